This design comes from an exercise in tuning for small area on the open sky130 flow, not from production work.
Only simulation tests tie the RTL to the original design; equivalence was not proved.
Runs are listed by start time; runs that overlapped did not see each other's results, and the first one shown may already differ from the original design.
The series may have gaps, and a smaller design here may also do less where the tests do not look.
Power is estimated from default activity; no workload was simulated. No driver is modelled on the clock port, so clocking that relies on it looks cheaper here than on a real chip.

`run.sh`:
```
#!/bin/bash
# synth_recipe.tcl (not shown) runs the flow's synth.tcl, then flattens the netlist and writes it again
# the make line also repeats each setting of config.mk as NAME=value (left out here)
make -C /OpenROAD-flow-scripts/flow DESIGN_CONFIG=/design/flow/config.mk WORK_HOME=/design/flow/orfs CLKGATE_MAP_FILE= SYNTH_SCRIPT=/design/flow/synth_recipe.tcl finish
```
`constraint.sdc`:
```
create_clock -name core_clock -period 12.0 [get_ports {clk}]
set_input_delay 2.4000 -clock core_clock [delete_from_list [all_inputs] [get_ports {clk}]]
set_output_delay 2.4000 -clock core_clock [all_outputs]
set_load 0.01 [all_outputs]
```
`design.v`:
```
package gdo_pkg;
    localparam int GDO_DATA_SIZE = 16;
    localparam int GDO_SIZE      = 3;
    typedef logic signed [GDO_DATA_SIZE-1:0]  elem_t;
    typedef logic signed [GDO_DATA_SIZE:0]    wide_t;
    typedef logic [GDO_DATA_SIZE*GDO_SIZE-1:0] row_t;
    typedef enum logic [1:0] {
        ST_IDLE,
        ST_APPLY,
        ST_READ
    } state_e;
    function automatic elem_t gdo_clamp(input wide_t v);
        if (v[GDO_DATA_SIZE] != v[GDO_DATA_SIZE-1]) begin
            if (v[GDO_DATA_SIZE])
                gdo_clamp = {1'b1, {(GDO_DATA_SIZE-1){1'b0}}};
            else
                gdo_clamp = {1'b0, {(GDO_DATA_SIZE-1){1'b1}}};
        end else begin
            gdo_clamp = v[GDO_DATA_SIZE-1:0];
        end
    endfunction
    function automatic elem_t gdo_sat_add(input elem_t a, input elem_t b);
        wide_t s;
        s = {a[GDO_DATA_SIZE-1], a} + {b[GDO_DATA_SIZE-1], b};
        gdo_sat_add = gdo_clamp(s);
    endfunction
    function automatic elem_t gdo_shift_sub(input elem_t w, input elem_t g, input integer sh);
        elem_t gs;
        wide_t d;
        gs = g >>> sh;
        d  = {w[GDO_DATA_SIZE-1], w} - {gs[GDO_DATA_SIZE-1], gs};
        gdo_shift_sub = gdo_clamp(d);
    endfunction
    function automatic elem_t gdo_lane(input row_t r, input integer j);
        gdo_lane = r[(GDO_SIZE-j)*GDO_DATA_SIZE-1 -: GDO_DATA_SIZE];
    endfunction
endpackage
module weight_row_lane #(
    parameter int ROWS     = 3,
    parameter int LR_SHIFT = 4
) (
    input  logic [gdo_pkg::GDO_DATA_SIZE-1:0]      acc_grad_i,
    input  logic [gdo_pkg::GDO_DATA_SIZE-1:0]      acc_beat_i,
    output logic [gdo_pkg::GDO_DATA_SIZE-1:0]      acc_grad_o,
    input  logic [ROWS*gdo_pkg::GDO_DATA_SIZE-1:0] apply_weight_i,
    input  logic [ROWS*gdo_pkg::GDO_DATA_SIZE-1:0] apply_grad_i,
    output logic [ROWS*gdo_pkg::GDO_DATA_SIZE-1:0] apply_weight_o
);
    assign acc_grad_o = gdo_pkg::gdo_sat_add(acc_grad_i, acc_beat_i);
    generate
        for (genvar gi = 0; gi < ROWS; gi++) begin : g_row
            assign apply_weight_o[gi*gdo_pkg::GDO_DATA_SIZE +: gdo_pkg::GDO_DATA_SIZE] =
                gdo_pkg::gdo_shift_sub(apply_weight_i[gi*gdo_pkg::GDO_DATA_SIZE +: gdo_pkg::GDO_DATA_SIZE],
                              apply_grad_i[gi*gdo_pkg::GDO_DATA_SIZE +: gdo_pkg::GDO_DATA_SIZE], LR_SHIFT);
        end
    endgenerate
endmodule
module weight_update_stack #(
    parameter int data_size      = gdo_pkg::GDO_DATA_SIZE,
    parameter int size           = gdo_pkg::GDO_SIZE,
    parameter int max_layer_size = 4,
    parameter int lr_shift       = 4
) (
    input  logic                        clk,
    input  logic                        reset,
    input  logic [data_size*size-1:0]   dc_dw_stream,
    input  logic                        dc_dw_valid,
    input  logic [31:0]                 dc_dw_layer_index,
    input  logic                        batch_end,
    input  logic                        read_req,
    input  logic [31:0]                 read_layer_index,
    input  logic                        wr_en,
    input  logic [31:0]                 wr_layer,
    input  logic [31:0]                 wr_row,
    input  logic [data_size*size-1:0]   wr_data,
    output logic                        ready,
    output logic [data_size*size-1:0]   weight_stream,
    output logic                        weight_valid,
    output logic [31:0]                 weight_row,
    output logic                        drop_err
);
    localparam int LW = (max_layer_size > 1) ? $clog2(max_layer_size) : 1;
    localparam int RW = $clog2(size + 1);
    localparam int DW = data_size;
    localparam int LAYER_BITS = size * size * DW;
    localparam int ROW_BITS   = size * DW;
    localparam int STORE_BITS = max_layer_size * LAYER_BITS;
    logic [STORE_BITS-1:0]          weight_q;
    logic [STORE_BITS-1:0]          grad_q;
    logic [max_layer_size*RW-1:0]   row_cnt_q;
    gdo_pkg::state_e        state_q;
    logic [LW-1:0] lc_q;
    logic [RW-1:0] rc_q;
    logic [LW-1:0] rl_q;
    logic [data_size*size-1:0] weight_stream_q;
    logic          weight_valid_q;
    logic [31:0]   weight_row_q;
    logic          drop_err_q;
    logic [LW-1:0]       acc_layer_d;
    logic [RW-1:0]       acc_row_d;
    logic [ROW_BITS-1:0] acc_grad_row_d;
    logic [ROW_BITS-1:0] grad_acc_d;      
    logic [LAYER_BITS-1:0] apply_w_d;     
    logic [LAYER_BITS-1:0] apply_g_d;
    logic [LAYER_BITS-1:0] weight_apply_d;
    logic [LW-1:0]       rd_layer_d;
    logic [RW-1:0]       rd_row_d;
    logic [ROW_BITS-1:0] read_row_d;      
    logic                acc_ok_d;
    logic                wr_ok_d;
    logic                rd_ok_d;
    assign acc_ok_d = dc_dw_layer_index < 32'(max_layer_size);
    assign wr_ok_d  = (wr_layer < 32'(max_layer_size)) && (wr_row < 32'(size));
    assign rd_ok_d  = read_layer_index < 32'(max_layer_size);
    assign acc_layer_d = dc_dw_layer_index[LW-1:0];
    assign acc_row_d   = row_cnt_q[acc_layer_d*RW +: RW];
    assign rd_layer_d = (state_q == gdo_pkg::ST_IDLE) ? read_layer_index[LW-1:0] : rl_q;
    assign rd_row_d   = (state_q == gdo_pkg::ST_IDLE) ? '0 : rc_q;
    assign apply_w_d = weight_q[0 +: LAYER_BITS];
    assign apply_g_d = grad_q[0 +: LAYER_BITS];
    assign acc_grad_row_d = grad_q[(acc_layer_d*size + acc_row_d)*ROW_BITS +: ROW_BITS];
    generate
        for (genvar gi = 0; gi < size; gi++) begin : g_lane
            logic [size*DW-1:0] col_weight;
            logic [size*DW-1:0] col_grad;
            logic [size*DW-1:0] col_new;
            assign read_row_d[(size-1-gi)*DW +: DW] =
                weight_q[((rd_layer_d*size + rd_row_d)*size + gi)*DW +: DW];
            for (genvar gr = 0; gr < size; gr++) begin : g_col
                assign col_weight[gr*DW +: DW] = apply_w_d[(gr*size + gi)*DW +: DW];
                assign col_grad[gr*DW +: DW]   = apply_g_d[(gr*size + gi)*DW +: DW];
                assign weight_apply_d[(gr*size + gi)*DW +: DW] = col_new[gr*DW +: DW];
            end
            weight_row_lane #(
                .ROWS     (size),
                .LR_SHIFT (lr_shift)
            ) u_lane (
                .acc_grad_i     (acc_grad_row_d[gi*DW +: DW]),
                .acc_beat_i     (dc_dw_stream[(size-1-gi)*DW +: DW]),
                .acc_grad_o     (grad_acc_d[gi*DW +: DW]),
                .apply_weight_i (col_weight),
                .apply_grad_i   (col_grad),
                .apply_weight_o (col_new)
            );
        end
    endgenerate
    always_ff @(posedge clk) begin
        if (reset) begin
            state_q         <= gdo_pkg::ST_IDLE;
            lc_q            <= '0;
            rc_q            <= '0;
            rl_q            <= '0;
            weight_stream_q <= '0;
            weight_valid_q  <= 1'b0;
            weight_row_q    <= '0;
            drop_err_q      <= 1'b0;
            row_cnt_q       <= '0;
            weight_q        <= '0;
            grad_q          <= '0;
        end else begin
            case (state_q)
                gdo_pkg::ST_IDLE: begin
                    if (batch_end) begin
                        state_q <= gdo_pkg::ST_APPLY;
                        lc_q    <= '0;
                        if (dc_dw_valid || wr_en)
                            drop_err_q <= 1'b1;
                    end else if (read_req) begin
                        if (rd_ok_d) begin
                            state_q         <= gdo_pkg::ST_READ;
                            rl_q            <= read_layer_index[LW-1:0];
                            weight_stream_q <= read_row_d;
                            weight_valid_q  <= 1'b1;
                            weight_row_q    <= '0;
                            rc_q            <= RW'(1);
                        end else begin
                            drop_err_q <= 1'b1;
                        end
                        if (dc_dw_valid || wr_en)
                            drop_err_q <= 1'b1;
                    end else if (wr_en) begin
                        if (wr_ok_d) begin
                            for (int j = 0; j < size; j++)
                                weight_q[((wr_layer[LW-1:0]*size + wr_row[RW-1:0])*size + j)*DW +: DW]
                                    <= wr_data[(size-1-j)*DW +: DW];
                        end else begin
                            drop_err_q <= 1'b1;
                        end
                        if (dc_dw_valid)
                            drop_err_q <= 1'b1;
                    end else if (dc_dw_valid) begin
                        if (acc_ok_d) begin
                            grad_q[(acc_layer_d*size + acc_row_d)*ROW_BITS +: ROW_BITS] <= grad_acc_d;
                            row_cnt_q[acc_layer_d*RW +: RW] <=
                                (acc_row_d == RW'(size - 1)) ? '0 : acc_row_d + RW'(1);
                        end else begin
                            drop_err_q <= 1'b1;
                        end
                    end
                end
                gdo_pkg::ST_APPLY: begin
                    weight_q <= {weight_apply_d, weight_q[STORE_BITS-1:LAYER_BITS]};
                    grad_q   <= {{LAYER_BITS{1'b0}}, grad_q[STORE_BITS-1:LAYER_BITS]};
                    row_cnt_q <= '0;
                    if (lc_q == LW'(max_layer_size - 1))
                        state_q <= gdo_pkg::ST_IDLE;
                    else
                        lc_q <= lc_q + LW'(1);
                    if (dc_dw_valid || wr_en)
                        drop_err_q <= 1'b1;
                end
                gdo_pkg::ST_READ: begin
                    if (rc_q == RW'(size)) begin
                        weight_valid_q <= 1'b0;
                        state_q        <= gdo_pkg::ST_IDLE;
                    end else begin
                        weight_stream_q <= read_row_d;
                        weight_row_q    <= 32'(rc_q);
                        rc_q            <= rc_q + RW'(1);
                    end
                    if (dc_dw_valid || wr_en)
                        drop_err_q <= 1'b1;
                end
                default: state_q <= gdo_pkg::ST_IDLE;
            endcase
        end
    end
    assign ready         = (state_q == gdo_pkg::ST_IDLE);
    assign weight_stream = weight_stream_q;
    assign weight_valid  = weight_valid_q;
    assign weight_row    = weight_row_q;
    assign drop_err      = drop_err_q;
endmodule
```
`config.mk`:
```
export PLATFORM = sky130hd
export DESIGN_NAME = weight_update_stack
export DESIGN_NICKNAME = weight_update_stack
export VERILOG_FILES = /design/flow/design.v
export SDC_FILE = /design/flow/constraint.sdc
export NUM_CORES = 4
export LEC_CHECK = 0
export CAP_MARGIN = 20
export CELL_PAD_IN_SITES_DETAIL_PLACEMENT = 1
export CELL_PAD_IN_SITES_GLOBAL_PLACEMENT = 3
export CORE_MARGIN = 2
export CORE_UTILIZATION = 12
export PLACE_DENSITY = 0.25
export SLEW_MARGIN = 20
```
==> results.json, run 1 <==
{
  "skew_ns": 0.0672,
  "syn_inst": 11800,
  "clk_latency_ns": 1.06,
  "grt_pass1_vias": 119000,
  "finish.instance_area_um2": 126000,
  "nFillCells": 91800,
  "fin_crit_ns": 11.29,
  "postCtsSetupBuffers": 0,
  "worst_hold_path_type": "flop to flop",
  "drcViolationCount": 0,
  "routed_wirelength_um": 1300000,
  "synthFlopType": "dfxtp_1",
  "relSlewSlack": 0.0416,
  "cts_sinks": 1220,
  "viasPerCell": 5.11,
  "p_int_mw": 10.5,
  "detail_route.iter0.violations": 11000,
  "p_leak_nw": 40.4,
  "grt_use_total": 0.314,
  "antenna_found_initial": 217,
  "die_h_um": 894,
  "cts.clk_slew.worst_paths_ns": 0.06,
  "setup_tns_ns": 0,
  "fp.dieW_um": 894,
  "worstPathRequired_ns": 12.86,
  "row_count": 326,
  "rrSetupSlack_ns": 2.55,
  "fmax_mhz": 88.6,
  "num_io_pins": 313,
  "crit_slowest_cell": "o21ai_0",
  "cts_buffers": 218,
  "synth_area_um2": 95000,
  "start_util": 0.120,
  "synth-seq-cells": 1220,
  "power.density_nw_per_um2": 182,
  "switching_power_mw": 12.4,
  "seq_power_share": 0.191,
  "final_common_cell": "dfxtp_1",
  "hold_slack_ns": 0.451,
  "detailed_place_hpwl_um": 1010000,
  "post_dp_cell_area_um2": 118000,
  "ys_async_sr_fraction": 0,
  "ys_types": 104,
  "pwr-share-comb": 0.507,
  "vias": 119000,
  "instances_no_fill": 23200,
  "port_buffers": 282,
  "cts_root_buf": "clkbuf_16",
  "grt_max_degree": 98,
  "dp_cells": 22700,
  "ant_nets": 0,
  "power.share.clock": 0.302,
  "cts_tree": "done",
  "cpMostUsedCell": "o21ai_0",
  "critPathMaxFanout": 16,
  "status": "no timing/DRC/antenna violations",
  "synth_seq_area_share": 0.257,
  "syn_avg_cell_area_um2": 8.05,
  "maxCapViolCount": 0,
  "area_delta_synth_final_pct": 32.3,
  "crit_chain": "clkdlybuf4s50_1 -> buf_4 -> mux4_2 -> fa_1 -> ha_4 -> fa_4 -> inv_4 -> buf_4 -> mux2i_1 -> o21ai_0 -> ha_1 -> o21ai_0 -> o211ai_1 -> and2_1 -> a31o_2 -> and2_1 -> buf_4 -> maj3_1 -> a22oi_1 -> o21ai_0 -> a211oi_1 -> o21ai_0",
  "coreArea_um2": 788000,
  "wl_per_cell_um": 56.0,
  "yosysWarnings": 2,
  "layout_common_cells": "dfxtp_1 (1220), buf_4 (1201), nand2_1 (1147)",
  "ir_drop_mv": 0.157,
  "die_area_um2": 799000,
  "hold_viol_final": 0,
  "maxSlewViolCount": 0,
  "cts_resized": 0,
  "tightest_slew_ns": 1.44,
  "total_power_mw": 22.8,
  "ctsHoldBuffers": 0,
  "drtPass1Iterations": 9,
  "h-tree-depth": 4,
  "fin_crit_sh": 0.941,
  "critical-path-max-stage-delay_ns": 0.95,
  "endpoint_kind": "flop",
  "crit_type": "primary input to flop",
  "rsz0062_at_grt": "no",
  "startpoint_type": "primary input",
  "finalNetCount": 12900,
  "grt_pass1_wl_um": 1600000,
  "setup_viol": 0,
  "crit_arrival_ns": 12.15,
  "switching_share": 0.542,
  "final_layout_size_suffix_gt1_frac": 0.208,
  "gr-total-overflow": 0,
  "globalplace.congestion": 0.903,
  "synth_edf_count": 0,
  "clockBufferDepth": 4
}
==> critical path: cells and delay by family <==
family	cells	cell delay, ns
AOI/OAI and AO/OA	8	3.41
adders and majority gates	5	2.61
buffers and inverters	5	2.12
muxes	2	0.71
and+or+nand+nor	2	0.65
==> per-stage QoR <==
stage	setup slack [ns]	util
5_1_grt	0.885	0.159
2_1_floorplan	3.44	-
3_5_place_dp	-0.180	0.150
6_report	0.711	0.159
3_3_place_gp	-0.271	0.149
4_1_cts	0.938	0.159
==> registers in the layout, summed over array words and instances (netlist names) <==
signal / count
weight_q: 576
lc_q: 2
weight_valid_q: 1
grad_q: 576
weight_row_q: 2
drop_err_q: 1
row_cnt_q: 8
weight_stream_q: 48
rl_q: 2
rc_q: 2
state_q: 2
==> final timing paths <==
kind | start | endpoint | cells after the start
setup / recovery | dc_dw_layer_index[0] | grad_q[154] | 22
hold / removal | weight_stream_q[18] | weight_stream_q[18] | 2
setup reg to reg | row_cnt_q[7] | grad_q[154] | 20
hold reg to reg | weight_stream_q[18] | weight_stream_q[18] | 2
==> area by class of cell <==
class | instances | area [um2] | area share
Antenna cell | 169 | 423 | 0.00337
Sequential cell | 1220 | 24400 | 0.194
Clock inverter | 49 | 566 | 0.00450
Inverter | 218 | 836 | 0.00665
Timing Repair Buffer | 1544 | 12800 | 0.102
Clock buffer | 340 | 6530 | 0.0520
Multi-Input combinational cell | 9186 | 66900 | 0.532
Tap cell | 10500 | 13100 | 0.105
==> kinds of logic (layout without fill, tap and decap cells) <==
group,Yosys count,in the layout,share of synthesized area
AOI/OAI and AO/OA,4869,4869,0.347
and+or+nand+nor,3123,3123,0.151
DFF,1220,1220,0.257
buffers and inverters,1423,2151,0.0582
xor gates and xnor gates,187,187,0.0190
other,1,199,0.0000395
muxes,667,667,0.126
adders and majority gates,310,310,0.0416
==> Yosys cell counts (all sizes together), types with 56 or more instances <==
master	instances	area (um2)
o21ai	1204	6030
mux2	102	1150
ha	256	3200
a31oi	206	1290
a32oi	57	499
o22ai	228	1430
a21oi	901	4510
nor3	392	2020
xor2	80	727
xnor2	104	1010
and2	65	407
o21a	72	541
a211oi	58	435
nand2b	71	444
a221o	57	571
a22oi	557	4180
dfxtp	1220	24400
o221ai	252	2210
mux4	415	9350
nand2	1178	4430
a22o	113	990
buf	167	811
a32o	87	871
a21o	65	488
nor4	162	1060
nor2	678	2560
nand3	207	1040
inv	217	815
o211ai	289	2170
or3	184	1150
o221a	95	1070
a221oi	240	2130
nor2b	56	350
clkbuf	1038	3900
mux2i	150	1500
==> layer usage <==
layer  wire [um]  vias up  GRT usage
li1            -    47500          -
met4      145000       20      0.282
met3       42700     1966     0.0264
met1      479000    64100      0.339
met2      635000     5176      0.548
met5         128        -          0
==> power groups by stage <==
| stage | Clock [mW] | Sequential [mW] | Combinational (mW) |
|---|---|---|---|
| after global routing | 7.19 | 4.35 | 11.5 |
| final | 6.89 | 4.36 | 11.6 |
| after floorplan | 0 | 4.29 | 3.96 |
| after global placement | 0 | 4.45 | 11.4 |
| after detailed placement | 0 | 4.45 | 11.4 |
| after CTS | 7.14 | 4.36 | 11.4 |
==> run 2, diff against run 1 <==
==> design.v (replaced) <==
package gdo_pkg;
    localparam int GDO_DATA_SIZE = 16;
    localparam int GDO_SIZE      = 3;
    typedef logic signed [GDO_DATA_SIZE-1:0]  elem_t;
    typedef logic signed [GDO_DATA_SIZE:0]    wide_t;
    typedef logic [GDO_DATA_SIZE*GDO_SIZE-1:0] row_t;
    typedef enum logic [1:0] {
        ST_IDLE,
        ST_APPLY,
        ST_READ
    } state_e;
    function automatic elem_t gdo_clamp(input wide_t v);
        if (v[GDO_DATA_SIZE] != v[GDO_DATA_SIZE-1]) begin
            if (v[GDO_DATA_SIZE])
                gdo_clamp = {1'b1, {(GDO_DATA_SIZE-1){1'b0}}};
            else
                gdo_clamp = {1'b0, {(GDO_DATA_SIZE-1){1'b1}}};
        end else begin
            gdo_clamp = v[GDO_DATA_SIZE-1:0];
        end
    endfunction
    function automatic elem_t gdo_sat_add(input elem_t a, input elem_t b);
        wide_t s;
        s = {a[GDO_DATA_SIZE-1], a} + {b[GDO_DATA_SIZE-1], b};
        gdo_sat_add = gdo_clamp(s);
    endfunction
    function automatic elem_t gdo_shift_sub(input elem_t w, input elem_t g, input integer sh);
        elem_t gs;
        wide_t d;
        gs = g >>> sh;
        d  = {w[GDO_DATA_SIZE-1], w} - {gs[GDO_DATA_SIZE-1], gs};
        gdo_shift_sub = gdo_clamp(d);
    endfunction
    function automatic elem_t gdo_lane(input row_t r, input integer j);
        gdo_lane = r[(GDO_SIZE-j)*GDO_DATA_SIZE-1 -: GDO_DATA_SIZE];
    endfunction
endpackage
module weight_row_lane #(
    parameter int ROWS     = 3,
    parameter int LR_SHIFT = 4
) (
    input  logic [gdo_pkg::GDO_DATA_SIZE-1:0]      acc_grad_i,
    input  logic [gdo_pkg::GDO_DATA_SIZE-1:0]      acc_beat_i,
    output logic [gdo_pkg::GDO_DATA_SIZE-1:0]      acc_grad_o,
    input  logic [ROWS*gdo_pkg::GDO_DATA_SIZE-1:0] apply_weight_i,
    input  logic [ROWS*gdo_pkg::GDO_DATA_SIZE-1:0] apply_grad_i,
    output logic [ROWS*gdo_pkg::GDO_DATA_SIZE-1:0] apply_weight_o
);
    assign acc_grad_o = gdo_pkg::gdo_sat_add(acc_grad_i, acc_beat_i);
    generate
        for (genvar gi = 0; gi < ROWS; gi++) begin : g_row
            assign apply_weight_o[gi*gdo_pkg::GDO_DATA_SIZE +: gdo_pkg::GDO_DATA_SIZE] =
                gdo_pkg::gdo_shift_sub(apply_weight_i[gi*gdo_pkg::GDO_DATA_SIZE +: gdo_pkg::GDO_DATA_SIZE],
                              apply_grad_i[gi*gdo_pkg::GDO_DATA_SIZE +: gdo_pkg::GDO_DATA_SIZE], LR_SHIFT);
        end
    endgenerate
endmodule
module weight_update_stack #(
    parameter int data_size      = gdo_pkg::GDO_DATA_SIZE,
    parameter int size           = gdo_pkg::GDO_SIZE,
    parameter int max_layer_size = 4,
    parameter int lr_shift       = 4
) (
    input  logic                        clk,
    input  logic                        reset,
    input  logic [data_size*size-1:0]   dc_dw_stream,
    input  logic                        dc_dw_valid,
    input  logic [31:0]                 dc_dw_layer_index,
    input  logic                        batch_end,
    input  logic                        read_req,
    input  logic [31:0]                 read_layer_index,
    input  logic                        wr_en,
    input  logic [31:0]                 wr_layer,
    input  logic [31:0]                 wr_row,
    input  logic [data_size*size-1:0]   wr_data,
    output logic                        ready,
    output logic [data_size*size-1:0]   weight_stream,
    output logic                        weight_valid,
    output logic [31:0]                 weight_row,
    output logic                        drop_err
);
    localparam int NL = max_layer_size;
    localparam int LW = (NL > 1) ? $clog2(NL) : 1;
    localparam int RW = 2;
    localparam int DW = data_size;
    localparam int ROW_BITS   = size * DW;
    localparam int LAYER_BITS = size * ROW_BITS;
    localparam int STORE_BITS = NL * LAYER_BITS;
    logic [STORE_BITS-1:0] weight_q;
    logic [STORE_BITS-1:0] grad_q;
    logic [NL*RW-1:0]      row_cnt_q;
    logic          ready_q;    
    logic          rd_q;       
    logic [RW-1:0] cnt_q;      
    logic [LW-1:0] rl_q;       
    logic          drop_err_q;
    logic busy_apply, busy_read;
    assign busy_apply = !ready_q && !rd_q;
    assign busy_read  = !ready_q &&  rd_q;
    logic acc_ok, wr_ok, rd_ok;
    assign acc_ok = dc_dw_layer_index < 32'(NL);
    assign wr_ok  = (wr_layer < 32'(NL)) && (wr_row < 32'(size));
    assign rd_ok  = read_layer_index < 32'(NL);
    logic go_apply, go_read, do_wr, do_acc, drop_d;
    assign go_apply = ready_q && batch_end;
    assign go_read  = ready_q && !batch_end && read_req && rd_ok;
    assign do_wr    = ready_q && !batch_end && !read_req && wr_en && wr_ok;
    assign do_acc   = ready_q && !batch_end && !read_req && !wr_en && dc_dw_valid && acc_ok;
    assign drop_d   = ready_q ? ((batch_end || read_req || wr_en) ? (dc_dw_valid || wr_en) && !(!batch_end && !read_req && !dc_dw_valid)
                                                                 || (!batch_end && read_req && !rd_ok)
                                                                 || (!batch_end && !read_req && !wr_ok)
                                                              : (dc_dw_valid && !acc_ok))
                              : (dc_dw_valid || wr_en);
    logic [LW-1:0] acc_layer;
    logic [NL-1:0] wsel, gsel;
    assign acc_layer = dc_dw_layer_index[LW-1:0];
    always_comb begin
        for (int l = 0; l < NL; l++) begin
            wsel[l] = !reset && (busy_apply ? (cnt_q == LW'(l)) : (rl_q == LW'(l)));
            gsel[l] = !reset && (busy_apply ? (cnt_q == LW'(l)) : (acc_layer == LW'(l)));
        end
    end
    logic [LAYER_BITS-1:0] wlayer, glayer;
    always_comb begin
        wlayer = '0;
        glayer = '0;
        for (int l = 0; l < NL; l++) begin
            wlayer = wlayer | (weight_q[l*LAYER_BITS +: LAYER_BITS] & {LAYER_BITS{wsel[l]}});
            glayer = glayer | (grad_q[l*LAYER_BITS +: LAYER_BITS]   & {LAYER_BITS{gsel[l]}});
        end
    end
    logic [RW-1:0] acc_row;
    assign acc_row = row_cnt_q[acc_layer*RW +: RW];
    logic [ROW_BITS-1:0] acc_grad_row, read_row;
    always_comb begin
        acc_grad_row = '0;
        read_row     = '0;
        for (int r = 0; r < size; r++) begin
            acc_grad_row = acc_grad_row | (glayer[r*ROW_BITS +: ROW_BITS] & {ROW_BITS{acc_row == RW'(r)}});
            read_row     = read_row     | (wlayer[r*ROW_BITS +: ROW_BITS] & {ROW_BITS{cnt_q == RW'(r)}});
        end
    end
    logic [ROW_BITS-1:0]   grad_acc;       
    logic [LAYER_BITS-1:0] weight_apply;   
    generate
        for (genvar gi = 0; gi < size; gi++) begin : g_lane
            logic [size*DW-1:0] col_weight;
            logic [size*DW-1:0] col_grad;
            logic [size*DW-1:0] col_new;
            for (genvar gr = 0; gr < size; gr++) begin : g_col
                assign col_weight[gr*DW +: DW] = wlayer[(gr*size + gi)*DW +: DW];
                assign col_grad[gr*DW +: DW]   = glayer[(gr*size + gi)*DW +: DW];
                assign weight_apply[(gr*size + gi)*DW +: DW] = col_new[gr*DW +: DW];
            end
            weight_row_lane #(
                .ROWS     (size),
                .LR_SHIFT (lr_shift)
            ) u_lane (
                .acc_grad_i     (acc_grad_row[gi*DW +: DW]),
                .acc_beat_i     (dc_dw_stream[(size-1-gi)*DW +: DW]),
                .acc_grad_o     (grad_acc[gi*DW +: DW]),
                .apply_weight_i (col_weight),
                .apply_grad_i   (col_grad),
                .apply_weight_o (col_new)
            );
        end
    endgenerate
    logic [LAYER_BITS-1:0] wbus;
    logic [ROW_BITS-1:0]   gbus;
    logic                  wbus_apply;
    assign wbus_apply = reset || busy_apply;
    generate
        for (genvar gr = 0; gr < size; gr++) begin : g_wbus
            for (genvar gj = 0; gj < size; gj++) begin : g_lane
                assign wbus[(gr*size + gj)*DW +: DW] = wbus_apply ? weight_apply[(gr*size + gj)*DW +: DW]
                                                                  : wr_data[(size-1-gj)*DW +: DW];
            end
        end
    endgenerate
    assign gbus = grad_acc & {ROW_BITS{do_acc && !reset}};
    logic [NL*size-1:0] wen, gen;
    always_comb begin
        for (int l = 0; l < NL; l++) begin
            for (int r = 0; r < size; r++) begin
                wen[l*size + r] = reset || (busy_apply && cnt_q == LW'(l))
                               || (do_wr && wr_layer[LW-1:0] == LW'(l) && wr_row[RW-1:0] == RW'(r));
                gen[l*size + r] = reset || (busy_apply && cnt_q == LW'(l))
                               || (do_acc && acc_layer == LW'(l) && acc_row == RW'(r));
            end
        end
    end
    generate
        for (genvar gl = 0; gl < NL; gl++) begin : g_layer
            for (genvar gr = 0; gr < size; gr++) begin : g_row
                always_ff @(posedge clk) begin
                    if (wen[gl*size + gr])
                        weight_q[(gl*size + gr)*ROW_BITS +: ROW_BITS] <= wbus[gr*ROW_BITS +: ROW_BITS];
                    if (gen[gl*size + gr])
                        grad_q[(gl*size + gr)*ROW_BITS +: ROW_BITS] <= gbus;
                end
            end
        end
    endgenerate
    always_ff @(posedge clk) begin
        if (reset) begin
            ready_q    <= 1'b1;
            rd_q       <= 1'b0;
            cnt_q      <= '0;
            rl_q       <= '0;
            drop_err_q <= 1'b0;
            row_cnt_q  <= '0;
        end else begin
            if (drop_d)
                drop_err_q <= 1'b1;
            if (ready_q) begin
                cnt_q <= '0;
                if (go_apply) begin
                    ready_q <= 1'b0;
                    rd_q    <= 1'b0;
                end else if (go_read) begin
                    ready_q <= 1'b0;
                    rd_q    <= 1'b1;
                    rl_q    <= read_layer_index[LW-1:0];
                end
            end else begin
                cnt_q <= cnt_q + RW'(1);
                if (rd_q ? (cnt_q == RW'(size - 1)) : (cnt_q == RW'(NL - 1))) begin
                    ready_q <= 1'b1;
                    cnt_q   <= '0;
                end
            end
            if (busy_apply)
                row_cnt_q <= '0;
            else if (do_acc)
                row_cnt_q[acc_layer*RW +: RW] <= (acc_row == RW'(size - 1)) ? '0 : acc_row + RW'(1);
        end
    end
    assign ready         = ready_q;
    assign weight_valid  = busy_read;
    generate
        for (genvar gj = 0; gj < size; gj++) begin : g_out
            assign weight_stream[(size-1-gj)*DW +: DW] = read_row[gj*DW +: DW];
        end
    endgenerate
    assign weight_row    = {{(32-RW){1'b0}}, cnt_q};
    assign drop_err      = drop_err_q;
endmodule
==> results.json, run 2 <==
{
  "crit_slowest_cell": "a21oi_2",
  "hold_viol_final": 0,
  "grt_max_degree": 75,
  "post_dp_cell_area_um2": 66400,
  "crit_arrival_ns": 10.25,
  "finalNetCount": 4893,
  "port_buffers": 282,
  "worstPathRequired_ns": 12.61,
  "cts_resized": 0,
  "synth_area_leader_cell": "edfxtp_1",
  "synthFlopType": "edfxtp_1",
  "fp.dieW_um": 680,
  "fmax_mhz": 104,
  "grt_pass1_vias": 40800,
  "crit_type": "primary input to flop",
  "hold_start": "drop_err_q",
  "setup_viol": 0,
  "syn_inst": 3983,
  "critPathMaxFanout": 32,
  "ctsHoldBuffers": 0,
  "maxSlewViolCount": 0,
  "crit_chain": "clkdlybuf4s50_1 -> inv_1 -> ha_1 -> nand2_1 -> a21oi_4 -> buf_4 -> a22oi_1 -> nand2_1 -> o21ai_0 -> o2bb2ai_1 -> ha_1 -> nor3_1 -> nor2_1 -> a31oi_1 -> o31ai_1 -> a31o_2 -> a21o_1 -> a21oi_1 -> xnor2_1 -> ha_1 -> a21oi_2 -> o21a_1",
  "synth_seq_area_share": 0.636,
  "coreArea_um2": 456000,
  "rsz0062_at_grt": "no",
  "crit-reg2reg-launch": "cnt_q[0]",
  "crit_start": "dc_dw_layer_index[0]",
  "synth_area_leaders": "edfxtp_1 (63%), ha_1 (4.8%), a22o_1 (4.1%), a221o_1 (2.7%), a221oi_1 (2.0%)",
  "syn_avg_cell_area_um2": 13.8,
  "finish.instance_area_um2": 71900,
  "setup_tns_ns": 0,
  "synth_most_common_cell": "edfxtp_1",
  "drcViolationCount": 0,
  "critical-path-max-stage-delay_ns": 0.89,
  "switching_share": 0.346,
  "routed_wirelength_um": 306000,
  "grt_use_total": 0.130,
  "clockBufferDepth": 4,
  "maxCapViolCount": 0,
  "power.share.clock": 0.320,
  "seq_power_share": 0.383,
  "yosysWarnings": 2,
  "vias": 37900,
  "synth-seq-cells": 1167,
  "wl_per_cell_um": 28.9,
  "tightest_slew_ns": 1.24,
  "skew_ns": 0.0582,
  "ir_drop_mv": 0.0971,
  "area_delta_synth_final_pct": 31.1,
  "fin_crit_ns": 9.64,
  "power.density_nw_per_um2": 221,
  "ant_nets": 0,
  "layout_common_cells": "edfxtp_1 (1152), clkdlybuf4s50_1 (281), a22o_1 (256)",
  "synthTopCellsByCount": "edfxtp_1 (1152), a22o_1 (256), ha_1 (209)",
  "die_h_um": 680,
  "synth_top_area_frac": 0.631,
  "synthXorXnorAreaFrac": 0.0231,
  "synthMuxAreaShare": 0.0100,
  "synth_comb_area_leader": "compound AO/OA/AOI/OAI gates",
  "drtPass1Iterations": 5,
  "gr-total-overflow": 0,
  "cts_buffers": 177,
  "cts.clk_slew.worst_paths_ns": 0.06,
  "synthSimpleGateAreaFrac": 0.0543,
  "p_leak_nw": 24.4,
  "cpMostUsedCell": "ha_1",
  "cts_root_buf": "clkbuf_16",
  "ys_types": 91,
  "cts_tree": "done",
  "cts_sinks": 1167,
  "clk_latency_ns": 0.88,
  "switching_power_mw": 5.50,
  "start_util": 0.120,
  "synth-adder-area-share": 0.0526,
  "worst-r2r-cell-count": 20,
  "endpoint_kind": "flop",
  "p_int_mw": 10.4,
  "viasPerCell": 3.59,
  "final_layout_size_suffix_gt1_frac": 0.133,
  "pwr-share-comb": 0.297,
  "worstHoldPathCells": 2,
  "num_io_pins": 313,
  "postCtsSetupBuffers": 0,
  "fin_util": 0.158,
  "synth_compound_area_frac": 0.195,
  "synth_edf_count": 1152,
  "globalplace.congestion": 0.683,
  "antenna_found_initial": 64,
  "fin_crit_sh": 0.803,
  "grt_pass1_wl_um": 403000,
  "reg.largest.list": "grad_q: 576 flops, weight_q: 576 flops, row_cnt_q: 8 flops",
  "die_area_um2": 463000,
  "worst_hold_path_type": "flop to flop",
  "h-tree-depth": 4,
  "status": "no timing/DRC/antenna violations",
  "row_count": 248,
  "ys_async_sr_fraction": 0,
  "synth_area_um2": 54900,
  "detailed_place_hpwl_um": 209000,
  "relSlewSlack": 0.172,
  "final_common_cell": "edfxtp_1",
  "startpoint_type": "primary input",
  "detail_route.iter0.violations": 2230
}
## run 2: changes by cell type after synthesis, sizes merged, moves of 174 or more
| cell | change |
|---|---|
| o221ai | -249 |
| o211ai | -277 |
| nor3 | -357 |
| edfxtp | +1152 |
| a31oi | -184 |
| dfxtp | -1205 |
| nand2 | -985 |
| mux4 | -413 |
| o21ai | -994 |
| clkbuf | -936 |
| a22oi | -483 |
| nor2 | -481 |
| or3 | -174 |
| a21oi | -684 |
## run 2: logic make-up after synthesis
family,count (synthesis)
xor gates and xnor gates,145
buffers and inverters,349
muxes,48
and+or+nand+nor,637
AOI/OAI and AO/OA,1412
other,1
DFF,1167
adders and majority gates,224
## run 2: power by group through the flow
stage,clock [mW],combinational (mW),sequential (mW)
4_1_cts,5.37,4.90,6.10
5_1_grt,5.48,5.22,6.19
6_report,5.09,4.73,6.09
3_5_place_dp,0,4.87,6.18
3_3_place_gp,0,4.92,6.16
2_1_floorplan,0,2.66,6.11
## run 2: layer usage
layer,vias up,part of all wire,global-route usage,routed length (um)
met1,20000,0.50,0.189,154000
li1,17000,-,-,-
met5,-,0.000042,0,13
met4,2,0.016,0.0235,4940
met3,228,0.035,0.0172,10700
met2,696,0.45,0.204,137000
## run 2: through the flow
| stage | hold slack (ns) | total power [mW] | cells | setup slack, ns |
|---|---|---|---|---|
| after floorplan | 0.460 | 8.77 | 4012 | 4.42 |
| after global placement | 0.496 | 11.1 | 10200 | 1.28 |
| after detailed placement | 0.495 | 11.1 | 10300 | 1.17 |
| after CTS | 0.509 | 16.4 | 10600 | 2.18 |
| after global routing | 0.543 | 16.9 | 10600 | 1.75 |
| final | 0.500 | 15.9 | 10600 | 2.36 |
## run 2: area by class of cell
cell class / instances / area (um2)
multi-input combinational: 2496 / 19100
sequential: 1167 / 34900
timing repair buffer: 489 / 4490
clock inverter: 90 / 852
tap: 6000 / 7510
clock buffer: 220 / 4610
antenna: 9 / 22.5
fill: 50900 / 384000
inverter: 111 / 417
## run 2: critical path: cells and delay by family
kind                       cells  cell delay [ns]
xor gates and xnor gates       1             0.12
AOI/OAI and AO/OA             11             4.30
and+or+nand+nor                4             0.70
buffers and inverters          3             1.56
adders and majority gates      3             1.10
## run 2: final timing paths
| check | to | slack (ns) |
|---|---|---|
| worst max register to register | grad_q[76] | 4.01 |
| worst min register to register | drop_err_q | 0.50 |
| worst max-delay path | grad_q[76] | 2.36 |
| worst min-delay path | drop_err_q | 0.50 |
==> run 3, diff against run 2 <==
--- a/design.v
+++ b/design.v
@@ -10,25 +10,28 @@
         ST_READ
     } state_e;
-    function automatic elem_t gdo_clamp(input wide_t v);
-        if (v[GDO_DATA_SIZE] != v[GDO_DATA_SIZE-1]) begin
-            if (v[GDO_DATA_SIZE])
-                gdo_clamp = {1'b1, {(GDO_DATA_SIZE-1){1'b0}}};
-            else
-                gdo_clamp = {1'b0, {(GDO_DATA_SIZE-1){1'b1}}};
-        end else begin
-            gdo_clamp = v[GDO_DATA_SIZE-1:0];
-        end
+    function automatic elem_t gdo_sat_add_c(input elem_t a, input elem_t b, input logic cin);
+        elem_t s;
+        logic  c, c_top, ovf, force1, force0;
+        c = cin;
+        c_top = 1'b0;
+        for (int i = 0; i < GDO_DATA_SIZE; i++) begin
+            s[i] = a[i] ^ b[i] ^ c;
+            if (i == GDO_DATA_SIZE-1)
+                c_top = c;
+            c = (a[i] & b[i]) | (a[i] & c) | (b[i] & c);
+        end
+        ovf   = c ^ c_top;
+        force1 = ovf &  s[GDO_DATA_SIZE-1];
+        force0 = ovf & ~s[GDO_DATA_SIZE-1];
+        gdo_sat_add_c = (s | {1'b0, {(GDO_DATA_SIZE-1){force1}}}) & ~{force1, {(GDO_DATA_SIZE-1){force0}}};
+        gdo_sat_add_c[GDO_DATA_SIZE-1] = (s[GDO_DATA_SIZE-1] | force0) & ~force1;
     endfunction
     function automatic elem_t gdo_sat_add(input elem_t a, input elem_t b);
-        wide_t s;
-        s = {a[GDO_DATA_SIZE-1], a} + {b[GDO_DATA_SIZE-1], b};
-        gdo_sat_add = gdo_clamp(s);
+        gdo_sat_add = gdo_sat_add_c(a, b, 1'b0);
     endfunction
     function automatic elem_t gdo_shift_sub(input elem_t w, input elem_t g, input integer sh);
         elem_t gs;
-        wide_t d;
         gs = g >>> sh;
-        d  = {w[GDO_DATA_SIZE-1], w} - {gs[GDO_DATA_SIZE-1], gs};
-        gdo_shift_sub = gdo_clamp(d);
+        gdo_shift_sub = gdo_sat_add_c(w, ~gs, 1'b1);
     endfunction
     function automatic elem_t gdo_lane(input row_t r, input integer j);
@@ -114,9 +117,11 @@
     logic [LW-1:0] acc_layer;
     logic [NL-1:0] wsel, gsel;
+    logic          wsel_wr;
     assign acc_layer = dc_dw_layer_index[LW-1:0];
+    assign wsel_wr   = !reset && ready_q;
     always_comb begin
         for (int l = 0; l < NL; l++) begin
-            wsel[l] = !reset && (busy_apply ? (cnt_q == LW'(l)) : (rl_q == LW'(l)));
-            gsel[l] = !reset && (busy_apply ? (cnt_q == LW'(l)) : (acc_layer == LW'(l)));
+            wsel[l] = !reset && !ready_q && (cnt_q == LW'(l) && !rd_q || rl_q == LW'(l) && rd_q);
+            gsel[l] = !reset && (busy_apply ? (cnt_q == LW'(l)) : (!wr_en && acc_layer == LW'(l)));
         end
     end
@@ -129,4 +134,8 @@
             glayer = glayer | (grad_q[l*LAYER_BITS +: LAYER_BITS]   & {LAYER_BITS{gsel[l]}});
         end
+        for (int r = 0; r < size; r++)
+            for (int j = 0; j < size; j++)
+                wlayer[(r*size + j)*DW +: DW] = wlayer[(r*size + j)*DW +: DW]
+                                              | (wr_data[(size-1-j)*DW +: DW] & {DW{wsel_wr}});
     end
     logic [RW-1:0] acc_row;
@@ -168,14 +177,5 @@
     logic [LAYER_BITS-1:0] wbus;
     logic [ROW_BITS-1:0]   gbus;
-    logic                  wbus_apply;
-    assign wbus_apply = reset || busy_apply;
-    generate
-        for (genvar gr = 0; gr < size; gr++) begin : g_wbus
-            for (genvar gj = 0; gj < size; gj++) begin : g_lane
-                assign wbus[(gr*size + gj)*DW +: DW] = wbus_apply ? weight_apply[(gr*size + gj)*DW +: DW]
-                                                                  : wr_data[(size-1-gj)*DW +: DW];
-            end
-        end
-    endgenerate
+    assign wbus = weight_apply;
     assign gbus = grad_acc & {ROW_BITS{do_acc && !reset}};
     logic [NL*size-1:0] wen, gen;
--- a/config.mk
+++ b/config.mk
@@ -7,8 +7,8 @@
 export LEC_CHECK = 0
 export CAP_MARGIN = 20
-export CELL_PAD_IN_SITES_DETAIL_PLACEMENT = 1
-export CELL_PAD_IN_SITES_GLOBAL_PLACEMENT = 3
+export CELL_PAD_IN_SITES_DETAIL_PLACEMENT = 0
+export CELL_PAD_IN_SITES_GLOBAL_PLACEMENT = 1
 export CORE_MARGIN = 2
-export CORE_UTILIZATION = 12
-export PLACE_DENSITY = 0.25
+export CORE_UTILIZATION = 55
+export PLACE_DENSITY = 0.65
 export SLEW_MARGIN = 20
==> results.json, run 3 <==
{
  "seqCellArea_um2": 34900,
  "grt_pass1_vias": 32200,
  "switching_power_mw": 3.04,
  "relSlewSlack": 0.281,
  "fin_crit_sh": 0.976,
  "area_delta_synth_final_pct": 18.9,
  "crit_arrival_ns": 12.14,
  "power.density_nw_per_um2": 194,
  "worst_hold_path_type": "flop to flop",
  "pre_cts_slack_ns": -0.477,
  "clockBufferDepth": 3,
  "die_area_um2": 93500,
  "rrSetupSlack_ns": 1.56,
  "worstHoldPathCells": 2,
  "tightest_slew_ns": 1.08,
  "maxSlewViolCount": 0,
  "synthFlopType": "edfxtp_1",
  "finalNetCount": 4217,
  "row_count": 110,
  "switching_share": 0.262,
  "synth_area_um2": 50100,
  "final_common_cell": "edfxtp_1",
  "synth_area_leaders": "edfxtp_1 (69%), fa_1 (7.6%), a22oi_1 (4.0%), a222oi_1 (3.8%), nand2_1 (2.4%)",
  "crit-reg2reg-launch": "cnt_q[0]",
  "viasPerCell": 6.36,
  "critPathMaxFanout": 15,
  "skew_ns": 0.0223,
  "layout_setup_ws_ns": 0.287,
  "start_util": 0.556,
  "cts_sinks": 1167,
  "final_layout_size_suffix_gt1_frac": 0.133,
  "maxCapViolCount": 0,
  "multi_input_area_um2": 14000,
  "antenna_found_initial": 1,
  "diodes": 0,
  "hold_slack_ns": 0.526,
  "hold_start": "row_cnt_q[4]",
  "synth_most_common_cell": "edfxtp_1",
  "h-tree-depth": 3,
  "synth_edf_count": 1152,
  "clk_latency_ns": 0.71,
  "fp.dieW_um": 306,
  "syn_inst": 3328,
  "setup_viol": 0,
  "startpoint_type": "primary input",
  "grt_pass1_wl_um": 211000,
  "fmax_mhz": 85.4,
  "synth_area_leader_cell": "edfxtp_1",
  "grt_max_degree": 51,
  "cts.clk_slew.worst_paths_ns": 0.06,
  "cts_tree": "done",
  "synthTopCellsByCount": "edfxtp_1 (1152), nand2_1 (321), a22oi_1 (266)",
  "syn_avg_cell_area_um2": 15.1,
  "cts_root_buf": "clkbuf_16",
  "status": "no timing/DRC/antenna violations",
  "wl_per_cell_um": 28.7,
  "fin_crit_ns": 11.71,
  "ir_drop_mv": 0.174,
  "port_buffers": 282,
  "drcViolationCount": 0,
  "ant_nets": 0,
  "drtPass1Iterations": 10,
  "setup_tns_ns": 0,
  "synth_seq_area_share": 0.696,
  "synth_top_area_frac": 0.690,
  "rsz0062_at_grt": "yes",
  "ys_types": 59,
  "cts_buffers": 117,
  "postCtsSetupBuffers": 0,
  "synth-seq-cells": 1167,
  "r2r_end": "weight_q[520]",
  "coreArea_um2": 90100,
  "worst-r2r-cell-count": 28,
  "p_leak_nw": 21.8,
  "min_to": "row_cnt_q[4]",
  "detailed_place_hpwl_um": 91900,
  "hold_viol_final": 0,
  "layout_common_cells": "edfxtp_1 (1152), nand2_1 (308), clkdlybuf4s50_1 (281)",
  "num_io_pins": 313,
  "worstPathRequired_ns": 12.43,
  "die_h_um": 306,
  "yosysWarnings": 2,
  "endpoint_kind": "flop",
  "seq_power_share": 0.532,
  "reg.largest.list": "grad_q: 576 flops, weight_q: 576 flops, row_cnt_q: 8 flops",
  "gr-total-overflow": 0,
  "p_int_mw": 8.53,
  "power.share.clock": 0.302,
  "grt_use_total": 0.309,
  "ys_async_sr_fraction": 0,
  "vias": 32100,
  "routed_wirelength_um": 145000,
  "globalplace.congestion": 0.843,
  "crit_type": "primary input to flop",
  "nFillCells": 6405,
  "detail_route.iter0.violations": 4367,
  "pwr-share-comb": 0.166
}
==> run 3: cell types whose count changed after synthesis, moves of 125 or more <==
cell | before | now
a22oi_1 | 74 | 266
nand3_1 | 45 | 170
a222oi_1 | 45 | 188
fa_1 | 12 | 190
a221o_1 | 150 | 0
ha_1 | 209 | 25
a22o_1 | 256 | 14
nand2_1 | 193 | 321
==> run 3: layer usage <==
metal	GRT usage	wire (um)	part of all wire
met4	0.0824	3290	0.023
met2	0.478	66600	0.46
met3	0.0678	15300	0.11
met1	0.450	59400	0.41
met5	0	0	0
==> run 3: worst max-delay path by stage <==
| stage | cells after the start | slack (ns) | startpoint | to |
|---|---|---|---|---|
| floorplan | 27 | -0.02 | reset | weight_q[164] |
| global placement | 28 | -0.33 | dc_dw_layer_index[1] | weight_q[507] |
| detailed placement | 28 | -0.48 | dc_dw_layer_index[0] | weight_q[363] |
| CTS | 28 | 0.21 | dc_dw_layer_index[0] | weight_q[219] |
| global route | 29 | -0.05 | dc_dw_layer_index[1] | weight_q[441] |
| finish | 27 | 0.29 | dc_dw_layer_index[1] | weight_q[66] |
==> run 3: stage by stage <==
step | cell area [um2] | total power [mW] | cells | util
global route | 59600 | 12.0 | 5040 | 0.661
finish | 59600 | 11.6 | 5040 | 0.661
floorplan | 50200 | 7.18 | 3357 | -
detailed placement | 55700 | 8.03 | 4829 | 0.618
CTS | 59300 | 11.5 | 5040 | 0.658
global placement | 55700 | 7.89 | 4829 | 0.618
==> run 3: logic make-up (layout without fill, tap and decap cells) <==
kind of cell | count (synthesis) | after routing | synth area share
multiplexers | 4 | 4 | 0.00130
adder cells (fa/ha/maj) | 215 | 215 | 0.0821
AO/OA/AOI/OAI | 803 | 803 | 0.120
AND/OR/NAND/NOR | 695 | 695 | 0.0630
buffers and inverters | 432 | 939 | 0.0355
flip-flops | 1167 | 1167 | 0.696
other | 1 | 30 | 0.0000748
XOR/XNOR | 11 | 11 | 0.00192
==> run 3: what timing repair did <==
item / in CTS / in global routing
endpoints found under the setup margin: 0 / 331
hold buffers: 0 / 0
resized for setup: 0 / 60
==> run 3: critical path: stages <==
cell and delay [ns]:
clkdlybuf4s50_1 0.52, inv_1 0.09, ha_1 0.23, a22oi_2 0.15, buf_4 0.16, nor2_4 0.11, a22oi_1 0.26, nand2_1 0.11
ha_1 0.22, fa_1 0.48, fa_1 0.48, fa_1 0.48, fa_1 0.48, fa_1 0.49, fa_1 0.49, fa_1 0.47
fa_1 0.49, fa_1 0.49, fa_1 0.46, fa_1 0.46, fa_1 0.46, fa_1 0.46, fa_1 0.52, fa_1 0.45
xnor2_1 0.22, buf_4 0.31, a21oi_1 0.17
==> run 3: cell type report <==
cell class | instances | area share
clock buffers | 145 | 0.0520
clock inverters | 66 | 0.00884
inverters | 209 | 0.0132
multi-input cells | 1758 | 0.235
flip-flops and latches | 1167 | 0.586
well taps | 1176 | 0.0247
repair buffers | 519 | 0.0803
==> run 3: power groups by stage <==
| stage | Combinational (mW) | Sequential, mW | Clock [mW] |
|---|---|---|---|
| after CTS | 1.82 | 6.15 | 3.53 |
| after global routing | 2.10 | 6.23 | 3.68 |
| after detailed placement | 1.81 | 6.23 | 0 |
| after floorplan | 1.04 | 6.14 | 0 |
| final | 1.93 | 6.15 | 3.49 |
| after global placement | 1.73 | 6.16 | 0 |
==> run 4, diff against run 3 <==
==> flow/run.sh (new file) <==
#!/bin/bash
set -euo pipefail
export BUFFER_PORTS_ARGS="-buffer_cell sky130_fd_sc_hd__buf_1"
export CTS_ARGS="-sink_clustering_enable -repair_clock_nets -sink_clustering_size 30 -sink_clustering_max_diameter 120 -dont_use_dummy_load"
bash standard.sh > standard.log 2>&1
==> standard.sh (new file) <==
#!/bin/bash
# synth_recipe.tcl (not shown) runs the flow's synth.tcl, then flattens the netlist and writes it again
# the make line also repeats each setting of config.mk as NAME=value (left out here)
make -C /OpenROAD-flow-scripts/flow DESIGN_CONFIG=/design/flow/config.mk WORK_HOME=/design/flow/orfs CLKGATE_MAP_FILE= SYNTH_SCRIPT=/design/flow/synth_recipe.tcl "${@:-finish}"
--- a/config.mk
+++ b/config.mk
@@ -6,9 +6,11 @@
 export NUM_CORES = 4
 export LEC_CHECK = 0
-export CAP_MARGIN = 20
+export CAP_MARGIN = 5
 export CELL_PAD_IN_SITES_DETAIL_PLACEMENT = 0
 export CELL_PAD_IN_SITES_GLOBAL_PLACEMENT = 1
 export CORE_MARGIN = 2
 export CORE_UTILIZATION = 55
+export CTS_CLUSTER_DIAMETER = 120
+export CTS_CLUSTER_SIZE = 30
 export PLACE_DENSITY = 0.65
-export SLEW_MARGIN = 20
+export SLEW_MARGIN = 5
removed: run.sh
==> results.json, run 4 <==
{
  "h-tree-depth": 2,
  "finalNetCount": 4113,
  "vias": 31200,
  "synth_area_leaders": "edfxtp_1 (69%), fa_1 (7.6%), a22oi_1 (4.0%), a222oi_1 (3.8%), nand2_1 (2.4%)",
  "cts_tree": "done",
  "pwr-share-comb": 0.182,
  "worstHoldPathCells": 2,
  "endpoint_kind": "flop",
  "skew_ns": 0.0392,
  "rrSetupSlack_ns": 1.53,
  "seqCellArea_um2": 34900,
  "ant_nets": 0,
  "clk_latency_ns": 0.64,
  "synth_top_area_frac": 0.690,
  "ir_drop_mv": 0.131,
  "die_h_um": 306,
  "crit_type": "primary input to flop",
  "ys_async_sr_fraction": 0,
  "grt_use_total": 0.303,
  "drcViolationCount": 0,
  "fin_util": 0.608,
  "crit-reg2reg-launch": "cnt_q[1]",
  "synth_edf_count": 1152,
  "synthTopCellsByCount": "edfxtp_1 (1152), nand2_1 (321), a22oi_1 (266)",
  "viasPerCell": 6.44,
  "ys_types": 59,
  "post_dp_cell_area_um2": 53700,
  "fin_crit_ns": 11.61,
  "crit_arrival_ns": 12.02,
  "finish.instance_area_um2": 54800,
  "antenna_found_initial": 8,
  "setup_viol": 0,
  "cts_root_buf": "clkbuf_16",
  "routed_wirelength_um": 143000,
  "hold_start": "row_cnt_q[2]",
  "detail_route.iter0.violations": 4678,
  "p_leak_nw": 19.6,
  "synth_area_leader_cell": "edfxtp_1",
  "syn_avg_cell_area_um2": 15.1,
  "critical-path-max-stage-delay_ns": 0.51,
  "final_layout_size_suffix_gt1_frac": 0.0867,
  "reg.largest.list": "grad_q: 576 flops, weight_q: 576 flops, row_cnt_q: 8 flops",
  "synth_most_common_cell": "edfxtp_1",
  "grt_pass1_wl_um": 208000,
  "num_io_pins": 313,
  "grt_max_degree": 75,
  "synth_area_um2": 50100,
  "rsz0062_at_grt": "yes",
  "critPathMaxFanout": 18,
  "die_area_um2": 93500,
  "fin_crit_sh": 0.967,
  "layout_common_cells": "edfxtp_1 (1152), nand2_1 (309), buf_1 (281)",
  "fmax_mhz": 86.2,
  "hold_viol_final": 0,
  "coreArea_um2": 90100,
  "gr-total-overflow": 0,
  "clockBufferDepth": 3,
  "relSlewSlack": 0.197,
  "maxCapViolCount": 0,
  "synth_seq_area_share": 0.696,
  "min_to": "row_cnt_q[2]",
  "synth-seq-cells": 1167,
  "path_buf_inv": 4,
  "worstPathRequired_ns": 12.41,
  "multi_input_area_um2": 13800,
  "grt_pass1_vias": 31100,
  "cts_buffers": 44,
  "startpoint_type": "primary input",
  "crit_start": "dc_dw_layer_index[1]",
  "final_common_cell": "edfxtp_1",
  "crit_slowest_cell": "fa_1",
  "yosysWarnings": 2,
  "tightest_slew_ns": 1.20,
  "crit_family": "adder cells",
  "switching_power_mw": 2.63,
  "row_count": 110,
  "port_buffers": 282,
  "pre_cts_slack_ns": -0.274,
  "seq_power_share": 0.632,
  "cts.clk_slew.worst_paths_ns": 0.11,
  "power.share.clock": 0.186,
  "nFillCells": 6905,
  "synthFlopType": "edfxtp_1",
  "p_int_mw": 7.07,
  "maxSlewViolCount": 0,
  "layout_setup_ws_ns": 0.395,
  "syn_inst": 3328,
  "r2r_end": "weight_q[274]",
  "globalplace.congestion": 0.856,
  "power.density_nw_per_um2": 177,
  "switching_share": 0.271,
  "fp.dieW_um": 306,
  "area_delta_synth_final_pct": 9.39,
  "cts_sinks": 1167,
  "status": "no timing/DRC/antenna violations",
  "worst-r2r-cell-count": 29,
  "cpMostUsedCell": "fa_1",
  "hold_slack_ns": 0.526,
  "start_util": 0.556,
  "detailed_place_hpwl_um": 90800,
  "worst_hold_path_type": "flop to flop",
  "drtPass1Iterations": 9,
  "wl_per_cell_um": 29.5
}
## run 4: power by group through the flow
stage / clock, mW / sequential [mW] / combinational [mW]
floorplan: 0 / 6.14 / 1.04
global placement: 0 / 6.15 / 1.65
detailed placement: 0 / 6.22 / 1.73
CTS: 1.84 / 6.13 / 1.74
global route: 1.96 / 6.20 / 1.93
finish: 1.81 / 6.13 / 1.76
## run 4: logic make-up (layout without fill, tap and decap cells)
group / Yosys count / in the layout / share of synthesized area
other: 1 / 31 / 0.0000748
DFF: 1167 / 1167 / 0.696
muxes: 4 / 4 / 0.00130
adders and majority gates: 215 / 215 / 0.0821
and+or+nand+nor: 695 / 695 / 0.0630
AOI/OAI and AO/OA: 803 / 803 / 0.120
buffers and inverters: 432 / 741 / 0.0355
xor gates and xnor gates: 11 / 11 / 0.00192
## run 4: area by class of cell
class	count	share of cell area
inverters	209	0.0143
multi-input cells	1758	0.252
repair buffers	488	0.0501
clock buffers	44	0.0201
well taps	1176	0.0268
flip-flops and latches	1167	0.637
diodes	1	0.0000457
## run 4: what timing repair did
action / CTS / global route
hold endpoints to repair: 0 / 0
endpoints found under the setup margin: 0 / 167
setup buffers: 0 / 0
gates resized for setup: 0 / 8
hold buffers: 0 / 0
## run 4: routing by layer
metal / vias up / track usage / share of wire
li1: 13400 / - / -
met1: 16000 / 0.454 / 0.42
met2: 1631 / 0.476 / 0.46
met3: 149 / 0.0566 / 0.099
met4: 14 / 0.0504 / 0.015
met5: - / 0 / 0.00066
## run 4: worst max path at each step
stage,slack (ns),to,cells after the start
2_1_floorplan,-0.02,weight_q[164],27
5_1_grt,-0.02,weight_q[376],28
3_5_place_dp,-0.27,weight_q[562],27
6_report,0.39,weight_q[376],27
4_1_cts,0.35,weight_q[274],27
3_3_place_gp,-0.15,weight_q[516],25
## run 4: worst min-delay path, cell delays in order, from the launching register on
cell     delay (ns)
dfxtp_1        0.34
a22oi_1        0.08
nor2_1         0.08
## run 4: metrics by stage
| step | TNS [ns] | std cells | power [mW] |
|---|---|---|---|
| after floorplan | -0.903 | 3357 | 7.18 |
| after CTS | 0 | 4842 | 9.70 |
| after global placement | -25.46 | 4798 | 7.80 |
| after global routing | -0.393 | 4842 | 10.1 |
| after detailed placement | -105.23 | 4798 | 7.96 |
| final | 0 | 4843 | 9.70 |
==> run 5, diff against run 4 <==
--- a/config.mk
+++ b/config.mk
@@ -6,11 +6,9 @@
 export NUM_CORES = 4
 export LEC_CHECK = 0
-export CAP_MARGIN = 5
+export CAP_MARGIN = 0
 export CELL_PAD_IN_SITES_DETAIL_PLACEMENT = 0
 export CELL_PAD_IN_SITES_GLOBAL_PLACEMENT = 1
 export CORE_MARGIN = 2
 export CORE_UTILIZATION = 55
-export CTS_CLUSTER_DIAMETER = 120
-export CTS_CLUSTER_SIZE = 30
 export PLACE_DENSITY = 0.65
-export SLEW_MARGIN = 5
+export SLEW_MARGIN = 0
==> results.json, run 5 <==
{
  "switching_power_mw": 2.63,
  "crit_type": "primary input to flop",
  "pre_cts_slack_ns": -0.274,
  "synth_most_common_cell": "edfxtp_1",
  "tightest_slew_ns": 1.20,
  "power.density_nw_per_um2": 177,
  "hold_viol_final": 0,
  "ctsHoldBuffers": 0,
  "reg.largest.list": "grad_q: 576 flops, weight_q: 576 flops, row_cnt_q: 8 flops",
  "ant_nets": 0,
  "synth-adder-area-share": 0.0821,
  "port_buffers": 282,
  "antenna_found_initial": 8,
  "syn_inst": 3328,
  "fin_util": 0.608,
  "worstPathRequired_ns": 12.41,
  "synthXorXnorAreaFrac": 0.00192,
  "worstHoldPathCells": 2,
  "worst_hold_path_type": "flop to flop",
  "clockBufferDepth": 3,
  "post_dp_cell_area_um2": 53700,
  "layout_common_cells": "edfxtp_1 (1152), nand2_1 (309), buf_1 (281)",
  "rsz0062_at_grt": "yes",
  "final_layout_size_suffix_gt1_frac": 0.0867,
  "area_delta_synth_final_pct": 9.39,
  "grt_pass1_vias": 31100,
  "fin_crit_ns": 11.61,
  "syn_avg_cell_area_um2": 15.1,
  "setup_viol": 0,
  "switching_share": 0.271,
  "synth_area_um2": 50100,
  "synth_area_leader_cell": "edfxtp_1",
  "total_power_mw": 9.70,
  "synth_area_leaders": "edfxtp_1 (69%), fa_1 (7.6%), a22oi_1 (4.0%), a222oi_1 (3.8%), nand2_1 (2.4%)",
  "wl_per_cell_um": 29.5,
  "synth_comb_area_leader": "compound AO/OA/AOI/OAI gates",
  "maxSlewViolCount": 0,
  "drtPass1Iterations": 9,
  "cts_resized": 0,
  "cts_sinks": 1167,
  "die_area_um2": 93500,
  "skew_ns": 0.0392,
  "num_io_pins": 313,
  "synthMuxAreaShare": 0.00130,
  "cts_buffers": 44,
  "final_common_cell": "edfxtp_1",
  "nFillCells": 6905,
  "detail_route.iter0.violations": 4678,
  "worst-r2r-cell-count": 29,
  "synth_compound_area_frac": 0.120,
  "coreArea_um2": 90100,
  "fin_crit_sh": 0.967,
  "grt_pass1_wl_um": 208000,
  "finish.instance_area_um2": 54800,
  "status": "no timing/DRC/antenna violations",
  "h-tree-depth": 2,
  "synthSimpleGateAreaFrac": 0.0630,
  "crit_arrival_ns": 12.02,
  "synth_edf_count": 1152,
  "grt_use_total": 0.303,
  "cts_root_buf": "clkbuf_16",
  "synthTopCellsByCount": "edfxtp_1 (1152), nand2_1 (321), a22oi_1 (266)",
  "maxCapViolCount": 0,
  "seq_power_share": 0.632,
  "layout_setup_ws_ns": 0.395,
  "endpoint_kind": "flop",
  "ys_types": 59,
  "startpoint_type": "primary input",
  "synth-seq-cells": 1167,
  "die_h_um": 306,
  "synthFlopType": "edfxtp_1",
  "drcViolationCount": 0,
  "vias": 31200,
  "viasPerCell": 6.44,
  "clk_latency_ns": 0.64,
  "hold_slack_ns": 0.526,
  "row_count": 110,
  "synth_seq_area_share": 0.696,
  "cts_tree": "done",
  "p_int_mw": 7.07,
  "ys_async_sr_fraction": 0,
  "gr-total-overflow": 0,
  "critPathMaxFanout": 18,
  "start_util": 0.556,
  "synth_top_area_frac": 0.690,
  "routed_wirelength_um": 143000,
  "p_leak_nw": 19.6,
  "fmax_mhz": 86.2,
  "power.share.clock": 0.186,
  "pwr-share-comb": 0.182,
  "detailed_place_hpwl_um": 90800,
  "yosysWarnings": 2,
  "ir_drop_mv": 0.131,
  "fp.dieW_um": 306,
  "grt_max_degree": 75,
  "globalplace.congestion": 0.856,
  "cts.clk_slew.worst_paths_ns": 0.11,
  "relSlewSlack": 0.197,
  "finalNetCount": 4113,
  "postCtsSetupBuffers": 0
}
[run 5: stage by stage]
stage,setup TNS [ns],instances
final,0,4843
after global routing,-0.393,4842
after CTS,0,4842
after detailed placement,-105.23,4798
after global placement,-25.46,4798
after floorplan,-0.903,3357
[run 5: layout make-up]
type / instances / area, um2 / share of cell area
flip-flops and latches: 1167 / 34900 / 0.637
multi-input cells: 1758 / 13800 / 0.252
repair buffers: 488 / 2750 / 0.0501
well taps: 1176 / 1470 / 0.0268
clock buffers: 44 / 1100 / 0.0201
inverters: 209 / 785 / 0.0143
diodes: 1 / 2.50 / 0.0000457
[run 5: worst paths after layout]
kind	startpoint	endpoint	slack [ns]
setup reg to reg	cnt_q[1]	weight_q[274]	1.53
setup / recovery	dc_dw_layer_index[1]	weight_q[376]	0.39
hold reg to reg	row_cnt_q[2]	row_cnt_q[2]	0.53
hold / removal	row_cnt_q[2]	row_cnt_q[2]	0.53
[run 5: cell families (layout without fill, tap and decap cells)]
| kind of cell | after synthesis | count (layout) |
|---|---|---|
| and+or+nand+nor | 695 | 695 |
| AOI/OAI and AO/OA | 803 | 803 |
| adders and majority gates | 215 | 215 |
| xor gates and xnor gates | 11 | 11 |
| other | 1 | 31 |
| DFF | 1167 | 1167 |
| buffers and inverters | 432 | 741 |
| muxes | 4 | 4 |
[run 5: critical path: stages]
cell and delay (ns):
buf_1 0.17, inv_1 0.11, ha_1 0.25, a22oi_2 0.31
nor2_4 0.20, buf_4 0.24, a22oi_1 0.26, nand2_1 0.14
fa_1 0.47, fa_1 0.47, fa_1 0.47, fa_1 0.49
fa_1 0.47, fa_1 0.47, fa_1 0.47, fa_1 0.47
fa_1 0.47, fa_1 0.48, fa_1 0.48, fa_1 0.47
fa_1 0.46, fa_1 0.51, fa_1 0.43, xnor2_1 0.27
nor2b_1 0.10, buf_4 0.20, a21oi_1 0.29
[run 5: per-layer routing]
layer,share of wire,up-vias,GRT usage
met4,0.015,14,0.0504
li1,-,13400,-
met1,0.42,16000,0.454
met2,0.46,1631,0.476
met3,0.099,149,0.0566
met5,0.00066,-,0
[run 5: power groups by stage]
stage / sequential, mW / combinational [mW] / clock [mW]
2_1_floorplan: 6.14 / 1.04 / 0
5_1_grt: 6.20 / 1.93 / 1.96
4_1_cts: 6.13 / 1.74 / 1.84
3_5_place_dp: 6.22 / 1.73 / 0
6_report: 6.13 / 1.76 / 1.81
3_3_place_gp: 6.15 / 1.65 / 0
==> run 6, diff against run 5 <==
--- a/design.v
+++ b/design.v
@@ -53,7 +53,10 @@
     generate
         for (genvar gi = 0; gi < ROWS; gi++) begin : g_row
+            logic [gdo_pkg::GDO_DATA_SIZE-1:0] g;
+            assign g = apply_grad_i[gi*gdo_pkg::GDO_DATA_SIZE +: gdo_pkg::GDO_DATA_SIZE];
             assign apply_weight_o[gi*gdo_pkg::GDO_DATA_SIZE +: gdo_pkg::GDO_DATA_SIZE] =
-                gdo_pkg::gdo_shift_sub(apply_weight_i[gi*gdo_pkg::GDO_DATA_SIZE +: gdo_pkg::GDO_DATA_SIZE],
-                              apply_grad_i[gi*gdo_pkg::GDO_DATA_SIZE +: gdo_pkg::GDO_DATA_SIZE], LR_SHIFT);
+                ~gdo_pkg::gdo_sat_add_c(~apply_weight_i[gi*gdo_pkg::GDO_DATA_SIZE +: gdo_pkg::GDO_DATA_SIZE],
+                                        {{LR_SHIFT{g[gdo_pkg::GDO_DATA_SIZE-1]}}, g[gdo_pkg::GDO_DATA_SIZE-1:LR_SHIFT]},
+                                        1'b0);
         end
     endgenerate
--- a/config.mk
+++ b/config.mk
@@ -6,9 +6,11 @@
 export NUM_CORES = 4
 export LEC_CHECK = 0
-export CAP_MARGIN = 0
+export CAP_MARGIN = 5
 export CELL_PAD_IN_SITES_DETAIL_PLACEMENT = 0
 export CELL_PAD_IN_SITES_GLOBAL_PLACEMENT = 1
 export CORE_MARGIN = 2
 export CORE_UTILIZATION = 55
+export CTS_CLUSTER_DIAMETER = 120
+export CTS_CLUSTER_SIZE = 30
 export PLACE_DENSITY = 0.65
-export SLEW_MARGIN = 0
+export SLEW_MARGIN = 5
==> results.json, run 6 <==
{
  "status": "no timing/DRC/antenna violations",
  "die_area_um2": 93400,
  "crit_start": "dc_dw_layer_index[0]",
  "yosysWarnings": 2,
  "rsz0062_at_grt": "yes",
  "critPathMaxFanout": 37,
  "detailed_place_hpwl_um": 92900,
  "crit_type": "primary input to flop",
  "viasPerCell": 6.49,
  "seqCellArea_um2": 34900,
  "crit-reg2reg-launch": "cnt_q[1]",
  "final_common_cell": "edfxtp_1",
  "layout_setup_ws_ns": 0.381,
  "synth_edf_count": 1152,
  "setup_tns_ns": 0,
  "pre_cts_slack_ns": -0.331,
  "cts_tree": "done",
  "postCtsSetupBuffers": 0,
  "final_layout_size_suffix_gt1_frac": 0.0821,
  "worstHoldPathCells": 2,
  "fin_crit_sh": 0.968,
  "tightest_slew_ns": 1.40,
  "grt_pass1_wl_um": 210000,
  "nFillCells": 6918,
  "cts_buffers": 44,
  "clk_latency_ns": 0.64,
  "gr-total-overflow": 0,
  "worst_hold_path_type": "flop to flop",
  "finalNetCount": 4101,
  "multi_input_area_um2": 13600,
  "coreArea_um2": 90000,
  "antenna_found_initial": 4,
  "worstPathRequired_ns": 12.35,
  "fp.dieW_um": 306,
  "num_io_pins": 313,
  "cts_root_buf": "clkbuf_16",
  "cts_sinks": 1167,
  "h-tree-depth": 2,
  "synth-seq-cells": 1167,
  "synthTopCellsByCount": "edfxtp_1 (1152), nand2_1 (463), a222oi_1 (331)",
  "crit_arrival_ns": 11.97,
  "start_util": 0.556,
  "synth_top_area_frac": 0.692,
  "ctsHoldBuffers": 0,
  "worst-r2r-cell-count": 28,
  "cts.clk_slew.worst_paths_ns": 0.11,
  "wl_per_cell_um": 30.0,
  "routed_wirelength_um": 145000,
  "die_h_um": 306,
  "hold_slack_ns": 0.533,
  "synth_area_um2": 50000,
  "grt_pass1_vias": 31300,
  "synth_area_leader_cell": "edfxtp_1",
  "area_delta_synth_final_pct": 9.18,
  "skew_ns": 0.0400,
  "drcViolationCount": 0,
  "maxCapViolCount": 0,
  "drtPass1Iterations": 13,
  "p_leak_nw": 19.7,
  "vias": 31300,
  "synthFlopType": "edfxtp_1",
  "ir_drop_mv": 0.148,
  "row_count": 110,
  "ys_async_sr_fraction": 0,
  "setup_viol": 0,
  "grt_max_degree": 50,
  "hold_start": "row_cnt_q[2]",
  "layout_common_cells": "edfxtp_1 (1152), nand2_1 (451), a222oi_1 (331)",
  "syn_inst": 3330,
  "globalplace.congestion": 0.865,
  "fin_crit_ns": 11.62,
  "ant_nets": 0,
  "maxSlewViolCount": 0,
  "power.density_nw_per_um2": 178,
  "clockBufferDepth": 3,
  "syn_avg_cell_area_um2": 15.0,
  "relSlewSlack": 0.0633,
  "synth_area_leaders": "edfxtp_1 (69%), fa_1 (7.6%), a222oi_1 (6.6%), nand2_1 (3.5%), a21oi_1 (1.9%)",
  "detail_route.iter0.violations": 5006,
  "cpMostUsedCell": "fa_1",
  "crit_slowest_cell": "nor2_1",
  "synth_seq_area_share": 0.698,
  "synth_most_common_cell": "edfxtp_1",
  "startpoint_type": "primary input",
  "port_buffers": 282,
  "endpoint_kind": "flop",
  "reg.largest.list": "grad_q: 576 flops, weight_q: 576 flops, row_cnt_q: 8 flops",
  "ys_types": 63,
  "fmax_mhz": 86.1,
  "hold_viol_final": 0,
  "grt_use_total": 0.309,
  "critical-path-max-stage-delay_ns": 0.65
}
## run 6: metrics by stage
step                      power, mW  cell area, um2  cells   util
after global routing           10.1           54600   4830  0.607
after CTS                      9.73           54600   4830  0.607
after floorplan                7.19           50100   3359      -
final                          9.72           54600   4831  0.607
after detailed placement       7.99           53500   4786  0.594
after global placement         7.84           53500   4786  0.594
## run 6: timing repair
| action | 4_1_cts | 5_1_grt |
|---|---|---|
| setup endpoints to repair | 0 | 36 |
| endpoints found under the hold margin | 0 | 0 |
| gates resized for setup | 0 | 2 |
## run 6: path summary, 6_finish.rpt
path / endpoint / slack, ns
worst max-delay path: grad_q[101] / 0.38
worst min-delay path: row_cnt_q[2] / 0.53
worst max register to register: grad_q[101] / 1.79
worst min register to register: row_cnt_q[2] / 0.53
## run 6: routing by layer
layer,track usage,vias up,share of wire
li1,-,13400,-
met2,0.478,1828,0.46
met3,0.0679,190,0.11
met4,0.0844,4,0.028
met5,0,-,0.00022
met1,0.447,15900,0.40
## run 6: area by class of cell
type,count,share of cell area
clock buffer,44,0.0202
antenna,1,0.0000458
multi-input combinational,1757,0.250
tap,1176,0.0269
inverter,212,0.0146
timing repair buffer,474,0.0492
sequential,1167,0.639
## run 6: logic make-up after synthesis
logic type               count (synthesis)  synth area share
AO/OA/AOI/OAI                          662             0.106
other                                    1         0.0000750
multiplexers                            14           0.00358
flip-flops                            1167             0.698
buffers and inverters                  435            0.0365
AND/OR/NAND/NOR                        824            0.0719
adder cells (fa/ha/maj)                215            0.0823
XOR/XNOR                                12           0.00210
## run 6: critical path: cells and delay by family
| family | cells | cell delay, ns |
|---|---|---|
| XOR/XNOR | 1 | 0.18 |
| adder cells (fa/ha/maj) | 17 | 6.52 |
| AND/OR/NAND/NOR | 6 | 1.57 |
| AO/OA/AOI/OAI | 2 | 0.42 |
| buffers and inverters | 3 | 0.57 |
| multiplexers | 1 | 0.28 |
## run 6: where the power goes
part | internal [mW] | switching (mW)
Sequential | 5.86 | 0.261
Clock | 0.665 | 1.13
Combinational | 0.547 | 1.25
Total | 7.08 | 2.64
==> run 7, diff against run 6 <==
--- a/config.mk
+++ b/config.mk
@@ -10,7 +10,5 @@
 export CELL_PAD_IN_SITES_GLOBAL_PLACEMENT = 1
 export CORE_MARGIN = 2
-export CORE_UTILIZATION = 55
-export CTS_CLUSTER_DIAMETER = 120
-export CTS_CLUSTER_SIZE = 30
-export PLACE_DENSITY = 0.65
+export CORE_UTILIZATION = 65
+export PLACE_DENSITY = 0.75
 export SLEW_MARGIN = 5
==> results.json, run 7 <==
{
  "synth_most_common_cell": "edfxtp_1",
  "vias": 31900,
  "synth_area_um2": 50000,
  "crit_type": "primary input to flop",
  "synth_edf_count": 1152,
  "endpoint_kind": "flop",
  "synthTopCellsByCount": "edfxtp_1 (1152), nand2_1 (463), a222oi_1 (331)",
  "dp_cells": 4638,
  "power.density_nw_per_um2": 179,
  "cts_root_buf": "clkbuf_16",
  "critPathMaxFanout": 12,
  "final_common_cell": "edfxtp_1",
  "hold_slack_ns": 0.534,
  "gr-total-overflow": 0,
  "relSlewSlack": 0.191,
  "use_met2": 0.540,
  "post_dp_cell_area_um2": 53300,
  "grt_use_met3": 0.0913,
  "fp.dieW_um": 281,
  "cts_sinks": 1167,
  "coreArea_um2": 76100,
  "rsz0062_at_grt": "no",
  "maxSlewViolCount": 0,
  "antenna_found_initial": 1,
  "maxCapViolCount": 0,
  "instances_no_fill": 4683,
  "ir_drop_mv": 0.151,
  "fin_crit_ns": 11.77,
  "cts.clk_slew.worst_paths_ns": 0.11,
  "grt_max_degree": 51,
  "critical-path-max-stage-delay_ns": 0.63,
  "setup_tns_ns": 0,
  "grt_pass1_vias": 31300,
  "crit_slowest_cell": "nor2_1",
  "layout_setup_ws_ns": 0.232,
  "crit_arrival_ns": 12.11,
  "setup_viol": 0,
  "status": "no timing/DRC/antenna violations",
  "fin_util": 0.716,
  "worstPathRequired_ns": 12.34,
  "finish.instance_area_um2": 54500,
  "cts_buffers": 44,
  "ant_nets": 0,
  "postCtsSetupBuffers": 0,
  "tightest_slew_ns": 1.21,
  "drcViolationCount": 0,
  "worst_hold_path_type": "flop to flop",
  "skew_ns": 0.0378,
  "p_leak_nw": 19.7,
  "routed_wirelength_um": 138000,
  "globalplace.congestion": 0.957,
  "syn_inst": 3330,
  "syn_avg_cell_area_um2": 15.0,
  "ys_types": 63,
  "cpMostUsedCell": "fa_1",
  "start_util": 0.657,
  "viasPerCell": 6.81,
  "synth-seq-cells": 1167,
  "area_delta_synth_final_pct": 8.89,
  "grt-busiest-layer": "met2",
  "h-tree-depth": 2,
  "hold_viol_final": 0,
  "cts_tree": "done",
  "total_power_mw": 9.74,
  "fin_crit_sh": 0.981,
  "reg.largest.list": "grad_q: 576 flops, weight_q: 576 flops, row_cnt_q: 8 flops",
  "die_area_um2": 79200,
  "pre_cts_slack_ns": -0.483,
  "finalNetCount": 4099,
  "row_count": 101,
  "clockBufferDepth": 3,
  "detail_route.iter0.violations": 5827,
  "yosysWarnings": 2,
  "grt_pass1_wl_um": 199000,
  "crit_family": "adder cells",
  "port_buffers": 282,
  "grt_use_total": 0.350,
  "grt_use_met1": 0.495,
  "synth_top_area_frac": 0.692,
  "path_buf_inv": 4,
  "layout_common_cells": "edfxtp_1 (1152), nand2_1 (451), a222oi_1 (331)",
  "wl_per_cell_um": 29.6,
  "fmax_mhz": 85.0,
  "startpoint_type": "primary input",
  "die_h_um": 281,
  "synth_area_leaders": "edfxtp_1 (69%), fa_1 (7.6%), a222oi_1 (6.6%), nand2_1 (3.5%), a21oi_1 (1.9%)",
  "ys_async_sr_fraction": 0,
  "drtPass1Iterations": 13,
  "clk_latency_ns": 0.65,
  "synth_area_leader_cell": "edfxtp_1",
  "synth_seq_area_share": 0.698,
  "final_layout_size_suffix_gt1_frac": 0.0824,
  "detailed_place_hpwl_um": 88100,
  "num_io_pins": 313,
  "synthFlopType": "edfxtp_1"
}
-- run 7: cell counts after synthesis --
Identical to the previous run, type by type.
-- run 7: layer usage --
layer,part of all wire,vias up
met5,0,-
met4,0.034,0
met3,0.14,254
met2,0.46,2214
met1,0.37,16000
li1,-,13400
-- run 7: kinds of logic after synthesis --
kind of cell / synth area share
other: 0.0000750
DFF: 0.698
muxes: 0.00358
xor gates and xnor gates: 0.00210
and+or+nand+nor: 0.0719
AOI/OAI and AO/OA: 0.106
buffers and inverters: 0.0365
adders and majority gates: 0.0823
-- run 7: worst paths after layout --
path / start / to / slack [ns] / cells past startpoint
worst max-delay path: dc_dw_layer_index[1] / grad_q[356] / 0.23 / 31
worst min-delay path: row_cnt_q[6] / row_cnt_q[6] / 0.53 / 2
worst max register to register: cnt_q[0] / weight_q[168] / 1.63 / 29
worst min register to register: row_cnt_q[6] / row_cnt_q[6] / 0.53 / 2
-- run 7: timing repair --
action / 4_1_cts / 5_1_grt
gates resized for setup: 0 / 6
hold buffers: 0 / 0
endpoints found under the setup margin: 0 / 64
-- run 7: worst register-to-register path, delay by kind of cell, from the launching register on --
kind | cells | cell delay [ns]
fa+ha+maj | 17 | 7.40
compound gates | 3 | 0.45
simple gates | 3 | 0.56
buf+inv | 6 | 1.33
flops | 1 | 0.36
-- run 7: report_power, final --
group | leakage [nW] | switching (mW) | internal (mW)
combinational | 7.30 | 1.27 | 0.559
sequential | 11.9 | 0.266 | 5.86
clock | 0.542 | 1.12 | 0.664
-- run 7: final cells by class --
type                            count  area (um2)
Sequential cell                  1167       34900
Inverter                          212         798
Multi-Input combinational cell   1757       13700
Antenna cell                        1        2.50
Timing Repair Buffer              472        2710
Fill cell                        5080       21600
Clock buffer                       44        1100
Tap cell                         1030        1290
==> run 8, diff against run 7 <==
--- a/design.v
+++ b/design.v
@@ -53,10 +53,7 @@
     generate
         for (genvar gi = 0; gi < ROWS; gi++) begin : g_row
-            logic [gdo_pkg::GDO_DATA_SIZE-1:0] g;
-            assign g = apply_grad_i[gi*gdo_pkg::GDO_DATA_SIZE +: gdo_pkg::GDO_DATA_SIZE];
             assign apply_weight_o[gi*gdo_pkg::GDO_DATA_SIZE +: gdo_pkg::GDO_DATA_SIZE] =
-                ~gdo_pkg::gdo_sat_add_c(~apply_weight_i[gi*gdo_pkg::GDO_DATA_SIZE +: gdo_pkg::GDO_DATA_SIZE],
-                                        {{LR_SHIFT{g[gdo_pkg::GDO_DATA_SIZE-1]}}, g[gdo_pkg::GDO_DATA_SIZE-1:LR_SHIFT]},
-                                        1'b0);
+                gdo_pkg::gdo_shift_sub(apply_weight_i[gi*gdo_pkg::GDO_DATA_SIZE +: gdo_pkg::GDO_DATA_SIZE],
+                              apply_grad_i[gi*gdo_pkg::GDO_DATA_SIZE +: gdo_pkg::GDO_DATA_SIZE], LR_SHIFT);
         end
     endgenerate
==> results.json, run 8 <==
{
  "worst_hold_path_type": "flop to flop",
  "layout_setup_ws_ns": 0.256,
  "die_h_um": 282,
  "instances_no_fill": 4682,
  "synthFlopType": "edfxtp_1",
  "crit_arrival_ns": 12.13,
  "routed_wirelength_um": 137000,
  "synth_area_leader_cell": "edfxtp_1",
  "post_dp_cell_area_um2": 53400,
  "p_leak_nw": 19.5,
  "detail_route.iter0.violations": 5261,
  "ant_nets": 0,
  "cts.clk_slew.worst_paths_ns": 0.10,
  "h-tree-depth": 2,
  "drcViolationCount": 0,
  "area_delta_synth_final_pct": 8.70,
  "hold_viol_final": 0,
  "pre_cts_slack_ns": -0.279,
  "cts_tree": "done",
  "dp_cells": 4635,
  "cts_buffers": 44,
  "ys_types": 59,
  "antenna_found_initial": 4,
  "skew_ns": 0.0454,
  "synth-seq-cells": 1167,
  "maxSlewViolCount": 0,
  "synth_edf_count": 1152,
  "finish.instance_area_um2": 54500,
  "wl_per_cell_um": 29.2,
  "nFillCells": 5075,
  "finalNetCount": 4096,
  "port_buffers": 282,
  "pwr-share-comb": 0.181,
  "startpoint_type": "primary input",
  "row_count": 101,
  "ir_drop_mv": 0.134,
  "reg.largest.list": "grad_q: 576 flops, weight_q: 576 flops, row_cnt_q: 8 flops",
  "tightest_slew_ns": 1.22,
  "final_layout_size_suffix_gt1_frac": 0.0811,
  "critPathMaxFanout": 18,
  "coreArea_um2": 76100,
  "switching_share": 0.270,
  "cts_sinks": 1167,
  "grt_pass1_vias": 31200,
  "vias": 31700,
  "synthTopCellsByCount": "edfxtp_1 (1152), nand2_1 (321), a22oi_1 (266)",
  "switching_power_mw": 2.61,
  "cts_root_buf": "clkbuf_16",
  "worstPathRequired_ns": 12.39,
  "rsz0062_at_grt": "no",
  "setup_viol": 0,
  "synth_most_common_cell": "edfxtp_1",
  "num_io_pins": 313,
  "power.density_nw_per_um2": 178,
  "synth_area_um2": 50100,
  "maxCapViolCount": 0,
  "seq_power_share": 0.635,
  "fin_util": 0.716,
  "multi_input_area_um2": 13800,
  "fin_crit_sh": 0.979,
  "detailed_place_hpwl_um": 85800,
  "yosysWarnings": 2,
  "crit_type": "primary input to flop",
  "synth_top_area_frac": 0.690,
  "final_common_cell": "edfxtp_1",
  "postCtsSetupBuffers": 0,
  "fin_crit_ns": 11.74,
  "path_buf_inv": 4,
  "layout_common_cells": "edfxtp_1 (1152), nand2_1 (309), buf_1 (281)",
  "ys_async_sr_fraction": 0,
  "synth_seq_area_share": 0.696,
  "relSlewSlack": 0.187,
  "fmax_mhz": 85.1,
  "globalplace.congestion": 0.918,
  "seqCellArea_um2": 34900,
  "clockBufferDepth": 3,
  "start_util": 0.659,
  "die_area_um2": 79300,
  "endpoint_kind": "flop",
  "synth_area_leaders": "edfxtp_1 (69%), fa_1 (7.6%), a22oi_1 (4.0%), a222oi_1 (3.8%), nand2_1 (2.4%)",
  "status": "no timing/DRC/antenna violations",
  "grt_pass1_wl_um": 199000,
  "power.share.clock": 0.184,
  "fp.dieW_um": 282,
  "syn_inst": 3328,
  "crit_slowest_cell": "nor3_4",
  "p_int_mw": 7.06,
  "grt_max_degree": 58,
  "syn_avg_cell_area_um2": 15.1,
  "drtPass1Iterations": 10,
  "critical-path-max-stage-delay_ns": 0.63,
  "clk_latency_ns": 0.64,
  "gr-total-overflow": 0,
  "grt_use_total": 0.347,
  "viasPerCell": 6.78,
  "crit_family": "adder cells",
  "cpMostUsedCell": "fa_1"
}
-- run 8: timing repair --
action                                  CTS  global route
gates resized for setup                   0             2
endpoints found under the setup margin    0             5
hold buffers                              0             0
-- run 8: worst paths after layout --
path                     start            end  slack [ns]  cells after the start
hold reg to reg   row_cnt_q[2]   row_cnt_q[2]        0.53                      2
setup / recovery         reset  weight_q[516]        0.26                     25
hold / removal    row_cnt_q[2]   row_cnt_q[2]        0.53                      2
setup reg to reg          rd_q  weight_q[516]        1.39                     26
-- run 8: metrics by stage --
| stage | hold slack [ns] | power (mW) | TNS [ns] |
|---|---|---|---|
| after detailed placement | 0.501 | 7.93 | -52.83 |
| final | 0.530 | 9.67 | 0 |
| after global placement | 0.490 | 7.77 | -2.06 |
| after CTS | 0.525 | 9.64 | 0 |
| after global routing | 0.555 | 10.0 | 0 |
| after floorplan | 0.474 | 7.18 | -0.903 |
-- run 8: final cells by class --
class                      instances  share of cell area
tap                             1030              0.0237
antenna                            3            0.000138
clock buffer                      44              0.0202
timing repair buffer             471              0.0478
sequential                      1167               0.641
inverter                         209              0.0144
multi-input combinational       1758               0.253
-- run 8: cell families (layout without fill, tap and decap cells) --
group,after synthesis,count (layout),synth area share
and+or+nand+nor,695,695,0.0630
other,1,33,0.0000748
adders and majority gates,215,215,0.0821
muxes,4,4,0.00130
xor gates and xnor gates,11,11,0.00192
AOI/OAI and AO/OA,803,803,0.120
buffers and inverters,432,724,0.0355
DFF,1167,1167,0.696
-- run 8: worst min-delay path: cells and delay by family (launching register included) --
kind            cells  cell delay, ns
flops               1            0.34
compound gates      1            0.08
simple gates        1            0.08
-- run 8: power groups by stage --
stage          logic [mW]  registers [mW]  clock network (mW)
2_1_floorplan        1.04            6.14                   0
3_3_place_gp         1.61            6.15                   0
3_5_place_dp         1.71            6.23                   0
4_1_cts              1.72            6.13                1.80
5_1_grt              1.91            6.21                1.92
6_report             1.75            6.14                1.78
-- run 8: metal layers --
layer,share of wire,vias up,GRT usage
met2,0.46,2195,0.534
met3,0.13,202,0.0690
met5,0.000088,-,0
met4,0.025,2,0.0893
met1,0.38,15900,0.517
li1,-,13400,-
==> run 9, diff against run 8 <==
--- a/design.v
+++ b/design.v
@@ -53,7 +53,10 @@
     generate
         for (genvar gi = 0; gi < ROWS; gi++) begin : g_row
+            logic [gdo_pkg::GDO_DATA_SIZE-1:0] g;
+            assign g = apply_grad_i[gi*gdo_pkg::GDO_DATA_SIZE +: gdo_pkg::GDO_DATA_SIZE];
             assign apply_weight_o[gi*gdo_pkg::GDO_DATA_SIZE +: gdo_pkg::GDO_DATA_SIZE] =
-                gdo_pkg::gdo_shift_sub(apply_weight_i[gi*gdo_pkg::GDO_DATA_SIZE +: gdo_pkg::GDO_DATA_SIZE],
-                              apply_grad_i[gi*gdo_pkg::GDO_DATA_SIZE +: gdo_pkg::GDO_DATA_SIZE], LR_SHIFT);
+                ~gdo_pkg::gdo_sat_add_c(~apply_weight_i[gi*gdo_pkg::GDO_DATA_SIZE +: gdo_pkg::GDO_DATA_SIZE],
+                                        {{LR_SHIFT{g[gdo_pkg::GDO_DATA_SIZE-1]}}, g[gdo_pkg::GDO_DATA_SIZE-1:LR_SHIFT]},
+                                        1'b0);
         end
     endgenerate
@@ -116,12 +119,18 @@
                               : (dc_dw_valid || wr_en);
     logic [LW-1:0] acc_layer;
-    logic [NL-1:0] wsel, gsel;
+    logic [RW-1:0] acc_row;
+    logic [NL*size-1:0] wsel, gsel;    
     logic          wsel_wr;
     assign acc_layer = dc_dw_layer_index[LW-1:0];
+    assign acc_row   = row_cnt_q[acc_layer*RW +: RW];
     assign wsel_wr   = !reset && ready_q;
     always_comb begin
         for (int l = 0; l < NL; l++) begin
-            wsel[l] = !reset && !ready_q && (cnt_q == LW'(l) && !rd_q || rl_q == LW'(l) && rd_q);
-            gsel[l] = !reset && (busy_apply ? (cnt_q == LW'(l)) : (!wr_en && acc_layer == LW'(l)));
+            for (int r = 0; r < size; r++) begin
+                wsel[l*size + r] = !reset && !ready_q
+                                && (cnt_q == LW'(l) && !rd_q || rl_q == LW'(l) && cnt_q == RW'(r) && rd_q);
+                gsel[l*size + r] = !reset && (busy_apply ? (cnt_q == LW'(l))
+                                            : (!wr_en && acc_layer == LW'(l) && acc_row == RW'(r)));
+            end
         end
     end
@@ -131,6 +140,10 @@
         glayer = '0;
         for (int l = 0; l < NL; l++) begin
-            wlayer = wlayer | (weight_q[l*LAYER_BITS +: LAYER_BITS] & {LAYER_BITS{wsel[l]}});
-            glayer = glayer | (grad_q[l*LAYER_BITS +: LAYER_BITS]   & {LAYER_BITS{gsel[l]}});
+            for (int r = 0; r < size; r++) begin
+                wlayer[r*ROW_BITS +: ROW_BITS] = wlayer[r*ROW_BITS +: ROW_BITS]
+                    | (weight_q[(l*size + r)*ROW_BITS +: ROW_BITS] & {ROW_BITS{wsel[l*size + r]}});
+                glayer[r*ROW_BITS +: ROW_BITS] = glayer[r*ROW_BITS +: ROW_BITS]
+                    | (grad_q[(l*size + r)*ROW_BITS +: ROW_BITS]   & {ROW_BITS{gsel[l*size + r]}});
+            end
         end
         for (int r = 0; r < size; r++)
@@ -139,6 +152,4 @@
                                               | (wr_data[(size-1-j)*DW +: DW] & {DW{wsel_wr}});
     end
-    logic [RW-1:0] acc_row;
-    assign acc_row = row_cnt_q[acc_layer*RW +: RW];
     logic [ROW_BITS-1:0] acc_grad_row, read_row;
     always_comb begin
@@ -146,6 +157,6 @@
         read_row     = '0;
         for (int r = 0; r < size; r++) begin
-            acc_grad_row = acc_grad_row | (glayer[r*ROW_BITS +: ROW_BITS] & {ROW_BITS{acc_row == RW'(r)}});
-            read_row     = read_row     | (wlayer[r*ROW_BITS +: ROW_BITS] & {ROW_BITS{cnt_q == RW'(r)}});
+            acc_grad_row = acc_grad_row | glayer[r*ROW_BITS +: ROW_BITS];
+            read_row     = read_row     | wlayer[r*ROW_BITS +: ROW_BITS];
         end
     end
==> results.json, run 9 <==
{
  "status": "no timing/DRC/antenna violations",
  "crit_type": "primary input to flop",
  "detailed_place_hpwl_um": 99400,
  "synth_edf_count": 1152,
  "maxSlewViolCount": 0,
  "drtPass1Iterations": 6,
  "critPathMaxFanout": 12,
  "final_layout_size_suffix_gt1_frac": 0.0945,
  "postCtsSetupBuffers": 0,
  "cts_tree": "done",
  "synth_area_leaders": "edfxtp_1 (70%), fa_1 (7.7%), a22oi_1 (3.1%), a221o_1 (2.8%), a221oi_1 (2.8%)",
  "port_buffers": 282,
  "layout_setup_ws_ns": 0.318,
  "worst_hold_path_type": "flop to flop",
  "coreArea_um2": 75800,
  "area_delta_synth_final_pct": 9.18,
  "start_util": 0.654,
  "fin_crit_sh": 0.973,
  "critical-path-max-stage-delay_ns": 0.66,
  "p_leak_nw": 19.1,
  "viasPerCell": 7.20,
  "cpMostUsedCell": "fa_1",
  "fin_crit_ns": 11.68,
  "globalplace.congestion": 0.968,
  "fin_util": 0.715,
  "synth_compound_area_frac": 0.129,
  "tightest_slew_ns": 1.24,
  "synthFlopType": "edfxtp_1",
  "endpoint_kind": "flop",
  "synthSimpleGateAreaFrac": 0.0556,
  "synth_comb_area_leader": "compound AO/OA/AOI/OAI gates",
  "die_area_um2": 78600,
  "crit_slowest_cell": "nor2_1",
  "grt_pass1_vias": 31700,
  "skew_ns": 0.0537,
  "gr-total-overflow": 0,
  "hold_viol_final": 0,
  "setup_tns_ns": 0,
  "synth_seq_area_share": 0.703,
  "maxCapViolCount": 0,
  "final_common_cell": "edfxtp_1",
  "synth_area_leader_cell": "edfxtp_1",
  "yosysWarnings": 2,
  "synth_top_area_frac": 0.697,
  "drcViolationCount": 0,
  "cts_root_buf": "clkbuf_16",
  "h-tree-depth": 2,
  "layout_common_cells": "edfxtp_1 (1152), buf_1 (281), buf_4 (210)",
  "fmax_mhz": 85.6,
  "syn_inst": 3085,
  "wl_per_cell_um": 33.4,
  "hold_start": "drop_err_q",
  "cts.clk_slew.worst_paths_ns": 0.12,
  "synth-adder-area-share": 0.0830,
  "cts_buffers": 44,
  "synthXorXnorAreaFrac": 0.00212,
  "num_io_pins": 313,
  "synthTopCellsByCount": "edfxtp_1 (1152), a22oi_1 (204), fa_1 (190)",
  "clockBufferDepth": 3,
  "ys_async_sr_fraction": 0,
  "crit_arrival_ns": 12.03,
  "detail_route.iter0.violations": 4620,
  "relSlewSlack": 0.166,
  "startpoint_type": "primary input",
  "worstPathRequired_ns": 12.35,
  "synthMuxAreaShare": 0.00245,
  "routed_wirelength_um": 149000,
  "antenna_found_initial": 6,
  "row_count": 101,
  "power.density_nw_per_um2": 167,
  "ys_types": 67,
  "pre_cts_slack_ns": -0.201,
  "crit_family": "adder cells",
  "ctsHoldBuffers": 0,
  "fp.dieW_um": 280,
  "die_h_um": 280,
  "instances_no_fill": 4441,
  "dp_cells": 4395,
  "reg.largest.list": "grad_q: 576 flops, weight_q: 576 flops, row_cnt_q: 8 flops",
  "path_buf_inv": 3,
  "synth_area_um2": 49600,
  "synth-seq-cells": 1167,
  "syn_avg_cell_area_um2": 16.1,
  "grt_max_degree": 64,
  "crit_start": "dc_dw_layer_index[0]",
  "ir_drop_mv": 0.162,
  "cts_sinks": 1167,
  "finalNetCount": 3908,
  "vias": 32000,
  "clk_latency_ns": 0.65,
  "crit-reg2reg-launch": "cnt_q[1]",
  "setup_viol": 0,
  "grt_use_total": 0.380,
  "ant_nets": 0,
  "synth_most_common_cell": "edfxtp_1",
  "rsz0062_at_grt": "yes",
  "grt_pass1_wl_um": 213000
}
run 9: cell count changes after synthesis, sizes merged, moves of 33 or more:
cell	previous run	this run
a222oi	188	41
a221oi	14	156
a221o	0	139
nand2	321	184
inv	209	78
nand3	170	53
a22oi	270	204
and2	10	58
clkbuf	160	116
o2bb2ai	33	0
run 9: where the power goes:
group	switching, mW	total, mW	internal [mW]	leakage, nW
Combinational	1.05	1.52	0.463	6.67
Clock	1.12	1.78	0.664	0.542
Sequential	0.223	5.77	5.54	11.9
Total	2.39	9.06	6.67	19.1
run 9: final timing paths:
check / end / slack, ns / cells past startpoint
worst max-delay path: grad_q[125] / 0.32 / 29
worst min-delay path: drop_err_q / 0.53 / 2
worst max register to register: weight_q[291] / 1.45 / 29
worst min register to register: drop_err_q / 0.53 / 2
run 9: cells by family after synthesis:
kind of cell               after synthesis
AOI/OAI and AO/OA                      848
xor gates and xnor gates                12
adders and majority gates              215
buffers and inverters                  272
DFF                                   1167
muxes                                    8
other                                    1
and+or+nand+nor                        562
run 9: per-layer routing:
metal | vias to the layer above | routed length, um | track usage
li1 | 13000 | - | -
met1 | 16200 | 53200 | 0.521
met2 | 2383 | 69600 | 0.604
met3 | 379 | 19500 | 0.0891
met4 | 2 | 6180 | 0.141
met5 | - | 115 | 0
run 9: final cells by class:
class | count | area, um2
Antenna cell | 2 | 5.00
Tap cell | 978 | 1220
Timing Repair Buffer | 497 | 2740
Fill cell | 4914 | 21600
Clock buffer | 44 | 1100
Multi-Input combinational cell | 1675 | 13900
Sequential cell | 1167 | 34900
Inverter | 78 | 293
run 9: timing repair:
item,in CTS,in global routing
endpoints found under the setup margin,0,60
endpoints found under the hold margin,0,0
resized for setup,0,2
run 9: worst min-delay path: cells and delay by family (launching register included):
family,cells,cell delay (ns)
flops,1,0.33
simple gates,1,0.09
compound gates,1,0.07
run 9: metrics by stage:
| step | power, mW | instance area [um2] | hold slack, ns |
|---|---|---|---|
| global route | 9.37 | 54200 | 0.558 |
| detailed placement | 7.33 | 53100 | 0.508 |
| global placement | 7.18 | 53100 | 0.497 |
| finish | 9.06 | 54200 | 0.525 |
| floorplan | 6.67 | 49700 | 0.488 |
| CTS | 9.03 | 54200 | 0.525 |
==> run 10, diff against run 9 <==
--- a/config.mk
+++ b/config.mk
@@ -10,5 +10,5 @@
 export CELL_PAD_IN_SITES_GLOBAL_PLACEMENT = 1
 export CORE_MARGIN = 2
-export CORE_UTILIZATION = 65
-export PLACE_DENSITY = 0.75
+export CORE_UTILIZATION = 72
+export PLACE_DENSITY = 0.82
 export SLEW_MARGIN = 5
==> results.json, run 10 <==
{
  "cts_root_buf": "clkbuf_16",
  "fp.dieW_um": 267,
  "syn_inst": 3085,
  "critical-path-max-stage-delay_ns": 0.82,
  "die_h_um": 267,
  "synth_area_um2": 49600,
  "cts_tree": "done",
  "cpMostUsedCell": "fa_1",
  "grt_pass1_wl_um": 213000,
  "maxSlewViolCount": 0,
  "wl_per_cell_um": 34.5,
  "clockBufferDepth": 3,
  "reg.largest.list": "grad_q: 576 flops, weight_q: 576 flops, row_cnt_q: 8 flops",
  "power.density_nw_per_um2": 169,
  "startpoint_type": "primary input",
  "ctsHoldBuffers": 0,
  "use_met2": 0.638,
  "seqCellArea_um2": 34900,
  "synth_comb_area_leader": "compound AO/OA/AOI/OAI gates",
  "antenna_found_initial": 7,
  "port_buffers": 282,
  "endpoint_kind": "flop",
  "die_area_um2": 71000,
  "grt_use_met3": 0.127,
  "grt_use_total": 0.422,
  "instances_no_fill": 4323,
  "cts_sinks": 1167,
  "clk_latency_ns": 0.64,
  "layout_setup_ws_ns": 0.261,
  "fmax_mhz": 85.2,
  "grt_use_met1": 0.582,
  "detailed_place_hpwl_um": 101000,
  "fin_crit_ns": 11.74,
  "multi_input_area_um2": 13900,
  "synth_area_leaders": "edfxtp_1 (70%), fa_1 (7.7%), a22oi_1 (3.1%), a221o_1 (2.8%), a221oi_1 (2.8%)",
  "grt_pass1_vias": 31900,
  "synth_seq_area_share": 0.703,
  "ys_types": 67,
  "crit_arrival_ns": 11.99,
  "setup_viol": 0,
  "skew_ns": 0.0510,
  "finalNetCount": 3884,
  "post_dp_cell_area_um2": 52800,
  "globalplace.congestion": 0.980,
  "maxCapViolCount": 0,
  "h-tree-depth": 2,
  "area_delta_synth_final_pct": 8.75,
  "drcViolationCount": 0,
  "relSlewSlack": 0.222,
  "synth_area_leader_cell": "edfxtp_1",
  "critPathMaxFanout": 15,
  "synth_top_area_frac": 0.697,
  "rsz0062_at_grt": "yes",
  "synthTopCellsByCount": "edfxtp_1 (1152), a22oi_1 (204), fa_1 (190)",
  "routed_wirelength_um": 149000,
  "pre_cts_slack_ns": -0.154,
  "fin_crit_sh": 0.978,
  "synthXorXnorAreaFrac": 0.00212,
  "synthMuxAreaShare": 0.00245,
  "tightest_slew_ns": 1.16,
  "ys_async_sr_fraction": 0,
  "gr-total-overflow": 0,
  "synth-seq-cells": 1167,
  "coreArea_um2": 68500,
  "synth_edf_count": 1152,
  "vias": 32500,
  "dp_cells": 4275,
  "syn_avg_cell_area_um2": 16.1,
  "detail_route.iter0.violations": 5706,
  "grt-busiest-layer": "met2",
  "crit_type": "primary input to flop",
  "p_leak_nw": 19.0,
  "worst_hold_path_type": "flop to flop",
  "viasPerCell": 7.51,
  "cts.clk_slew.worst_paths_ns": 0.11,
  "num_io_pins": 313,
  "crit_slowest_cell": "a21oi_1",
  "nFillCells": 3745,
  "final_layout_size_suffix_gt1_frac": 0.0893,
  "grt_max_degree": 51,
  "synth_compound_area_frac": 0.129,
  "start_util": 0.725,
  "synthSimpleGateAreaFrac": 0.0556,
  "synthFlopType": "edfxtp_1",
  "cts_buffers": 44,
  "fin_util": 0.788,
  "status": "no timing/DRC/antenna violations",
  "drtPass1Iterations": 8,
  "finish.instance_area_um2": 54000,
  "yosysWarnings": 2,
  "final_common_cell": "edfxtp_1",
  "postCtsSetupBuffers": 0,
  "layout_common_cells": "edfxtp_1 (1152), buf_1 (281), a22oi_1 (204)",
  "ant_nets": 0,
  "row_count": 96,
  "synth-adder-area-share": 0.0830,
  "hold_viol_final": 0,
  "ir_drop_mv": 0.170,
  "worstPathRequired_ns": 12.25,
  "synth_most_common_cell": "edfxtp_1"
}
[run 10: changes by cell type in the layout (fill, tap and decap cells not counted), sizes merged]
| cell | previous run | this run |
|---|---|---|
| buf | 496 | 472 |
| diode | 2 | 4 |
[run 10: path summary, 6_finish.rpt]
kind	slack, ns	depth (start not counted)	startpoint	endpoint
min reg2reg	0.53	2	drop_err_q	drop_err_q
min	0.53	2	drop_err_q	drop_err_q
max	0.26	32	dc_dw_layer_index[0]	grad_q[90]
max reg2reg	1.48	28	cnt_q[0]	grad_q[90]
[run 10: cell type report]
cell class,instances,share of cell area
Sequential cell,1167,0.647
Antenna cell,4,0.000185
Inverter,78,0.00542
Clock buffer,44,0.0204
Multi-Input combinational cell,1675,0.258
Tap cell,882,0.0204
Timing Repair Buffer,473,0.0486
[run 10: cells by family after synthesis]
logic type / Yosys count
DFF: 1167
AOI/OAI and AO/OA: 848
muxes: 8
other: 1
and+or+nand+nor: 562
buffers and inverters: 272
adders and majority gates: 215
xor gates and xnor gates: 12
[run 10: per-layer routing]
layer  vias up  wire, um
met5         -        37
met4         6      7720
met3       486     23200
met2      2980     67500
met1     16100     50500
li1      12900         -
[run 10: per-stage QoR]
stage	power (mW)	hold WS [ns]	TNS (ns)
global placement	7.17	0.497	0
finish	9.10	0.529	0
floorplan	6.67	0.488	0
detailed placement	7.35	0.507	-31.85
CTS	9.03	0.525	0
global route	9.36	0.572	-1.51
[run 10: report_power, final]
group / total (mW) / leakage, nW / internal [mW] / switching (mW)
clock: 1.78 / 0.542 / 0.664 / 1.11
sequential: 5.78 / 11.9 / 5.54 / 0.235
combinational: 1.54 / 6.58 / 0.473 / 1.07
[run 10: critical path, delay by kind of cell]
family	cells	cell delay, ns
AO/OA/AOI/OAI	4	1.27
adder cells (fa/ha/maj)	16	6.32
buffers and inverters	8	1.17
AND/OR/NAND/NOR	4	0.82
[run 10: what timing repair did]
action,4_1_cts,5_1_grt
endpoints found under the setup margin,0,70
resized for setup,0,6
endpoints found under the hold margin,0,0

re-timing with driven ports:
In the flow no input, the clock included, has a driving cell. The finished layouts below were timed again as built, in two steps.
Step 1 assumes that a clkbuf_16 drives the clock port and a buf_2 every other input.
Step 2 adds t to the input delays and takes it off the output delays; t is the mean of the earliest and latest rising clock arrival at the registers after step 1. Input paths then give back, and output paths get back, about the clock's delay inside the block.
a / b / c = no drivers / after step 1 / after step 2; a / b = the first two.
| run | t (ns) | setup WS [ns] | slew at the worst register clock pin (ns) | worst data-port slew with drivers (ns) |
|---|---|---|---|---|
| run 1 | 1.176 | 0.711 / 0.828 / -0.348 | 0.07 / 0.07 | 0.26 |
| run 2 | 0.960 | 2.360 / 2.412 / 1.453 | 0.06 / 0.06 | 0.14 |
| run 3 | 0.771 | 0.287 / 0.329 / -0.442 | 0.06 / 0.06 | 0.06 |
| run 4 | 0.691 | 0.395 / 0.429 / -0.262 | 0.12 / 0.12 | 0.10 |
| run 5 | 0.691 | 0.395 / 0.429 / -0.262 | 0.12 / 0.12 | 0.10 |
| run 6 | 0.684 | 0.381 / 0.420 / -0.265 | 0.12 / 0.12 | 0.09 |
| run 7 | 0.697 | 0.232 / 0.280 / -0.417 | 0.12 / 0.12 | 0.13 |
| run 8 | 0.685 | 0.256 / 0.296 / -0.390 | 0.12 / 0.12 | 0.12 |
| run 9 | 0.694 | 0.318 / 0.361 / -0.333 | 0.12 / 0.12 | 0.08 |
| run 10 | 0.686 | 0.261 / 0.291 / -0.396 | 0.12 / 0.12 | 0.09 |
Met with ideal ports but missed after step 2: setup timing in 9 of these runs. The setup slack of run 1, which loses most, moves by +0.117 ns with the drivers and by -1.059 ns with both steps.
